From an optimization exercise on the open Yosys and OpenROAD flow, aimed at small area; shortcuts taken in it are not production practice. Function was checked by simulation only, so behaviour that the tests miss may differ from the original. The runs stand in the order in which they began. Some may have run side by side, so a run need not build on the results above it, and the first need not be the original design. Some runs may be left out. An edit can pass the tests and still lose a function that they never use. Power and IR drop assume default switching activity.

--- design/flow/run.sh ---
#!/bin/bash
# synth_recipe.tcl (not shown) runs the flow's synth.tcl, then flattens the netlist and writes it again
# the make line also repeats each setting of config.mk as NAME=value (left out here)
make -C /OpenROAD-flow-scripts/flow DESIGN_CONFIG=/design/flow/config.mk WORK_HOME=/design/flow/orfs CLKGATE_MAP_FILE= SYNTH_SCRIPT=/design/flow/synth_recipe.tcl finish
--- design/flow/config.mk ---
export PLATFORM = sky130hd
export DESIGN_NAME = regfile_scoreboard
export DESIGN_NICKNAME = regfile_scoreboard
export VERILOG_FILES = /design/flow/design.v
export SDC_FILE = /design/flow/constraint.sdc
export NUM_CORES = 4
export LEC_CHECK = 0
export CAP_MARGIN = 20
export CORE_MARGIN = 2
export CORE_UTILIZATION = 20
export SETUP_SLACK_MARGIN = 0.3
export SLEW_MARGIN = 20
--- design/flow/constraint.sdc ---
create_clock -name core_clock -period 7.0 [get_ports {clk_in}]
set_input_delay 1.4000 -clock core_clock [delete_from_list [all_inputs] [get_ports {clk_in}]]
set_output_delay 1.4000 -clock core_clock [all_outputs]
set_load 0.01 [all_outputs]
--- design/flow/design.v ---
module regfile_scoreboard #(
  parameter int REG_NUM = 32,
  parameter int ADDR_W  = 5,
  parameter int DATA_W  = 32,
  parameter int CNT_W   = 2
) (
  input  logic              clk_in,
  input  logic              rst_n_in,
  input  logic              re1_in,
  input  logic [ADDR_W-1:0] a1_in,
  output logic [DATA_W-1:0] d1_out,
  output logic              en1_out,
  input  logic              re2_in,
  input  logic [ADDR_W-1:0] a2_in,
  output logic [DATA_W-1:0] d2_out,
  output logic              en2_out,
  input  logic              iss_we_in,
  input  logic [ADDR_W-1:0] iss_rd_in,
  output logic              iss_full_out,
  input  logic              wb_we_in,
  input  logic [ADDR_W-1:0] wb_a_in,
  input  logic [DATA_W-1:0] wb_d_in
);
  localparam logic [CNT_W-1:0] CNT_MAX = {CNT_W{1'b1}};
  logic [DATA_W-1:0] regs [REG_NUM];
  logic [CNT_W-1:0]  cnt  [REG_NUM];
  function automatic logic [DATA_W:0] read_port(input logic re, input logic [ADDR_W-1:0] a);
    logic [DATA_W:0] r;
    r = '0;
    if (!re) begin
      r = '0;
    end else if (a == '0) begin
      r = {1'b1, {DATA_W{1'b0}}};
    end else if (cnt[a] == '0) begin
      r = {1'b1, regs[a]};
    end else if (cnt[a] == CNT_W'(1) && wb_we_in && wb_a_in == a) begin
      r = {1'b1, wb_d_in};
    end else begin
      r = '0;
    end
    read_port = r;
  endfunction
  always_comb begin
    {en1_out, d1_out} = read_port(re1_in, a1_in);
    {en2_out, d2_out} = read_port(re2_in, a2_in);
    iss_full_out      = (cnt[iss_rd_in] == CNT_MAX);
  end
  always_ff @(posedge clk_in or negedge rst_n_in) begin
    if (!rst_n_in) begin
      for (int i = 0; i < REG_NUM; i++) begin
        regs[i] <= '0;
        cnt[i]  <= '0;
      end
    end else begin
      for (int i = 1; i < REG_NUM; i++) begin
        logic iss_hit;
        logic wb_hit;
        iss_hit = iss_we_in && (iss_rd_in == ADDR_W'(i));
        wb_hit  = wb_we_in && (wb_a_in == ADDR_W'(i));
        if (wb_hit) begin
          regs[i] <= wb_d_in;
        end
        if (iss_hit && !wb_hit && cnt[i] != CNT_MAX) begin
          cnt[i] <= cnt[i] + CNT_W'(1);
        end else if (wb_hit && !iss_hit && cnt[i] != '0) begin
          cnt[i] <= cnt[i] - CNT_W'(1);
        end
      end
    end
  end
endmodule
==> results of run 1 <==
[report_power, final]
part	leakage [uW]	switching, uW	internal [uW]
logic	0.0124	1570	1350
registers	0.0134	1440	7290
clock network	0.00203	2800	3860
total	0.0278	5810	12500
[through the flow]
step	utilization	setup TNS [ns]	hold WS, ns	power (uW)
after CTS	0.2442	0	0.5047	18110
after floorplan	-	0	0.4610	9850
final	0.2448	0	0.5122	18310
after global placement	0.2283	-0.7862	0.4813	11410
after detailed placement	0.2287	-0.5211	0.4858	11530
after global routing	0.2447	0	0.5356	18760
[timing repair]
| item | CTS | global route |
|---|---|---|
| pin swaps | 2 | 2 |
| gates resized for setup | 11 | 10 |
| endpoints found under the setup margin | 15 | 19 |
| setup buffers | 7 | 5 |
[registers in the layout (all words and copies together), names as in the netlist]
| name | count |
|---|---|
| cnt | 62 |
| regs | 992 |
[logic make-up after synthesis]
logic type,after synthesis,share of synthesized area
AND/OR/NAND/NOR,1157,0.1013
flip-flops,1054,0.4782
AO/OA/AOI/OAI,1318,0.1835
multiplexers,956,0.1951
buffers and inverters,509,0.04029
XOR/XNOR,10,0.001588
[critical path, stage by stage]
cell	delay, ns
buf_2	0.50
buf_4	0.25
nand3b_1	0.16
buf_4	0.24
nor2_4	0.74
buf_12	0.30
a221oi_1	0.16
nand4_1	0.12
o22ai_1	0.10
buf_4	0.17
o2bb2ai_1	0.50
clkdlybuf4s50_1	0.66
[worst min-delay path by stage]
| stage | startpoint | to | slack [ns] | cells after the start |
|---|---|---|---|---|
| 3_3_place_gp | regs[24][14] | regs[24][14] | 0.48 | 2 |
| 4_1_cts | regs[24][14] | regs[24][14] | 0.50 | 2 |
| 5_1_grt | regs[24][23] | regs[24][23] | 0.54 | 2 |
| 3_5_place_dp | regs[24][14] | regs[24][14] | 0.49 | 2 |
| 6_report | regs[24][23] | regs[24][23] | 0.51 | 2 |
| 2_1_floorplan | regs[24][14] | regs[24][14] | 0.46 | 2 |
[layout make-up]
type	count	area, sq um
inverters	30	112.6
clock buffers	166	3432
fillers	28824	206800
flip-flops and latches	1054	26380
clock inverters	49	696.9
multi-input cells	3441	27360
diodes	26	65.06
well taps	3589	4491
repair buffers	434	4511
[routing by layer]
layer	wire length, um	vias to the layer above	track usage	part of all wire
met5	530	-	0.007619	0.0017
met2	124800	5149	0.2987	0.40
met1	116400	26069	0.2698	0.37
met3	49400	1492	0.09951	0.16
met4	24540	40	0.1371	0.078
li1	-	19297	-	-
[cell usage after synthesis (all sizes together), types with 8 or more instances]
library cell | count | share of area
buf | 161 | 0.017
o21a | 24 | 0.0033
nand2b | 16 | 0.0018
dfrtp | 1054 | 0.48
nor2 | 207 | 0.014
a22o | 216 | 0.034
nand3 | 59 | 0.0054
clkbuf | 318 | 0.022
a21oi | 113 | 0.010
a221oi | 154 | 0.024
o22ai | 17 | 0.0019
nand4b | 10 | 0.0016
and3 | 83 | 0.0095
nor4 | 27 | 0.0032
nand4 | 127 | 0.014
nor3 | 67 | 0.0062
a2111oi | 14 | 0.0026
a31oi | 18 | 0.0023
nor2b | 17 | 0.0020
o21ai | 62 | 0.0056
a22oi | 525 | 0.071
nand2 | 464 | 0.032
a211oi | 58 | 0.0079
xor2 | 8 | 0.0013
mux2i | 20 | 0.0036
and2 | 10 | 0.0011
or2 | 14 | 0.0016
mux2 | 934 | 0.19
nand3b | 13 | 0.0018
a32oi | 11 | 0.0017
a21boi | 8 | 0.0011
inv | 30 | 0.0020
a222oi | 15 | 0.0027
o221a | 12 | 0.0025
and4 | 13 | 0.0021
==> notes.md, run 1 <==
initial core utilization=0.2014; max-capacitance violation count=0; outcome=finished clean; count of warnings emitted by yosys=3; Cells after Synth=around 5000; CTS root buffer=clkbuf_16; commonest non-fill, non-tap cell in the layout=dfrtp_1; final setup vio count=0; Setup crit end=d2_out[21]; Power Dens Cells=roughly 270 nW/um^2; critical path arrival=around 5.4 ns; GRT overflow=0; Worst Tran Pin Value=around 1.2 ns; vias in the first global route=49389; hold_buf cts=0; clk buf depth=3; Fin. Hold Viols=0; latest clock arrival within the worst-skew pair=between 0.7 and 0.8 ns; Top Ports=around 130; most frequent cells in the layout=dfrtp_1, mux2_2, a22oi_1; GR Util All Layers=0.2168; max-slew violation count=0; R2R setup slack=between 5 and 6 ns; Req. time, crit path=5.60 ns; Via Count=approximately 52000; final worst path period share=0.9653; post-layout minimum cycle time=~6.8 ns; total CTS buffers=between 100 and 150; CP Launch Type=primary input; Primary FF master, synth=dfrtp_1; Critical path origin=a2_in[0]; Distinct cells, synth=89; final cell count without fillers=just under 9000; design area=about 67000 sq um; critical path fanouts, max=24; area growth from synthesis to layout=21.55%; leakage=0.02783 uW; first-pass GRT wire length=424600 um; reg2reg start=cnt[12][1]; unrepaired setup endpoints after global routing=no; Vias/cell=5.922; IO buf count=124; Synth Register Bits=~1100; clk sinks=about 1100; worst reg2reg path endpoint=cnt[12][0]; Post-synth EDFFs=0; placed cell areas=about 63000 sq um; DR WL/cell=approximately 36 um; crit path kind=in -> out; Total Wirelength=roughly 320000 um; Hold WC Path Type=reg -> reg; setup ws final=approximately 0.24 ns; Layout Skew=around 0.068 ns; Die X=529.1 um; antenna violations before repair=36; average cell area after synthesis=approximately 11 sq um; drt first-iter violations=~11000; DIE HEIGHT=529.1 um; final RePlAce weighted congestion=about 1; HPWL after DPL=about 190000 um; fmax=roughly 150 MHz; ys async rst share=1.000; Max-Slew Margin vs Limit=0.1737; mapped cell area=roughly 55000 sq um; pre-CTS WS=-0.2582 ns; NumNets Final=around 5100; die area=280000 sq um; Site Rows=around 190; proportion of layout cells with a drive suffix above 1=0.3135; register area share after synthesis=0.4782; H-tree Lvls=3; dpl cells=8534; largest net degree at the start of global routing=144; maximum vdd drop=0.2218 mV; Core Area=around 270000 sq um; number of remaining DRC errors=0; CTS tree=done; drt first pass iters=11; worst r2r path cells=3; clk slew on worst S/H paths=approximately 0.060 ns; post-route ant nets=0; crit end category=output pin
==> run 2: changes to the inputs <==
==> design/flow/design.v (replaced) <==
module rf_ao222n (
  input  logic a0, b0, a1, b1, a2, b2,
  output logic y
);
  assign y = ~((a0 & b0) | (a1 & b1) | (a2 & b2));
endmodule
module rf_ao22n (
  input  logic a0, b0, a1, b1,
  output logic y
);
  assign y = ~((a0 & b0) | (a1 & b1));
endmodule
module rf_aor #(
  parameter int N = 32
) (
  input  logic [N-1:0] s,
  input  logic [N-1:0] d,
  output logic         y
);
  localparam int G3 = N / 3;
  localparam int R  = N - 3 * G3;
  logic [G3:0] l;
  for (genvar g = 0; g < G3; g++) begin : grp
    rf_ao222n u (.a0(s[3*g]), .b0(d[3*g]), .a1(s[3*g+1]), .b1(d[3*g+1]),
                 .a2(s[3*g+2]), .b2(d[3*g+2]), .y(l[g]));
  end
  if (R == 2) begin : r2
    rf_ao22n u (.a0(s[N-2]), .b0(d[N-2]), .a1(s[N-1]), .b1(d[N-1]), .y(l[G3]));
  end else if (R == 1) begin : r1
    assign l[G3] = ~(s[N-1] & d[N-1]);
  end else begin : r0
    assign l[G3] = 1'b1;
  end
  assign y = ~&l;
endmodule
module rf_dec5 (
  input  logic       en,
  input  logic [4:0] a,
  output logic [31:0] h
);
  logic [3:0] lo;
  logic [7:0] hi;
  always_comb begin
    for (int m = 0; m < 4; m++) lo[m] = (a[1:0] == 2'(m));
    for (int j = 0; j < 8; j++) hi[j] = en && (a[4:2] == 3'(j));
    for (int i = 0; i < 32; i++) h[i] = lo[i % 4] && hi[i / 4];
  end
endmodule
module regfile_scoreboard #(
  parameter int REG_NUM = 32,
  parameter int ADDR_W  = 5,
  parameter int DATA_W  = 32,
  parameter int CNT_W   = 2
) (
  input  logic              clk_in,
  input  logic              rst_n_in,
  input  logic              re1_in,
  input  logic [ADDR_W-1:0] a1_in,
  output logic [DATA_W-1:0] d1_out,
  output logic              en1_out,
  input  logic              re2_in,
  input  logic [ADDR_W-1:0] a2_in,
  output logic [DATA_W-1:0] d2_out,
  output logic              en2_out,
  input  logic              iss_we_in,
  input  logic [ADDR_W-1:0] iss_rd_in,
  output logic              iss_full_out,
  input  logic              wb_we_in,
  input  logic [ADDR_W-1:0] wb_a_in,
  input  logic [DATA_W-1:0] wb_d_in
);
  logic [DATA_W-1:0]  regs [1:REG_NUM-1];
  logic [REG_NUM-1:1] c0, c1;    
  logic [REG_NUM-1:1] rd_ok;     
  logic [31:0] h1, h2, wbd, issr;
  rf_dec5 u_dec1 (.en(re1_in),   .a(a1_in),     .h(h1));
  rf_dec5 u_dec2 (.en(re2_in),   .a(a2_in),     .h(h2));
  rf_dec5 u_decw (.en(wb_we_in), .a(wb_a_in),   .h(wbd));
  rf_dec5 u_deci (.en(1'b1),     .a(iss_rd_in), .h(issr));
  logic [REG_NUM-1:1] cnt_z, cnt_max, byp_ok, gnt;
  always_comb begin
    for (int i = 1; i < REG_NUM; i++) begin
      cnt_z[i]   = !c1[i] && !c0[i];
      cnt_max[i] = c1[i] && c0[i];
      byp_ok[i]  = !c1[i] && c0[i] && wbd[i];    
      gnt[i]     = cnt_z[i] || byp_ok[i];
    end
  end
  logic [REG_NUM-1:1] s1, s2;
  logic               byp1, byp2;
  always_comb begin
    for (int i = 1; i < REG_NUM; i++) begin
      s1[i] = h1[i] && rd_ok[i];
      s2[i] = h2[i] && rd_ok[i];
    end
  end
  rf_aor #(.N(31)) u_byp1 (.s(h1[31:1]), .d(byp_ok), .y(byp1));
  rf_aor #(.N(31)) u_byp2 (.s(h2[31:1]), .d(byp_ok), .y(byp2));
  rf_aor #(.N(32)) u_en1  (.s(h1), .d({gnt, re1_in}), .y(en1_out));
  rf_aor #(.N(32)) u_en2  (.s(h2), .d({gnt, re2_in}), .y(en2_out));
  rf_aor #(.N(31)) u_full (.s(issr[31:1]), .d(cnt_max), .y(iss_full_out));
  for (genvar b = 0; b < DATA_W; b++) begin : rd
    logic [REG_NUM-1:1] col;
    for (genvar i = 1; i < REG_NUM; i++) begin : c
      assign col[i] = regs[i][b];
    end
    rf_aor #(.N(32)) u1 (.s({s1, byp1}), .d({col, wb_d_in[b]}), .y(d1_out[b]));
    rf_aor #(.N(32)) u2 (.s({s2, byp2}), .d({col, wb_d_in[b]}), .y(d2_out[b]));
  end
  always_ff @(posedge clk_in) begin
    for (int i = 1; i < REG_NUM; i++) begin
      if (wbd[i]) regs[i] <= wb_d_in;
    end
  end
  always_ff @(posedge clk_in or negedge rst_n_in) begin
    if (!rst_n_in) begin
      c0    <= '0;
      c1    <= '0;
      rd_ok <= '0;
    end else begin
      for (int i = 1; i < REG_NUM; i++) begin
        logic iss, inc, dec, n0, n1;
        iss = iss_we_in && issr[i];
        inc = iss && !wbd[i] && !cnt_max[i];
        dec = wbd[i] && !iss && !cnt_z[i];
        n0  = c0[i] ^ (inc | dec);
        n1  = c1[i] ^ ((inc && c0[i]) || (dec && !c0[i]));
        c0[i]    <= n0;
        c1[i]    <= n1;
        rd_ok[i] <= !n0 && !n1 && (rd_ok[i] || wbd[i]);
      end
    end
  end
endmodule
--- a/design/flow/config.mk
+++ b/design/flow/config.mk
@@ -7,6 +7,12 @@
 export LEC_CHECK = 0
 export CAP_MARGIN = 20
+export CELL_PAD_IN_SITES_DETAIL_PLACEMENT = 1
+export CELL_PAD_IN_SITES_GLOBAL_PLACEMENT = 1
 export CORE_MARGIN = 2
-export CORE_UTILIZATION = 20
-export SETUP_SLACK_MARGIN = 0.3
+export CORE_UTILIZATION = 25
+export CTS_BUF_LIST = sky130_fd_sc_hd__clkbuf_8
+export CTS_CLUSTER_DIAMETER = 50
+export CTS_CLUSTER_SIZE = 16
+export SETUP_SLACK_MARGIN = 0.05
 export SLEW_MARGIN = 20
+export SYNTH_HIERARCHICAL = 1
==> run 2 against run 1 <==
Effect of this change:
- still clean
- sequential cell count up 31
- combinational power is 71% lower
- via count fell by 30%
- total power decreased by 30%
- critical path depth rose by 3
- non-clock buffer count shrank 55
- first-iteration DRC count fell by 23%
- sequential share of layout area rose by 19 points
- register-to-register slack improved by 0.04 ns
- count of clock-buffer cells in the layout shrank 50
- hold slack worse by 0.021 ns
- utilization grew 5.9 points
- largest power group unchanged
- highest routed layer unchanged
==> notes.md, run 2 <==
clk buf depth=3 (unchanged); IO buf count=124 (unchanged); proportion of layout cells with a drive suffix above 1=0.1875 (was 0.3135); number of remaining DRC errors=0 (unchanged); Top Ports=125 (unchanged); area of the multi-input gates=13720 sq um (was 27360 sq um); Cells after Synth=2854 (was 5004); crit end category=output pin (unchanged); Layout Skew=0.02830 ns (was 0.06846 ns); DIE HEIGHT=431.0 um (was 529.1 um); Crit-path slowest cell=clkdlybuf4s50_1 (was nor2_4); maximum vdd drop=0.1414 mV (was 0.2218 mV); Crit path largest cell delay=0.52 ns (was 0.74 ns); CP Launch Type=primary input (unchanged); antenna violations before repair=13 (was 36); leakage=0.01793 uW (was 0.02783 uW); Total Wirelength=207200 um (was 315700 um); average cell area after synthesis=15.97 sq um (was 11.02 sq um); post-layout minimum cycle time=6.912 ns (was 6.757 ns); Max-Slew Margin vs Limit=0.1874 (was 0.1737); die area=185700 sq um (was 280000 sq um); drt first pass iters=10 (was 11); DR WL/cell=35.65 um (was 35.92 um); Die X=431.0 um (was 529.1 um); Internal Dissipation=9458 uW (was 12500 uW); hold_buf cts=0 (unchanged); latest clock arrival within the worst-skew pair=0.90 ns (was 0.76 ns); sum of negative setup slack=0 ns (unchanged); mapped cell area=45570 sq um (was 55150 sq um); Site Rows=156 (was 192); clk slew on worst S/H paths=0.08 ns (was 0.06 ns); most frequent cells in the layout=edfxtp_1, a222oi_1, buf_4 (was dfrtp_1, mux2_2, a22oi_1); max-capacitance violation count=0 (unchanged); Vias/cell=6.284 (was 5.922); Tot Pwr=12800 uW (was 18310 uW); area growth from synthesis to layout=20.66% (was 21.55%); outcome=finished clean (unchanged); initial core utilization=0.2519 (was 0.2014); Worst Tran Pin Value=1.219 ns (was 1.239 ns); total CTS buffers=113 (was 116); combinational power share=0.067 (was 0.160); drt first-iter violations=8071 (was 10547); worst path bufs/invs=5 (was 6); Seq pwr share=0.577 (was 0.477); dpl cells=5590 (was 8534); largest net degree at the start of global routing=58 (was 144); max-slew violation count=0 (unchanged); HPWL after DPL=128800 um (was 190200 um); final cell count without fillers=5812 (was 8789); pre-CTS WS=0.01230 ns (was -0.2582 ns); critical path fanouts, max=19 (was 24); Req. time, crit path=5.60 ns (about the same); commonest non-fill, non-tap cell in the layout=edfxtp_1 (was dfrtp_1); GRT overflow=0 (unchanged); vias in the first global route=36285 (was 49389); setup ws final=0.08844 ns (was 0.2432 ns); switching power=3338 uW (was 5806 uW); switch share=0.2609 (was 0.3172); GR Util All Layers=0.2143 (was 0.2168); CP Cell Sequence=clkdlybuf4s50_1, buf_12, buf_4, or4b_4, nor2_4, nand2_1, nor2_1, a222oi_1, nand4_1, a2111o_2, buf_12, a222oi_1, nand4_1, or3_1, clkdlybuf4s50_1 (was buf_2, buf_4, nand3b_1, buf_4, nor2_4, buf_12, a221oi_1, nand4_1, o22ai_1, buf_4, o2bb2ai_1, clkdlybuf4s50_1); crit-path leading delay family=buffers and inverters (unchanged); Via Count=36520 (was 52047); max reg flops=992 (unchanged); H-tree Lvls=3 (unchanged); CTS root buffer=clkbuf_8 (was clkbuf_16); # fillers=19036 (was 28824); final setup vio count=0 (unchanged); final worst path period share=0.9874 (was 0.9653); Clk pwr share=0.356 (was 0.363); count of warnings emitted by yosys=9 (was 3); CTS tree=done (unchanged); Power Dens Cells=232.7 nW/um^2 (was 273.1 nW/um^2); Hold WC Path Type=reg -> reg (unchanged); hold path cells=1 (was 2); crit path kind=in -> out (unchanged); critical path arrival=5.51 ns (was 5.36 ns); Biggest register=regs (unchanged); NumNets Final=3394 (was 5135); Fin. Hold Viols=0 (unchanged); unrepaired setup endpoints after global routing=no (unchanged); clk sinks=1085 (was 1054); final RePlAce weighted congestion=0.9119 (was 0.9806); first-pass GRT wire length=282700 um (was 424600 um); worst r2r path cells=3 (unchanged); fmax=144.7 MHz (was 148.0 MHz); Core Area=180900 sq um (was 273900 sq um); post-route ant nets=0 (unchanged); Sequential Area=32120 sq um (was 26380 sq um); critical path depth=15 (was 12)
[run 2: cell count changes in the layout (fill, tap and decap cells not counted), moves of 84 or more]
cell / delta
a22o_1: -215
a221oi_1: -154
clkbuf_8: +84
nand2_1: -368
dfrtp_1: -961
mux2_2: -934
edfxtp_1: +992
a22oi_1: -525
clkbuf_16: -117
a222oi_1: +675
[run 2: final timing paths]
path                            start  slack (ns)         end
max                        wb_a_in[3]        0.09  d1_out[22]
min                             c1[6]        0.49    rd_ok[6]
max reg2reg                    c0[24]        5.76      c1[24]
min reg2reg                     c1[6]        0.49    rd_ok[6]
max in group asynchronous    rst_n_in        5.26      c1[22]
min in group asynchronous    rst_n_in        0.51      c0[19]
[run 2: final cells by class]
type | instances | share of cell area
sequential | 1085 | 0.5840
multi-input combinational | 1727 | 0.2494
timing repair buffer | 379 | 0.06491
tap | 2370 | 0.05392
clock buffer | 116 | 0.02903
clock inverter | 98 | 0.01634
inverter | 30 | 0.002048
antenna | 7 | 0.0003185
[run 2: what timing repair did]
action / CTS / global route
hold endpoints to repair: 0 / 0
pin swaps: 7 / 30
setup buffers: 0 / 1
resized for setup: 10 / 53
setup endpoints to repair: 19 / 53
[run 2: worst register-to-register path, stage by stage, from the launching register on]
cell and delay [ns]:
dfrtp_1 0.46, nand2b_1 0.13, and2_1 0.36, o21ai_0 0.15
[run 2: layer usage]
layer,global-route usage,part of all wire
met5,0,0.00020
met4,0.1201,0.060
met3,0.04196,0.11
met2,0.3351,0.45
met1,0.2781,0.38
[run 2: metrics by stage]
stage | hold WS, ns | util | area (sq um)
floorplan | 0.4488 | - | 45600
global placement | 0.4729 | 0.2889 | 52280
detailed placement | 0.4821 | 0.2889 | 52280
CTS | 0.4422 | 0.3028 | 54790
global route | 0.5084 | 0.3039 | 54990
finish | 0.4911 | 0.3039 | 54990
[run 2: power by group through the flow]
stage               registers (uW)  clock network, uW  logic, uW
finish                        7380               4560        854
global route                  7400               4840        912
CTS                           7380               4610        845
detailed placement            7520                  0        841
global placement              7510                  0        823
floorplan                     7460                  0        367
==> run 3: changes to the inputs <==
==> design/flow/flow/run.sh (new file) <==
#!/bin/bash
# The standard layout (standard.sh, unchanged synthesis, floorplan, power grid and taps),
# with two settings changed: the port buffers are the smallest buffer, and clock tree synthesis
# uses 8x clock buffers on sink clusters of at most 16 and adds no dummy loads.
set -euo pipefail
CTS_ARGS="-sink_clustering_enable -repair_clock_nets -dont_use_dummy_load"
CTS_ARGS="$CTS_ARGS -buf_list sky130_fd_sc_hd__clkbuf_8 -sink_clustering_size 16 -sink_clustering_max_diameter 50"
bash standard.sh "CTS_ARGS=$CTS_ARGS" "BUFFER_PORTS_ARGS=-buffer_cell sky130_fd_sc_hd__buf_1" finish \
  > standard_flow.log 2>&1
==> design/flow/standard.sh (new file) <==
#!/bin/bash
# synth_recipe.tcl (not shown) runs the flow's synth.tcl, then flattens the netlist and writes it again
# the make line also repeats each setting of config.mk as NAME=value (left out here)
make -C /OpenROAD-flow-scripts/flow DESIGN_CONFIG=/design/flow/config.mk WORK_HOME=/design/flow/orfs CLKGATE_MAP_FILE= SYNTH_SCRIPT=/design/flow/synth_recipe.tcl "${@:-finish}"
--- a/design/flow/config.mk
+++ b/design/flow/config.mk
@@ -11,7 +11,4 @@
 export CORE_MARGIN = 2
 export CORE_UTILIZATION = 25
-export CTS_BUF_LIST = sky130_fd_sc_hd__clkbuf_8
-export CTS_CLUSTER_DIAMETER = 50
-export CTS_CLUSTER_SIZE = 16
 export SETUP_SLACK_MARGIN = 0.05
 export SLEW_MARGIN = 20
removed: design/flow/run.sh
==> run 3 against run 2 <==
Effect of this change:
- still clean
- total power decreased by 9.4%
- setup slack improved by 0.25 ns
- clock power decreased by 24%
- combinational power decreased by 11%
- non-clock buffer count decreased by 99
- utilization decreased by 1.6 points
- sequential power about the same
- register-to-register slack about the same
- hold slack got worse by 0.0072 ns
- routed wire length increased by 0.92%
==> notes.md, run 3 <==
drt first-iter violations=8410 (was 8071); max-capacitance violation count=0 (unchanged); Total Wirelength=209100 um (was 207200 um); met2 routed WL=95190 um (was 92960 um); largest net degree at the start of global routing=54 (was 58); Via Count=36040 (was 36520); GRT overflow=0 (unchanged); total CTS buffers=105 (was 113); met1 WL=77550 um (was 78650 um); first-pass GRT wire length=284000 um (was 282700 um); Sequential Area=32120 sq um (unchanged); Biggest register=regs (unchanged); Power Dens Cells=222.2 nW/um^2 (was 232.7 nW/um^2); final cell count without fillers=5617 (was 5812); H-tree Lvls=3 (unchanged); critical path arrival=5.26 ns (was 5.51 ns); initial core utilization=0.2519 (unchanged); fin util=0.2884 (was 0.3039); Layout Skew=0.03596 ns (was 0.02830 ns); max reg flops=992 (unchanged); WL met3=24360 um (was 23030 um); Req. time, crit path=5.60 ns (about the same); hold path cells=1 (unchanged); Clk pwr share=0.298 (was 0.356); clk slew on worst S/H paths=0.06 ns (was 0.08 ns); outcome=finished clean (unchanged); worst r2r path cells=3 (unchanged); drt first pass iters=9 (was 10); Seq pwr share=0.637 (was 0.577); Die X=431.0 um (unchanged); maximum vdd drop=0.1190 mV (was 0.1414 mV); dpl cells=5492 (was 5590); PostCTS Resize Cnt=0 (was 10); clk sinks=1085 (unchanged); mapped cell area=45570 sq um (unchanged); post-route ant nets=0 (unchanged); # fillers=19144 (was 19036); reg2reg start=c0[29] (was c0[24]); sum of negative setup slack=0 ns (unchanged); Cells after Synth=2854 (unchanged); Fin. Hold Viols=0 (unchanged); Top Metal Used=met5 (unchanged); Top Ports=125 (unchanged); CTS tree=done (unchanged); count of warnings emitted by yosys=9 (unchanged); min-delay src=c1[15] (was c1[6]); commonest non-fill, non-tap cell in the layout=edfxtp_1 (unchanged); crit path kind=in -> out (unchanged); proportion of layout cells with a drive suffix above 1=0.1342 (was 0.1875); Hold WC Path Type=reg -> reg (unchanged); switch share=0.2416 (was 0.2609); Core Area=180900 sq um (unchanged); die area=185700 sq um (unchanged); Site Rows=156 (unchanged); post-layout minimum cycle time=6.662 ns (was 6.912 ns); switching power=2801 uW (was 3338 uW); CP Launch Type=primary input (unchanged); Hold Path Sink=rd_ok[15] (was rd_ok[6]); Vias/cell=6.416 (was 6.284); area of the multi-input gates=13600 sq um (was 13720 sq um); IO buf count=124 (unchanged); final RePlAce weighted congestion=0.9065 (was 0.9119); DIE HEIGHT=431.0 um (unchanged); final setup vio count=0 (unchanged); critical path fanouts, max=21 (was 19); Worst Tran Pin Value=1.288 ns (was 1.219 ns); max-slew violation count=0 (unchanged); R2R setup slack=5.76 ns (about the same); latest clock arrival within the worst-skew pair=0.86 ns (was 0.90 ns); antenna violations before repair=31 (was 13); setup bufs post-CTS=0 (unchanged); clk buf depth=3 (unchanged); number of remaining DRC errors=0 (unchanged); crit end category=output pin (unchanged); combinational power share=0.065 (was 0.067); final worst path period share=0.9517 (was 0.9874); GR Util All Layers=0.2157 (was 0.2143); average cell area after synthesis=15.97 sq um (unchanged); CTS root buffer=clkbuf_8 (unchanged); area growth from synthesis to layout=14.50% (was 20.66%); DR WL/cell=37.23 um (was 35.65 um); leakage=0.01595 uW (was 0.01793 uW); unrepaired setup endpoints after global routing=no (unchanged); hold_buf cts=0 (unchanged); worst reg2reg path endpoint=c0[29] (was c1[24]); Internal Dissipation=8793 uW (was 9458 uW); most frequent cells in the layout=edfxtp_1, a222oi_1, nand4_1 (was edfxtp_1, a222oi_1, buf_4); vias in the first global route=36025 (was 36285); NumNets Final=3287 (was 3394); Max-Slew Margin vs Limit=0.1411 (was 0.1874); fmax=150.1 MHz (was 144.7 MHz); HPWL after DPL=128400 um (was 128800 um)
## run 3: layer usage
metal,global-route usage,up-vias
met5,0,-
met4,0.1295,16
met2,0.3366,2697
met1,0.2717,18831
met3,0.05067,507
li1,-,13989
## run 3: how the worst max path moves through the flow
stage	start	to	slack (ns)	cells past startpoint
2_1_floorplan	wb_a_in[4]	d1_out[0]	0.45	10
6_report	wb_a_in[1]	d1_out[28]	0.34	14
5_1_grt	wb_a_in[0]	d1_out[12]	0.35	14
3_3_place_gp	wb_a_in[0]	d1_out[19]	0.55	13
4_1_cts	wb_a_in[0]	d1_out[28]	0.47	13
3_5_place_dp	wb_a_in[0]	d1_out[28]	0.48	13
## run 3: critical path, cell delays in order
cell and delay [ns]:
buf_1 0.40, nand2b_1 0.17, buf_4 0.30, nor2_4 0.05, nand2_1 0.07, nor2_1 0.05, a222oi_1 0.50, nand4_1 0.22
a2111o_2 0.40, buf_4 0.26, a222oi_1 0.47, nand4_1 0.29, or3_1 0.45, buf_1 0.14
## run 3: power groups by stage
stage          clock [uW]  combinational [uW]  sequential (uW)
2_1_floorplan           0                 367             7460
3_3_place_gp            0                 730             7510
3_5_place_dp            0                 750             7520
4_1_cts              3510                 752             7380
5_1_grt              3700                 812             7400
6_report             3450                 759             7380
## run 3: final cells by class
class / instances / share of cell area
inverters: 30 / 0.002158
multi-input cells: 1727 / 0.2606
repair buffers: 280 / 0.03635
clock buffers: 105 / 0.02769
flip-flops and latches: 1085 / 0.6154
diodes: 20 / 0.0009591
well taps: 2370 / 0.05682
## run 3: metrics by stage
| stage | instance area (sq um) | total power [uW] | setup slack [ns] | hold slack (ns) |
|---|---|---|---|---|
| final | 52180 | 11590 | 0.3384 | 0.4839 |
| after global routing | 52150 | 11920 | 0.3457 | 0.5050 |
| after CTS | 52130 | 11630 | 0.4675 | 0.4712 |
| after detailed placement | 50690 | 8267 | 0.4848 | 0.4835 |
| after global placement | 50680 | 8240 | 0.5527 | 0.4766 |
| after floorplan | 45600 | 7826 | 0.4472 | 0.4488 |
==> run 4: changes to the inputs <==
--- a/design/flow/design.v
+++ b/design/flow/design.v
@@ -5,12 +5,47 @@
   assign y = ~((a0 & b0) | (a1 & b1) | (a2 & b2));
 endmodule
-module rf_ao22n (
+module rf_ao22 (
   input  logic a0, b0, a1, b1,
   output logic y
 );
-  assign y = ~((a0 & b0) | (a1 & b1));
+  assign y = (a0 & b0) | (a1 & b1);
+endmodule
+module rf_nand4 (
+  input  logic a, b, c, d,
+  output logic y
+);
+  assign y = ~(a & b & c & d);
+endmodule
+module rf_nand2 (
+  input  logic a, b,
+  output logic y
+);
+  assign y = ~(a & b);
+endmodule
+module rf_or4 (
+  input  logic a, b, c, d,
+  output logic y
+);
+  assign y = a | b | c | d;
+endmodule
+module rf_aor32 (
+  input  logic [31:0] s,
+  input  logic [31:0] d,
+  output logic        y
+);
+  logic [9:0] l;
+  logic       p, h0, h1, h2;
+  for (genvar g = 0; g < 10; g++) begin : grp
+    rf_ao222n u (.a0(s[3*g]), .b0(d[3*g]), .a1(s[3*g+1]), .b1(d[3*g+1]),
+                 .a2(s[3*g+2]), .b2(d[3*g+2]), .y(l[g]));
+  end
+  rf_ao22  u_p  (.a0(s[30]), .b0(d[30]), .a1(s[31]), .b1(d[31]), .y(p));
+  rf_nand4 u_h0 (.a(l[0]), .b(l[1]), .c(l[2]), .d(l[3]), .y(h0));
+  rf_nand4 u_h1 (.a(l[4]), .b(l[5]), .c(l[6]), .d(l[7]), .y(h1));
+  rf_nand2 u_h2 (.a(l[8]), .b(l[9]), .y(h2));
+  rf_or4   u_y  (.a(h0), .b(h1), .c(h2), .d(p), .y(y));
 endmodule
 module rf_aor #(
-  parameter int N = 32
+  parameter int N = 31
 ) (
   input  logic [N-1:0] s,
@@ -19,18 +54,25 @@
 );
   localparam int G3 = N / 3;
-  localparam int R  = N - 3 * G3;
-  logic [G3:0] l;
+  logic [G3-1:0] l;
   for (genvar g = 0; g < G3; g++) begin : grp
     rf_ao222n u (.a0(s[3*g]), .b0(d[3*g]), .a1(s[3*g+1]), .b1(d[3*g+1]),
                  .a2(s[3*g+2]), .b2(d[3*g+2]), .y(l[g]));
   end
-  if (R == 2) begin : r2
-    rf_ao22n u (.a0(s[N-2]), .b0(d[N-2]), .a1(s[N-1]), .b1(d[N-1]), .y(l[G3]));
-  end else if (R == 1) begin : r1
-    assign l[G3] = ~(s[N-1] & d[N-1]);
-  end else begin : r0
-    assign l[G3] = 1'b1;
+  always_comb begin
+    y = ~&l;
+    for (int i = 3 * G3; i < N; i++) y = y | (s[i] & d[i]);
   end
-  assign y = ~&l;
+endmodule
+module rf_dec5n (
+  input  logic [4:0] a,
+  output logic [31:0] h
+);
+  logic [3:0] lo;
+  logic [7:0] hi;
+  always_comb begin
+    for (int m = 0; m < 4; m++) lo[m] = (a[1:0] == 2'(m));
+    for (int j = 0; j < 8; j++) hi[j] = (a[4:2] == 3'(j));
+    for (int i = 0; i < 32; i++) h[i] = lo[i % 4] && hi[i / 4];
+  end
 endmodule
 module rf_dec5 (
@@ -77,5 +119,5 @@
   rf_dec5 u_dec2 (.en(re2_in),   .a(a2_in),     .h(h2));
   rf_dec5 u_decw (.en(wb_we_in), .a(wb_a_in),   .h(wbd));
-  rf_dec5 u_deci (.en(1'b1),     .a(iss_rd_in), .h(issr));
+  rf_dec5n u_deci (.a(iss_rd_in), .h(issr));
   logic [REG_NUM-1:1] cnt_z, cnt_max, byp_ok, gnt;
   always_comb begin
@@ -97,6 +139,6 @@
   rf_aor #(.N(31)) u_byp1 (.s(h1[31:1]), .d(byp_ok), .y(byp1));
   rf_aor #(.N(31)) u_byp2 (.s(h2[31:1]), .d(byp_ok), .y(byp2));
-  rf_aor #(.N(32)) u_en1  (.s(h1), .d({gnt, re1_in}), .y(en1_out));
-  rf_aor #(.N(32)) u_en2  (.s(h2), .d({gnt, re2_in}), .y(en2_out));
+  rf_aor32 u_en1  (.s(h1), .d({gnt, re1_in}), .y(en1_out));
+  rf_aor32 u_en2  (.s(h2), .d({gnt, re2_in}), .y(en2_out));
   rf_aor #(.N(31)) u_full (.s(issr[31:1]), .d(cnt_max), .y(iss_full_out));
   for (genvar b = 0; b < DATA_W; b++) begin : rd
@@ -105,6 +147,6 @@
       assign col[i] = regs[i][b];
     end
-    rf_aor #(.N(32)) u1 (.s({s1, byp1}), .d({col, wb_d_in[b]}), .y(d1_out[b]));
-    rf_aor #(.N(32)) u2 (.s({s2, byp2}), .d({col, wb_d_in[b]}), .y(d2_out[b]));
+    rf_aor32 u1 (.s({s1, byp1}), .d({col, wb_d_in[b]}), .y(d1_out[b]));
+    rf_aor32 u2 (.s({s2, byp2}), .d({col, wb_d_in[b]}), .y(d2_out[b]));
   end
   always_ff @(posedge clk_in) begin
--- a/design/flow/config.mk
+++ b/design/flow/config.mk
@@ -6,5 +6,5 @@
 export NUM_CORES = 4
 export LEC_CHECK = 0
-export CAP_MARGIN = 20
+export CAP_MARGIN = 5
 export CELL_PAD_IN_SITES_DETAIL_PLACEMENT = 1
 export CELL_PAD_IN_SITES_GLOBAL_PLACEMENT = 1
@@ -12,4 +12,4 @@
 export CORE_UTILIZATION = 25
 export SETUP_SLACK_MARGIN = 0.05
-export SLEW_MARGIN = 20
+export SLEW_MARGIN = 5
 export SYNTH_HIERARCHICAL = 1
==> run 4 against run 3 <==
Effect of this change:
- sequential power barely moved
- non-clock buffer count fell by 1
- critical path type unchanged
- final cell count rose by 0.16%
- setup slack got worse by 0.16 ns
- combinational power fell by 17%
- final area fell by 0.29%
- die area rose by 0.23%
- area after synthesis rose by 0.23%
- total power fell by 1.1%
- sequential cell count did not move
- synthesized cell count rose by 0.81%
- global-route usage fell by 0.26 points
==> notes.md, run 4 <==
Cells after Synth=2877 (was 2854); Hold WC Path Type=reg -> reg (unchanged); IO buf count=124 (unchanged); clk slew on worst S/H paths=0.05 ns (was 0.06 ns); area of the multi-input gates=13650 sq um (was 13600 sq um); mapped cell area=45680 sq um (was 45570 sq um); GRT overflow=0 (unchanged); # fillers=19207 (was 19144); Die X=431.5 um (was 431.0 um); Hold Path Sink=rd_ok[27] (was rd_ok[15]); max-capacitance violation count=0 (unchanged); Total Wirelength=207000 um (was 209100 um); critical path fanouts, max=22 (was 21); clk sinks=1085 (unchanged); initial core utilization=0.2522 (was 0.2519); hold path cells=2 (was 1); R2R setup slack=5.62 ns (was 5.76 ns); crit path kind=in -> out (unchanged); maximum vdd drop=0.1453 mV (was 0.1190 mV); critical path arrival=5.43 ns (was 5.26 ns); fmax=146.5 MHz (was 150.1 MHz); CTS tree=done (unchanged); outcome=finished clean (unchanged); H-tree Lvls=3 (unchanged); first-pass GRT wire length=281300 um (was 284000 um); Worst Tran Pin Value=1.346 ns (was 1.288 ns); vias in the first global route=36040 (was 36025); Tot Pwr=11470 uW (was 11590 uW); Top Ports=125 (unchanged); area growth from synthesis to layout=13.91% (was 14.50%); commonest non-fill, non-tap cell in the layout=edfxtp_1 (unchanged); drt first-iter violations=8819 (was 8410); total CTS buffers=108 (was 105); Layout Skew=0.03388 ns (was 0.03596 ns); Crit path largest cell delay=0.61 ns (was 0.50 ns); worst r2r path cells=2 (was 3); final worst path period share=0.9750 (was 0.9517); GR Util All Layers=0.2132 (was 0.2157); antenna violations before repair=33 (was 31); PostCTS Resize Cnt=0 (unchanged); average cell area after synthesis=15.88 sq um (was 15.97 sq um); largest net degree at the start of global routing=52 (was 54); setup bufs post-CTS=0 (unchanged); Power Dens Cells=220.5 nW/um^2 (was 222.2 nW/um^2); crit end category=output pin (unchanged); Fin. Hold Viols=0 (unchanged); clk buf depth=3 (unchanged); leakage=0.01608 uW (was 0.01595 uW); min-delay src=rd_ok[27] (was c1[15]); Biggest register=regs (unchanged); drt first pass iters=14 (was 9); number of remaining DRC errors=0 (unchanged); Critical path origin=wb_a_in[1] (unchanged); Sequential Area=32120 sq um (unchanged); fin util=0.2873 (was 0.2884); post-layout minimum cycle time=6.825 ns (was 6.662 ns); Core Area=181100 sq um (was 180900 sq um); NumNets Final=3300 (was 3287); CP Cell Sequence=buf_1, nand2b_1, buf_4, nor2_4, inv_1, nor3b_1, a222oi_1, nand4_1, a2111o_2, buf_4, a222oi_1, nand4_1, or4_1, buf_1 (was buf_1, nand2b_1, buf_4, nor2_4, nand2_1, nor2_1, a222oi_1, nand4_1, a2111o_2, buf_4, a222oi_1, nand4_1, or3_1, buf_1); Req. time, crit path=5.60 ns (about the same); hold_buf cts=0 (unchanged); die area=186100 sq um (was 185700 sq um); Vias/cell=6.486 (was 6.416); proportion of layout cells with a drive suffix above 1=0.1312 (was 0.1342); latest clock arrival within the worst-skew pair=0.84 ns (was 0.86 ns); worst reg2reg path endpoint=c0[20] (was c0[29]); CP Launch Type=primary input (unchanged); post-route ant nets=0 (unchanged); Max-Slew Margin vs Limit=0.1025 (was 0.1411); most frequent cells in the layout=edfxtp_1, a222oi_1, buf_4 (was edfxtp_1, a222oi_1, nand4_1); HPWL after DPL=123900 um (was 128400 um); Via Count=36491 (was 36040); max-slew violation count=0 (unchanged); CTS root buffer=clkbuf_8 (unchanged); final setup vio count=0 (unchanged); max reg flops=992 (unchanged); unrepaired setup endpoints after global routing=no (unchanged); Crit-path slowest cell=or4_1 (was a222oi_1); count of warnings emitted by yosys=11 (was 9); crit-path leading delay family=compound AO/OA/AOI/OAI gates (unchanged); DIE HEIGHT=431.5 um (was 431.0 um); Site Rows=156 (unchanged); final RePlAce weighted congestion=0.9158 (was 0.9065); reg2reg start=c1[20] (was c0[29]); worst path bufs/invs=5 (was 4); sum of negative setup slack=0 ns (unchanged); DR WL/cell=36.80 um (was 37.23 um)
[run 4: worst max-delay path by stage]
stage / end / slack, ns / cells after the start
floorplan: d1_out[0] / 0.44 / 10
global placement: d1_out[19] / 0.39 / 15
detailed placement: d1_out[21] / 0.36 / 14
CTS: d1_out[21] / 0.35 / 14
global route: d1_out[21] / 0.1 / 14
finish: d1_out[21] / 0.17 / 14
[run 4: per-layer routing]
layer,global-route usage,vias up,wire length [um]
li1,-,14202,-
met1,0.2764,18947,77180
met2,0.3286,2831,92270
met3,0.05109,495,26080
met4,0.1142,16,11410
met5,0,-,85
[run 4: power breakdown]
part	internal [uW]	switching, uW
clock network	1360	2110
registers	7210	155
logic	210	422
total	8780	2690
[run 4: area by class of cell]
type / instances / area share
flip-flops and latches: 1085 / 0.6172
multi-input cells: 1739 / 0.2623
well taps: 2370 / 0.05699
repair buffers: 279 / 0.03212
clock buffers: 108 / 0.02857
inverters: 29 / 0.002092
diodes: 16 / 0.0007695
[run 4: per-stage QoR]
stage	cell area (sq um)	hold WS (ns)	setup WS, ns	std cells
final	52030	0.6009	0.1750	5626
after global routing	52020	0.6283	0.09740	5619
after CTS	51990	0.6009	0.3520	5610
after detailed placement	50510	0.5848	0.3611	5502
after global placement	50510	0.5679	0.3909	5502
after floorplan	45680	0.4838	0.4388	2877
[run 4: worst register-to-register path: stages (launching register included)]
cell     delay, ns
dfrtp_1       0.48
or3_1         0.42
a311o_1       0.36
==> run 5: changes to the inputs <==
==> design/flow/flow/run.sh (replaced) <==
#!/bin/bash
# The standard layout (standard.sh, unchanged synthesis, floorplan, power grid and taps),
# with two settings changed: the port buffers are the smallest buffer, and clock tree synthesis
# uses 4x clock buffers on sink clusters of at most 9 and adds no dummy loads.
set -euo pipefail
CTS_ARGS="-sink_clustering_enable -repair_clock_nets -dont_use_dummy_load"
CTS_ARGS="$CTS_ARGS -buf_list sky130_fd_sc_hd__clkbuf_4 -sink_clustering_size 9 -sink_clustering_max_diameter 40"
bash standard.sh "CTS_ARGS=$CTS_ARGS" "BUFFER_PORTS_ARGS=-buffer_cell sky130_fd_sc_hd__buf_1" finish \
  > standard_flow.log 2>&1
==> run 5 against run 4 <==
Effect of this change:
- sequential cell count unchanged
- final cell count increased by 1.0%
- combinational power about the same
- via count increased by 1.1%
- count of clock-buffer cells in the layout increased by 56
- maximum frequency decreased by 1.1%
- total power decreased by 2.4%
- largest cell class unchanged
- sequential power about the same
- sequential share of layout area increased by 0.30 points
- still clean on timing, DRC and antenna
- clock skew increased by 0.027 ns
- utilization decreased by 0.14 points
==> notes.md, run 5 <==
R2R setup slack=5.59 ns (was 5.62 ns); Vias/cell=6.494 (was 6.486); drt first pass iters=12 (was 14); drt first-iter violations=9008 (was 8819); Fin. Hold Viols=0 (unchanged); max reg flops=992 (unchanged); post-layout minimum cycle time=6.898 ns (was 6.825 ns); GRT overflow=0 (unchanged); GR Util All Layers=0.2144 (was 0.2132); combinational power share=0.056 (was 0.055); worst r2r path cells=2 (unchanged); Biggest register=regs (unchanged); critical path arrival=5.50 ns (was 5.43 ns); maximum vdd drop=0.1469 mV (was 0.1453 mV); Power Dens Cells=216.3 nW/um^2 (was 220.5 nW/um^2); count of warnings emitted by yosys=11 (unchanged); mapped cell area=45680 sq um (unchanged); switching power=2713 uW (was 2691 uW); most frequent cells in the layout=edfxtp_1, a222oi_1, clkbuf_4 (was edfxtp_1, a222oi_1, buf_4); # fillers=19318 (was 19207); proportion of layout cells with a drive suffix above 1=0.1459 (was 0.1312); sum of negative setup slack=0 ns (unchanged); CTS tree=done (unchanged); DR WL/cell=36.54 um (was 36.80 um); Via Count=36908 (was 36491); switch share=0.2422 (was 0.2346); crit path kind=in -> out (unchanged); antenna violations before repair=32 (was 33); crit end category=output pin (unchanged); Clk pwr share=0.286 (was 0.303); clk buf depth=3 (unchanged); setup ws final=0.1016 ns (was 0.1750 ns); reg2reg start=c1[14] (was c1[20]); Seq pwr share=0.657 (was 0.642); commonest non-fill, non-tap cell in the layout=edfxtp_1 (unchanged); final worst path period share=0.9855 (was 0.9750); leakage=0.01606 uW (was 0.01608 uW); Req. time, crit path=5.60 ns (about the same); Cells after Synth=2877 (unchanged); critical path fanouts, max=22 (unchanged); worst reg2reg path endpoint=c0[14] (was c0[20]); largest net degree at the start of global routing=52 (unchanged); CTS root buffer=clkbuf_4 (was clkbuf_8); hold_buf cts=0 (unchanged); Hold Worst Slack=0.4032 ns (was 0.6009 ns); Hold WC Path Type=in -> async (was reg -> reg); Core Area=181100 sq um (unchanged); Worst Tran Pin Value=1.336 ns (was 1.346 ns); Site Rows=156 (unchanged); pre-CTS WS=0.3611 ns (unchanged); Top Ports=125 (unchanged); Die X=431.5 um (unchanged); CP Launch Type=primary input (unchanged); total CTS buffers=164 (was 108); area growth from synthesis to layout=13.36% (was 13.91%); outcome=finished clean (unchanged); number of remaining DRC errors=0 (unchanged); max-slew violation count=0 (unchanged); Layout Skew=0.06100 ns (was 0.03388 ns); latest clock arrival within the worst-skew pair=1.11 ns (was 0.84 ns); clk sinks=1085 (unchanged); HPWL after DPL=123900 um (unchanged); Internal Dissipation=8488 uW (was 8781 uW); final RePlAce weighted congestion=0.9158 (unchanged); Critical path origin=wb_a_in[1] (unchanged); fmax=145.0 MHz (was 146.5 MHz); die area=186100 sq um (unchanged); unrepaired setup endpoints after global routing=no (unchanged); first-pass GRT wire length=282700 um (was 281300 um); Total Wirelength=207700 um (was 207000 um); clk slew on worst S/H paths=0.09 ns (was 0.05 ns); max-capacitance violation count=0 (unchanged); post-route ant nets=0 (unchanged); H-tree Lvls=4 (was 3); final setup vio count=0 (unchanged); Setup crit end=d1_out[21] (unchanged); DIE HEIGHT=431.5 um (unchanged); initial core utilization=0.2522 (unchanged); PostCTS Resize Cnt=0 (unchanged); vias in the first global route=36547 (was 36040); IO buf count=124 (unchanged); average cell area after synthesis=15.88 sq um (unchanged); NumNets Final=3356 (was 3300); setup bufs post-CTS=0 (unchanged); Max-Slew Margin vs Limit=0.1097 (was 0.1025)
## run 5: per-layer routing
layer / GRT usage / up-vias / wire [um]
li1: - / 14382 / -
met1: 0.2767 / 19012 / 76820
met2: 0.3291 / 2964 / 92810
met3: 0.05268 / 528 / 26810
met4: 0.1193 / 22 / 11110
met5: 0 / - / 130
## run 5: power groups by stage
stage | clock, uW | combinational, uW | sequential, uW
detailed placement | 0 | 624 | 7500
floorplan | 0 | 300 | 7440
finish | 3210 | 631 | 7360
global placement | 0 | 607 | 7490
CTS | 3280 | 625 | 7350
global route | 3490 | 671 | 7380
## run 5: per-stage QoR
stage	area (sq um)	util	std cells	total power (uW)
6_report	51780	0.2859	5683	11200
5_1_grt	51770	0.2858	5677	11540
4_1_cts	51740	0.2856	5666	11260
3_5_place_dp	50510	0.2788	5502	8122
3_3_place_gp	50510	0.2788	5502	8097
2_1_floorplan	45680	-	2877	7745
## run 5: final cells by class
type,instances,area [sq um],area share
Multi-Input combinational cell,1739,13650,0.2635
Timing Repair Buffer,279,1672,0.03228
Inverter,29,108.9,0.002102
Tap cell,2370,2965,0.05727
Antenna cell,17,42.54,0.0008215
Sequential cell,1085,32120,0.6202
Clock buffer,164,1231,0.02378
## run 5: worst min path at each step
stage / end / slack, ns / depth (start not counted)
2_1_floorplan: rd_ok[1] / 0.48 / 1
3_3_place_gp: rd_ok[27] / 0.57 / 2
5_1_grt: rd_ok[20] / 0.34 / 1
4_1_cts: rd_ok[13] / 0.28 / 1
3_5_place_dp: rd_ok[2] / 0.58 / 1
6_report: c0[8] / 0.40 / 1
## run 5: worst max-delay path: stages
cell and delay, ns:
buf_1 0.14, nand2b_1 0.14, buf_4 0.31, nor2_4 0.07, inv_1 0.10, nor3b_1 0.07, a222oi_1 0.56, nand4_1 0.27
a2111o_2 0.45, buf_4 0.30, a222oi_1 0.52, nand4_1 0.34, or4_1 0.61, buf_1 0.18
==> run 6: changes to the inputs <==
--- a/design/flow/config.mk
+++ b/design/flow/config.mk
@@ -10,5 +10,6 @@
 export CELL_PAD_IN_SITES_GLOBAL_PLACEMENT = 1
 export CORE_MARGIN = 2
-export CORE_UTILIZATION = 25
+export CORE_UTILIZATION = 40
+export PLACE_DENSITY = 0.75
 export SETUP_SLACK_MARGIN = 0.05
 export SLEW_MARGIN = 5
==> run 6 against run 5 <==
Effect of this change:
- clock power decreased by 4%
- still clean on timing, DRC and antenna
- largest power group unchanged
- final area is 2.8% lower
- utilization is 16 points higher
- critical path depth unchanged
==> notes.md, run 6 <==
outcome=finished clean (unchanged); Req. time, crit path=5.60 ns (about the same); crit path kind=in -> out (unchanged); average cell area after synthesis=15.88 sq um (unchanged); die area=116900 sq um (was 186100 sq um); fmax=149.6 MHz (was 145.0 MHz); critical path arrival=5.29 ns (was 5.50 ns); Cells after Synth=2877 (unchanged); count of warnings emitted by yosys=11 (unchanged); switching power=2676 uW (was 2713 uW); PostCTS Resize Cnt=0 (unchanged); Biggest register=regs (unchanged); final worst path period share=0.9551 (was 0.9855); total CTS buffers=154 (was 164); IO buf count=124 (unchanged); DIE HEIGHT=341.9 um (was 431.5 um); post-layout minimum cycle time=6.685 ns (was 6.898 ns); Total Wirelength=190700 um (was 207700 um); Max-Slew Margin vs Limit=0.1155 (was 0.1097); clk slew on worst S/H paths=0.09 ns (about the same); Hold WC Path Type=in -> async (unchanged); reg2reg start=c1[21] (was c1[14]); critical path fanouts, max=32 (was 22); Vias/cell=7.850 (was 6.494); clk sinks=1085 (unchanged); drt first pass iters=13 (was 12); proportion of layout cells with a drive suffix above 1=0.1343 (was 0.1459); most frequent cells in the layout=edfxtp_1, a222oi_1, clkbuf_4 (unchanged); CP Cell Sequence=buf_1, or2_1, buf_4, nor2_4, inv_1, nor3b_1, a222oi_1, nand4_1, a2111o_1, buf_12, a222oi_1, nand4_1, or4_1, buf_1 (was buf_1, nand2b_1, buf_4, nor2_4, inv_1, nor3b_1, a222oi_1, nand4_1, a2111o_2, buf_4, a222oi_1, nand4_1, or4_1, buf_1); final setup vio count=0 (unchanged); leakage=0.01583 uW (was 0.01606 uW); final cell count without fillers=4761 (was 5683); crit end category=output pin (unchanged); Clk pwr share=0.278 (was 0.286); initial core utilization=0.4049 (was 0.2522); GR Util All Layers=0.3156 (was 0.2144); Core Area=112800 sq um (was 181100 sq um); hold_buf cts=0 (unchanged); GRT overflow=0 (unchanged); area growth from synthesis to layout=10.22% (was 13.36%); Internal Dissipation=8425 uW (was 8488 uW); final RePlAce weighted congestion=0.9666 (was 0.9158); NumNets Final=3314 (was 3356); clk buf depth=3 (unchanged); antenna violations before repair=8 (was 32); worst path bufs/invs=5 (unchanged); area of the multi-input gates=13640 sq um (was 13650 sq um); Layout Skew=0.07278 ns (was 0.06100 ns); CP Launch Type=primary input (unchanged); CTS root buffer=clkbuf_4 (unchanged); Site Rows=123 (was 156); max reg flops=992 (unchanged); mapped cell area=45680 sq um (unchanged); Critical path origin=wb_a_in[1] (unchanged); number of remaining DRC errors=0 (unchanged); Seq pwr share=0.663 (was 0.657); H-tree Lvls=4 (unchanged); HPWL after DPL=114000 um (was 123900 um); CTS tree=done (unchanged); DR WL/cell=40.06 um (was 36.54 um); Via Count=37374 (was 36908); Worst Tran Pin Value=1.327 ns (was 1.336 ns); sum of negative setup slack=0 ns (unchanged); crit-path leading delay family=simple AND/OR/NAND/NOR gates (was compound AO/OA/AOI/OAI gates); Top Ports=125 (unchanged); max-capacitance violation count=0 (unchanged); unrepaired setup endpoints after global routing=no (unchanged); # fillers=11247 (was 19318); switch share=0.2411 (was 0.2422); first-pass GRT wire length=265500 um (was 282700 um); largest net degree at the start of global routing=66 (was 52); vias in the first global route=37407 (was 36547); dpl cells=4600 (was 5502); maximum vdd drop=0.1038 mV (was 0.1469 mV); Die X=341.9 um (was 431.5 um); combinational power share=0.059 (was 0.056); commonest non-fill, non-tap cell in the layout=edfxtp_1 (unchanged); drt first-iter violations=9781 (was 9008); Fin. Hold Viols=0 (unchanged); latest clock arrival within the worst-skew pair=1.03 ns (was 1.11 ns); post-route ant nets=0 (unchanged); Crit path largest cell delay=0.72 ns (was 0.61 ns); max-slew violation count=0 (unchanged); Crit-path slowest cell=or4_1 (unchanged); setup bufs post-CTS=0 (unchanged); Sequential Area=32120 sq um (unchanged); Power Dens Cells=220.5 nW/um^2 (was 216.3 nW/um^2)
[run 6: metal layers]
metal,up-vias,wire [um],global-route usage
met3,766,30710,0.08788
met2,3785,82350,0.4714
met5,-,46,0
met1,18538,63320,0.4054
met4,6,14280,0.2018
li1,14279,-,-
[run 6: through the flow]
step / worst slack (ns) / total power (uW) / cell area [sq um] / util / hold slack, ns
2_1_floorplan: 0.4388 / 7745 / 45680 / - / 0.4838
3_3_place_gp: 0.5840 / 8099 / 49170 / 0.4359 / 0.5473
3_5_place_dp: 0.4798 / 8132 / 49170 / 0.4359 / 0.5493
4_1_cts: 0.4650 / 11090 / 50330 / 0.4462 / 0.2671
5_1_grt: 0.2094 / 11400 / 50340 / 0.4463 / 0.2949
6_report: 0.3146 / 11100 / 50350 / 0.4463 / 0.3156
[run 6: layout make-up]
class | instances | share of cell area
clock buffers | 154 | 0.02296
repair buffers | 247 | 0.02843
inverters | 29 | 0.002162
diodes | 7 | 0.0003479
well taps | 1500 | 0.03728
multi-input cells | 1739 | 0.2709
flip-flops and latches | 1085 | 0.6379
[run 6: path summary, 6_finish.rpt]
path                                    to  slack (ns)  cells after the start
worst min register to register      c1[31]        0.57                      2
worst max-delay path            d2_out[12]        0.31                     14
min in group core_clock             c1[31]        0.57                      2
worst max register to register      c0[21]        5.58                      2
worst min-delay path             rd_ok[10]        0.32                      1
max in group asynchronous           c1[17]        5.32                      2
[run 6: worst reg2reg max path: cells and delay by family, from the launching register on]
kind / cells / cell delay (ns)
AO/OA/AOI/OAI: 1 / 0.36
flip-flops: 1 / 0.48
AND/OR/NAND/NOR: 1 / 0.40
[run 6: power by group through the flow]
stage                     combinational [uW]  sequential, uW  clock, uW
final                                    654            7360       3090
after detailed placement                 634            7500          0
after CTS                                636            7350       3100
after floorplan                          300            7440          0
after global routing                     684            7380       3340
after global placement                   616            7480          0
==> run 7: changes to the inputs <==
--- a/design/flow/design.v
+++ b/design/flow/design.v
@@ -89,4 +89,17 @@
   end
 endmodule
+module rf_cnt (
+  input  logic iss, wb, c0, c1, ok,
+  output logic n0, n1, nok
+);
+  logic inc, dec;
+  always_comb begin
+    inc = iss && !wb && !(c1 && c0);
+    dec = wb && !iss && (c1 || c0);
+    n0  = c0 ^ (inc | dec);
+    n1  = c1 ^ ((inc && c0) || (dec && !c0));
+    nok = !n0 && !n1 && (ok || wb);
+  end
+endmodule
 module regfile_scoreboard #(
   parameter int REG_NUM = 32,
@@ -120,15 +133,14 @@
   rf_dec5 u_decw (.en(wb_we_in), .a(wb_a_in),   .h(wbd));
   rf_dec5n u_deci (.a(iss_rd_in), .h(issr));
-  logic [REG_NUM-1:1] cnt_z, cnt_max, byp_ok, gnt;
+  logic [REG_NUM-1:1] cnt_z, cnt_one, cnt_max;
   always_comb begin
     for (int i = 1; i < REG_NUM; i++) begin
       cnt_z[i]   = !c1[i] && !c0[i];
+      cnt_one[i] = !c1[i] && c0[i];
       cnt_max[i] = c1[i] && c0[i];
-      byp_ok[i]  = !c1[i] && c0[i] && wbd[i];    
-      gnt[i]     = cnt_z[i] || byp_ok[i];
     end
   end
   logic [REG_NUM-1:1] s1, s2;
-  logic               byp1, byp2;
+  logic               one1, one2, byp1, byp2, en1_q, en2_q;
   always_comb begin
     for (int i = 1; i < REG_NUM; i++) begin
@@ -137,8 +149,14 @@
     end
   end
-  rf_aor #(.N(31)) u_byp1 (.s(h1[31:1]), .d(byp_ok), .y(byp1));
-  rf_aor #(.N(31)) u_byp2 (.s(h2[31:1]), .d(byp_ok), .y(byp2));
-  rf_aor32 u_en1  (.s(h1), .d({gnt, re1_in}), .y(en1_out));
-  rf_aor32 u_en2  (.s(h2), .d({gnt, re2_in}), .y(en2_out));
+  rf_aor #(.N(31)) u_one1 (.s(h1[31:1]), .d(cnt_one), .y(one1));
+  rf_aor #(.N(31)) u_one2 (.s(h2[31:1]), .d(cnt_one), .y(one2));
+  always_comb begin
+    byp1 = one1 && wb_we_in && (wb_a_in == a1_in);
+    byp2 = one2 && wb_we_in && (wb_a_in == a2_in);
+  end
+  rf_aor32 u_en1  (.s(h1), .d({cnt_z, re1_in}), .y(en1_q));
+  rf_aor32 u_en2  (.s(h2), .d({cnt_z, re2_in}), .y(en2_q));
+  assign en1_out = en1_q || byp1;
+  assign en2_out = en2_q || byp2;
   rf_aor #(.N(31)) u_full (.s(issr[31:1]), .d(cnt_max), .y(iss_full_out));
   for (genvar b = 0; b < DATA_W; b++) begin : rd
@@ -147,6 +165,6 @@
       assign col[i] = regs[i][b];
     end
-    rf_aor32 u1 (.s({s1, byp1}), .d({col, wb_d_in[b]}), .y(d1_out[b]));
-    rf_aor32 u2 (.s({s2, byp2}), .d({col, wb_d_in[b]}), .y(d2_out[b]));
+    rf_aor32 u1 (.s({byp1, s1}), .d({wb_d_in[b], col}), .y(d1_out[b]));
+    rf_aor32 u2 (.s({byp2, s2}), .d({wb_d_in[b], col}), .y(d2_out[b]));
   end
   always_ff @(posedge clk_in) begin
@@ -154,4 +172,9 @@
       if (wbd[i]) regs[i] <= wb_d_in;
     end
+  end
+  logic [REG_NUM-1:1] c0_d, c1_d, ok_d;
+  for (genvar i = 1; i < REG_NUM; i++) begin : cn
+    rf_cnt u (.iss(iss_we_in && issr[i]), .wb(wbd[i]), .c0(c0[i]), .c1(c1[i]), .ok(rd_ok[i]),
+              .n0(c0_d[i]), .n1(c1_d[i]), .nok(ok_d[i]));
   end
   always_ff @(posedge clk_in or negedge rst_n_in) begin
@@ -161,15 +184,7 @@
       rd_ok <= '0;
     end else begin
-      for (int i = 1; i < REG_NUM; i++) begin
-        logic iss, inc, dec, n0, n1;
-        iss = iss_we_in && issr[i];
-        inc = iss && !wbd[i] && !cnt_max[i];
-        dec = wbd[i] && !iss && !cnt_z[i];
-        n0  = c0[i] ^ (inc | dec);
-        n1  = c1[i] ^ ((inc && c0[i]) || (dec && !c0[i]));
-        c0[i]    <= n0;
-        c1[i]    <= n1;
-        rd_ok[i] <= !n0 && !n1 && (rd_ok[i] || wbd[i]);
-      end
+      c0    <= c0_d;
+      c1    <= c1_d;
+      rd_ok <= ok_d;
     end
   end
--- a/design/flow/config.mk
+++ b/design/flow/config.mk
@@ -10,6 +10,5 @@
 export CELL_PAD_IN_SITES_GLOBAL_PLACEMENT = 1
 export CORE_MARGIN = 2
-export CORE_UTILIZATION = 40
-export PLACE_DENSITY = 0.75
+export CORE_UTILIZATION = 25
 export SETUP_SLACK_MARGIN = 0.05
 export SLEW_MARGIN = 5
==> run 7 against run 6 <==
Effect of this change:
- area after synthesis is 0.67% lower
- final area is 2.1% higher
- combinational power is 15% lower
- hold slack better by 0.0076 ns
- die area is 58% higher
- sequential share of layout area is 1.3 points lower
==> notes.md, run 7 <==
outcome=finished clean (unchanged); H-tree Lvls=4 (unchanged); Cells after Synth=2857 (was 2877); total CTS buffers=163 (was 154); CTS tree=done (unchanged); proportion of layout cells with a drive suffix above 1=0.1245 (was 0.1343); max-capacitance violation count=0 (unchanged); average cell area after synthesis=15.88 sq um (about the same); vias in the first global route=35587 (was 37407); number of remaining DRC errors=0 (unchanged); final RePlAce weighted congestion=0.9102 (was 0.9666); max reg flops=992 (unchanged); GR Util All Layers=0.2115 (was 0.3156); clk sinks=1085 (unchanged); Vias/cell=6.490 (was 7.850); drt first-iter violations=9086 (was 9781); fin util=0.2848 (was 0.4463); NumNets Final=3321 (was 3314); clk slew on worst S/H paths=0.09 ns (about the same); worst r2r path cells=2 (unchanged); most frequent cells in the layout=edfxtp_1, a222oi_1, nor2_1 (was edfxtp_1, a222oi_1, clkbuf_4); hold_buf cts=0 (unchanged); sum of negative setup slack=0 ns (unchanged); switching power=2697 uW (was 2676 uW); max-slew violation count=0 (unchanged); PostCTS Resize Cnt=0 (unchanged); clk buf depth=3 (unchanged); HPWL after DPL=128700 um (was 114000 um); area growth from synthesis to layout=13.33% (was 10.22%); Core Area=180500 sq um (was 112800 sq um); Layout Skew=0.09953 ns (was 0.07278 ns); critical path arrival=5.21 ns (was 5.29 ns); crit path kind=in -> out (unchanged); initial core utilization=0.2513 (was 0.4049); post-route ant nets=0 (unchanged); Tot Pwr=11160 uW (was 11100 uW); die area=184900 sq um (was 116900 sq um); mapped cell area=45370 sq um (was 45680 sq um); first-pass GRT wire length=277900 um (was 265500 um); Worst Tran Pin Value=1.391 ns (was 1.327 ns); latest clock arrival within the worst-skew pair=1.16 ns (was 1.03 ns); final setup vio count=0 (unchanged); DR WL/cell=36.17 um (was 40.06 um); IO buf count=124 (unchanged); Fin. Hold Viols=0 (unchanged); Via Count=36667 (was 37374); Top Ports=125 (unchanged); commonest non-fill, non-tap cell in the layout=edfxtp_1 (unchanged); unrepaired setup endpoints after global routing=no (unchanged); largest net degree at the start of global routing=51 (was 66); DIE HEIGHT=430.0 um (was 341.9 um); final worst path period share=0.9449 (was 0.9551); crit end category=output pin (unchanged); Site Rows=156 (was 123); switch share=0.2416 (was 0.2411); fmax=151.2 MHz (was 149.6 MHz); leakage=0.01590 uW (was 0.01583 uW); count of warnings emitted by yosys=12 (was 11); GRT overflow=0 (unchanged); Clk pwr share=0.290 (was 0.278); Internal Dissipation=8467 uW (was 8425 uW); Die X=430.0 um (was 341.9 um); drt first pass iters=10 (was 13); Total Wirelength=204400 um (was 190700 um); Seq pwr share=0.660 (was 0.663); Max-Slew Margin vs Limit=0.07074 (was 0.1155); CTS root buffer=clkbuf_4 (unchanged); critical path fanouts, max=22 (was 32); pre-CTS WS=0.5844 ns (was 0.4798 ns); post-layout minimum cycle time=6.614 ns (was 6.685 ns); Biggest register=regs (unchanged); combinational power share=0.050 (was 0.059); setup ws final=0.3858 ns (was 0.3146 ns); # fillers=19227 (was 11247); maximum vdd drop=0.1340 mV (was 0.1038 mV); Req. time, crit path=5.60 ns (about the same); Power Dens Cells=217.1 nW/um^2 (was 220.5 nW/um^2); Hold WC Path Type=in -> async (unchanged); setup bufs post-CTS=0 (unchanged); antenna violations before repair=29 (was 8); CP Launch Type=primary input (unchanged)
==> run 7: per-layer routing <==
metal	vias to the layer above	global-route usage	part of all wire
met5	-	0	0.00056
met4	18	0.1018	0.049
met3	487	0.04318	0.13
met2	3013	0.3186	0.44
met1	18922	0.2898	0.38
li1	14227	-	-
==> run 7: power groups by stage <==
stage | registers (uW) | logic (uW) | clock network, uW
after detailed placement | 7510 | 550 | 0
after global placement | 7500 | 525 | 0
final | 7370 | 555 | 3240
after CTS | 7370 | 552 | 3290
after global routing | 7400 | 613 | 3520
after floorplan | 7460 | 299 | 0
==> run 7: worst max-delay path, cell delays in order <==
cell	delay, ns
buf_1	0.20
nand2b_1	0.49
nor2_1	0.16
a222oi_1	0.52
nand4_1	0.23
a2111o_1	0.41
nand2_2	0.08
a2111o_1	0.16
nor3_2	0.06
buf_4	0.29
buf_4	0.30
a22o_1	0.20
or4_1	0.49
buf_1	0.16
==> run 7: worst paths after layout <==
| check | from | to | slack [ns] |
|---|---|---|---|
| hold / removal | rst_n_in | c0[6] | 0.32 |
| hold reg to reg | rd_ok[16] | rd_ok[16] | 0.57 |
| min in group core_clock | rd_ok[16] | rd_ok[16] | 0.57 |
| setup reg to reg | c1[16] | c0[16] | 5.83 |
| setup / recovery | a2_in[1] | d2_out[22] | 0.39 |
| max in group asynchronous | rst_n_in | c0[26] | 5.39 |
==> run 7: through the flow <==
stage	hold slack, ns	area (sq um)	cells
finish	0.3232	51420	5650
CTS	0.2273	51360	5630
global placement	0.5434	50130	5467
global route	0.2497	51390	5636
floorplan	0.5044	45370	2857
detailed placement	0.5549	50130	5467
==> run 7: cell type report <==
cell class	count	area [sq um]	area share
antenna	19	47.55	0.0009246
clock buffer	163	1224	0.02380
inverter	4	15.01	0.0002920
multi-input combinational	1753	13510	0.2627
sequential	1085	32120	0.6246
tap	2370	2965	0.05767
timing repair buffer	256	1545	0.03005
==> run 8: changes to the inputs <==
--- a/design/flow/config.mk
+++ b/design/flow/config.mk
@@ -10,5 +10,6 @@
 export CELL_PAD_IN_SITES_GLOBAL_PLACEMENT = 1
 export CORE_MARGIN = 2
-export CORE_UTILIZATION = 25
+export CORE_UTILIZATION = 40
+export PLACE_DENSITY = 0.75
 export SETUP_SLACK_MARGIN = 0.05
 export SLEW_MARGIN = 5
==> run 8 against run 7 <==
Effect of this change:
- still clean on timing, DRC and antenna
- final cell count fell by 16%
- clock power fell by 3%
- hold slack better by 0.055 ns
- synthesized cell count unchanged
- routed wire length decreased by 11%
- maximum frequency is 0.80% higher
- clock skew is 0.010 ns lower
- register-to-register slack got worse by 0.02 ns
- die area is 37% lower
- count of clock-buffer cells in the layout down 5
- combinational power barely moved
- sequential cell count stayed put
- critical path type unchanged
- largest cell class unchanged
- highest routed layer unchanged
==> notes.md, run 8 <==
die area=116100 sq um (was 184900 sq um); initial core utilization=0.4033 (was 0.2513); fin util=0.4436 (was 0.2848); IO buf count=124 (unchanged); Die X=340.8 um (was 430.0 um); HPWL after DPL=107400 um (was 128700 um); mapped cell area=45370 sq um (unchanged); maximum vdd drop=0.1455 mV (was 0.1340 mV); pre-CTS WS=0.7074 ns (was 0.5844 ns); setup bufs post-CTS=0 (unchanged); outcome=finished clean (unchanged); Max-Slew Margin vs Limit=0.1251 (was 0.07074); number of remaining DRC errors=0 (unchanged); Vias/cell=7.668 (was 6.490); first-pass GRT wire length=253600 um (was 277900 um); largest net degree at the start of global routing=48 (was 51); hold_buf cts=0 (unchanged); latest clock arrival within the worst-skew pair=1.14 ns (was 1.16 ns); Total Wirelength=181200 um (was 204400 um); R2R setup slack=5.81 ns (was 5.83 ns); clk slew on worst S/H paths=0.09 ns (about the same); total CTS buffers=158 (was 163); final RePlAce weighted congestion=0.9731 (was 0.9102); H-tree Lvls=4 (unchanged); most frequent cells in the layout=edfxtp_1, a222oi_1, nor2_1 (unchanged); Clk pwr share=0.284 (was 0.290); post-layout minimum cycle time=6.562 ns (was 6.614 ns); Hold Worst Slack=0.3785 ns (was 0.3232 ns); Fin. Hold Viols=0 (unchanged); average cell area after synthesis=15.88 sq um (unchanged); Sequential Area=32120 sq um (unchanged); Site Rows=123 (was 156); drt first pass iters=13 (was 10); unrepaired setup endpoints after global routing=no (unchanged); max reg flops=992 (unchanged); final setup vio count=0 (unchanged); setup ws final=0.4384 ns (was 0.3858 ns); NumNets Final=3281 (was 3321); max-capacitance violation count=0 (unchanged); worst r2r path cells=2 (unchanged); crit end category=output pin (unchanged); placed cell areas=48690 sq um (was 50130 sq um); Seq pwr share=0.666 (was 0.660); CTS tree=done (unchanged); CTS root buffer=clkbuf_4 (unchanged); PostCTS Resize Cnt=0 (unchanged); Cells after Synth=2857 (unchanged); GRT overflow=0 (unchanged); clk buf depth=3 (unchanged); commonest non-fill, non-tap cell in the layout=edfxtp_1 (unchanged); Req. time, crit path=5.60 ns (about the same); Via Count=36277 (was 36667); leakage=0.01563 uW (was 0.01590 uW); critical path fanouts, max=32 (was 22); Power Dens Cells=222.0 nW/um^2 (was 217.1 nW/um^2); reg2reg start=c1[24] (was c1[16]); sum of negative setup slack=0 ns (unchanged); antenna violations before repair=9 (was 29); GR Util All Layers=0.3006 (was 0.2115); area growth from synthesis to layout=9.980% (was 13.33%); switching power=2640 uW (was 2697 uW); DR WL/cell=38.29 um (was 36.17 um); max-slew violation count=0 (unchanged); final worst path period share=0.9374 (was 0.9449); switch share=0.2383 (was 0.2416); vias in the first global route=36379 (was 35587); post-route ant nets=0 (unchanged); clk sinks=1085 (unchanged); design area=49900 sq um (was 51420 sq um); Biggest register=regs (unchanged); Top Ports=125 (unchanged); Internal Dissipation=8438 uW (was 8467 uW); drt first-iter violations=9073 (was 9086); Worst Tran Pin Value=1.312 ns (was 1.391 ns); fmax=152.4 MHz (was 151.2 MHz); count of warnings emitted by yosys=12 (unchanged); worst reg2reg path endpoint=c0[24] (was c0[16]); critical path arrival=5.16 ns (was 5.21 ns); combinational power share=0.050 (about the same); DIE HEIGHT=340.8 um (was 430.0 um); crit path kind=in -> out (unchanged); Hold WC Path Type=in -> async (unchanged); Layout Skew=0.08908 ns (was 0.09953 ns); Core Area=112500 sq um (was 180500 sq um); area of the multi-input gates=13490 sq um (was 13510 sq um); # fillers=11247 (was 19227); CP Launch Type=primary input (unchanged); proportion of layout cells with a drive suffix above 1=0.1065 (was 0.1245)
[run 8: routing by layer]
metal / GRT usage / vias to the layer above / routed length (um)
met3: 0.07826 / 594 / 27230
met2: 0.4582 / 3429 / 80960
met5: 0 / - / 37
met4: 0.1718 / 6 / 10740
met1: 0.3902 / 18132 / 62200
li1: - / 14116 / -
[run 8: worst max-delay path, cell delays in order]
cell       delay (ns)
buf_1            0.38
nand4bb_1        0.28
nor2_1           0.13
a222oi_1         0.52
nand4_1          0.19
a2111o_1         0.41
nand2_2          0.07
a2111o_1         0.15
nor3_2           0.07
buf_4            0.33
a22o_1           0.30
or4_1            0.68
buf_1            0.21
[run 8: power by group through the flow]
stage                     registers (uW)  clock network [uW]  logic, uW
final                               7380                3150        553
after global routing                7400                3400        607
after CTS                           7370                3170        548
after detailed placement            7520                   0        547
after global placement              7500                   0        520
after floorplan                     7460                   0        299
[run 8: layout make-up]
| class | instances | area share |
|---|---|---|
| Antenna cell | 10 | 0.0005015 |
| Clock buffer | 158 | 0.02377 |
| Timing Repair Buffer | 221 | 0.02400 |
| Inverter | 4 | 0.0003009 |
| Sequential cell | 1085 | 0.6436 |
| Tap cell | 1500 | 0.03761 |
| Multi-Input combinational cell | 1753 | 0.2702 |
[run 8: how the worst max path moves through the flow]
stage	start	to	slack (ns)	depth (start not counted)
after detailed placement	a2_in[2]	d2_out[18]	0.71	13
after global routing	a2_in[0]	d2_out[18]	0.48	13
after floorplan	a1_in[4]	d1_out[0]	0.40	9
after global placement	a2_in[2]	d2_out[18]	0.76	13
after CTS	a2_in[2]	d2_out[18]	0.69	13
final	a2_in[2]	d2_out[18]	0.44	13
[run 8: metrics by stage]
| step | std cells | total power [uW] |
|---|---|---|
| floorplan | 2857 | 7758 |
| detailed placement | 4563 | 8063 |
| global placement | 4563 | 8021 |
| finish | 4731 | 11080 |
| CTS | 4721 | 11090 |
| global route | 4727 | 11400 |

port drivers added, routing unchanged:
The flow's constraints put no driver on any port. The routed layouts listed below were extracted and timed again, unchanged, in two steps. Step 1: set_driving_cell puts a clkbuf_16 on clk_in and a buf_2 on each other input, an assumption about the parent block. Step 2 adds t to the input delays and takes it off the output delays; t is the mean of the earliest and latest rising clock arrival at the registers after step 1. Input paths then give back, and output paths get back, about the clock's delay inside the block. a / b / c = ideal / step 1 / step 2; a / b = the first two.
| run | shift t [ns] | slack for setup (ns) | worst setup path after step 2 |
|---|---|---|---|
| run 1 | 0.836 | 0.243 / 0.116 / 0.116 | input to output |
| run 2 | 0.942 | 0.088 / -0.025 / -0.025 | input to output |
| run 3 | 0.878 | 0.338 / 0.310 / 0.310 | input to output |
| run 4 | 0.881 | 0.175 / 0.012 / 0.012 | input to output |
| run 5 | 1.165 | 0.102 / -0.058 / -0.058 | input to output |
| run 6 | 1.096 | 0.315 / 0.238 / 0.238 | input to output |
| run 7 | 1.196 | 0.386 / 0.315 / 0.315 | input to output |
| run 8 | 1.171 | 0.438 / 0.416 / 0.416 | input to output |
Met with ideal ports but missed after step 2: setup timing in run 2 and run 5. The setup slack of run 4, which loses most, moves by -0.163 ns with the drivers and by -0.163 ns with both steps.
